This is an optimization exercise on Yosys and OpenROAD, whose aim is small area, not a production implementation.
RTL that was checked went through simulation tests only; none was proved equivalent to the original.
Order is by start time. A run may have started before the one above it ended, and the first run may already hold edits.
The series may have gaps, and a smaller design here may also do less where the tests do not look.
For runs 2 and 3, only the layout was checked, not whether the RTL still works.
No activity file was given, so power comes from the tool's default toggle rates.

**flow/config.mk**
```make
export PLATFORM = sky130hd
export DESIGN_NAME = banco_registradores_v2
export DESIGN_NICKNAME = banco_registradores_v2
export VERILOG_FILES = /design/flow/design.v
export SDC_FILE = /design/flow/constraint.sdc
export NUM_CORES = 4
export LEC_CHECK = 0
export CAP_MARGIN = 20
export CORE_MARGIN = 2
export CORE_UTILIZATION = 30
export PLACE_DENSITY = 0.5
export SLEW_MARGIN = 20
```
**flow/constraint.sdc**
```tcl
create_clock -name core_clock -period 5.0 [get_ports {clock}]
set_input_delay 1.0000 -clock core_clock [delete_from_list [all_inputs] [get_ports {clock}]]
set_output_delay 1.0000 -clock core_clock [all_outputs]
set_load 0.01 [all_outputs]
```
**flow/design.v**
```verilog
module banco_registradores_v2 #(
    parameter int                ADDR_W    = 5,
    parameter int                DATA_W    = 32,
    parameter int                ZERO_REG  = 0,
    parameter int                LINK_REG  = 30,
    parameter int                SP_IDX    = 28,
    parameter logic [DATA_W-1:0] SP_INIT   = DATA_W'(48),
    parameter int                GP_IDX    = 29,
    parameter logic [DATA_W-1:0] GP_INIT   = DATA_W'(49),
    parameter int                TRUE_IDX  = 31,
    parameter logic [DATA_W-1:0] TRUE_INIT = DATA_W'(1)
) (
    input  logic              clock,
    input  logic              reset_n,
    input  logic              write_en,
    input  logic [ADDR_W-1:0] write_reg,
    input  logic [DATA_W-1:0] data,
    input  logic [ADDR_W-1:0] read1,
    input  logic [ADDR_W-1:0] read2,
    input  logic              ctrl_d2,
    input  logic              ctrl_jal,
    input  logic              read_en,
    output logic [DATA_W-1:0] D1,
    output logic [DATA_W-1:0] D2,
    output logic [DATA_W-1:0] SWR,
    output logic              ready
);
    localparam int                DEPTH     = 1 << ADDR_W;
    localparam int                CNT_W     = ADDR_W + 1;
    localparam logic [CNT_W-1:0]  CNT_LAST  = CNT_W'(DEPTH - 1);
    localparam logic [ADDR_W-1:0] LINK_ADDR = ADDR_W'(LINK_REG);
    localparam logic [ADDR_W-1:0] SP_ADDR   = ADDR_W'(SP_IDX);
    localparam logic [ADDR_W-1:0] GP_ADDR   = ADDR_W'(GP_IDX);
    localparam logic [ADDR_W-1:0] TRUE_ADDR = ADDR_W'(TRUE_IDX);
    localparam bit                HAS_ZERO  = (ZERO_REG != 0);
    typedef enum logic {
        ST_INIT = 1'b0,
        ST_RUN  = 1'b1
    } state_t;
    state_t            state;
    logic [CNT_W-1:0]  cnt;
    logic [DATA_W-1:0] regs [DEPTH];
    logic [ADDR_W-1:0] init_addr;
    logic [ADDR_W-1:0] d1_addr;
    logic [ADDR_W-1:0] d2_addr;
    logic              wr_blocked;
    logic              wr_accept;
    logic [DATA_W-1:0] d1_next;
    logic [DATA_W-1:0] d2_next;
    logic [DATA_W-1:0] swr_next;
    function automatic [DATA_W-1:0] init_value(input [ADDR_W-1:0] idx);
        if (idx == SP_ADDR)        init_value = SP_INIT;
        else if (idx == GP_ADDR)   init_value = GP_INIT;
        else if (idx == TRUE_ADDR) init_value = TRUE_INIT;
        else                       init_value = '0;
    endfunction
    function automatic [DATA_W-1:0] read_value(
        input [ADDR_W-1:0] addr,
        input [DATA_W-1:0] stored,
        input              accept,
        input [ADDR_W-1:0] waddr,
        input [DATA_W-1:0] wdata
    );
        if (HAS_ZERO && (addr == '0))       read_value = '0;
        else if (accept && (addr == waddr)) read_value = wdata;
        else                                read_value = stored;
    endfunction
    assign init_addr = cnt[ADDR_W-1:0];
    always_comb begin
        d1_addr    = ctrl_jal ? LINK_ADDR : read1;
        d2_addr    = ctrl_d2 ? read2 : write_reg;
        wr_blocked = HAS_ZERO && (write_reg == '0);
        wr_accept  = (state == ST_RUN) && write_en && !wr_blocked;
        d1_next    = read_value(d1_addr, regs[d1_addr], wr_accept, write_reg, data);
        d2_next    = read_value(d2_addr, regs[d2_addr], wr_accept, write_reg, data);
        swr_next   = read_value(write_reg, regs[write_reg], wr_accept, write_reg, data);
    end
    always_ff @(posedge clock) begin
        if (state == ST_INIT) begin
            regs[init_addr] <= init_value(init_addr);
        end else if (wr_accept) begin
            regs[write_reg] <= data;
        end
    end
    always_ff @(posedge clock or negedge reset_n) begin
        if (!reset_n) begin
            state <= ST_INIT;
            cnt   <= '0;
            ready <= 1'b0;
            D1    <= '0;
            D2    <= '0;
            SWR   <= '0;
        end else begin
            case (state)
                ST_INIT: begin
                    cnt <= cnt + 1'b1;
                    if (cnt == CNT_LAST) begin
                        state <= ST_RUN;
                        ready <= 1'b1;
                    end
                end
                ST_RUN: begin
                    if (read_en) begin
                        D1  <= d1_next;
                        D2  <= d2_next;
                        SWR <= swr_next;
                    end
                end
                default: state <= ST_INIT;
            endcase
        end
    end
endmodule
```
**flow/run.sh**
```bash
#!/bin/bash
# synth_recipe.tcl (not shown) runs the flow's synth.tcl, then flattens the netlist and writes it again
# the make line also repeats each setting of config.mk as NAME=value (left out here)
make -C /OpenROAD-flow-scripts/flow DESIGN_CONFIG=/design/flow/config.mk WORK_HOME=/design/flow/orfs CLKGATE_MAP_FILE= SYNTH_SCRIPT=/design/flow/synth_recipe.tcl finish
```
==> results of run 1 <==
-- how the worst max path moves through the flow --
stage	from	end	depth (start not counted)	slack (ns)
CTS	ctrl_d2	D2[7]	10	1.27
finish	ctrl_d2	D2[7]	10	1.11
floorplan	write_reg[2]	regs[24][0]	8	0.93
detailed placement	ctrl_d2	D2[7]	10	0.46
global placement	ctrl_d2	D2[7]	10	0.52
global route	ctrl_d2	D2[7]	10	1.05
-- through the flow --
step / instance area (µm²) / total power [µW] / hold WS (ns) / utilization, %
2_1_floorplan: 62400 / 12500 / 0.445 / -
3_3_place_gp: 68500 / 14100 / 0.461 / 33.1
3_5_place_dp: 68500 / 14100 / 0.464 / 33.1
4_1_cts: 72700 / 23800 / 0.187 / 35.2
5_1_grt: 72800 / 24300 / 0.242 / 35.2
6_report: 72800 / 23800 / 0.194 / 35.2
-- Yosys cell counts, types with 26 or more instances --
master    count  area share (%)
buf_4        26            0.31
and3_1       86            0.86
a211oi_1    126             1.5
a22oi_1      48            0.58
a32oi_1      43            0.60
buf_2       163             1.3
a31oi_1      55            0.55
mux2i_1     218             3.5
clkbuf_1    158            0.95
nor2b_1      62            0.62
nand2b_1     36            0.36
a311oi_1     50            0.70
dfrtp_1     104             4.2
mux4_2      585              21
mux2_2       27            0.49
o311ai_0     34            0.48
o21ai_0     103            0.83
nor2_1      111            0.67
buf_1        43            0.26
edfxtp_1   1024              49
a21oi_1     141             1.1
nand3_1     190             1.5
nand2_1     693             4.2
o22ai_1      60            0.60
-- sequential cells by signal, summed over array words and instances, names as in the netlist --
signal and count:
SWR 32, D1 32, D2 32, state 1, ready 1, regs 1024
cnt 6
-- critical path: cells and delay by family --
family / cells / cell delay (ns)
compound gates: 3 / 0.65
buf+inv: 4 / 1.71
simple gates: 2 / 0.84
mux: 1 / 0.22
-- cell families (layout without fill, tap and decap cells) --
group                    after synthesis  in the layout  share of synthesized area [%]
XOR/XNOR                              15             15                          0.211
multiplexers                         832            832                           25.2
buffers and inverters                427            678                           3.26
AND/OR/NAND/NOR                     1245           1245                           8.91
flip-flops                          1128           1128                           53.5
adder cells (fa/ha/maj)                4              4                         0.0802
other                                  0              4                              0
AO/OA/AOI/OAI                        808            808                           8.90
-- area by class of cell --
cell class	instances	area share, %
multi-input cells	2904	37.7
flip-flops and latches	1128	45.8
repair buffers	431	5.91
clock inverters	71	1.23
clock buffers	157	4.59
diodes	4	0.0138
inverters	19	0.0980
well taps	2704	4.65
-- report_power, final --
part           switching, µW  internal [µW]
Sequential               172          10400
Combinational           2120           1260
Clock                   4080           5720
Total                   6370          17400
-- layer usage --
metal / GRT usage (%) / vias to the layer above / part of all wire, %
met5: 0 / - / 0.0062
met4: 14.1 / 2 / 6.0
met3: 6.14 / 689 / 11
met2: 38.7 / 3583 / 44
met1: 33.9 / 24726 / 38
li1: - / 18344 / -
==> summary.txt, run 1 <==
crit path DAT: 4.49 ns
Power per Cell Area: 327 mW/mm²
initial drt markers: 7,327
Layout area overhead: 16.7%
Fin. Hold Viols: 0
Multi-input gate area: 0.0274 mm²
number of enable flip-flop cells after synthesis: 1,024
Root Buffer: clkbuf_16
worst-path maximum fanout: 28
count of final setup violators: 0
RSZ-0062 raised after global routing: no
VDD IR-drop max: 283 µV
Placed Instances: 7,185
Period Utilization, post-route: 77.8%
final worst setup slack: 1.11 ns
reg2reg end: D2[7]
worst reg2reg setup slack: 1.51 ns
port bufs: 149
# DRC: 0
clk sinks: 1,128
status: timing/DRC/antenna clean
ANT nets after route: 0
share of layout cells above drive strength 1: 25.0%
Crit Path Category: in2reg
synthesized cell area: 0.0624 mm²
RR Startpoint: state
first-pass GRT wire length: 380,000 µm
Tmin final: 3.89 ns
count of cell types in the netlist: 77
site row count: 167
GR Util All Layers: 25.6%
Critical Path RT: 5.59 ns
Mapped Cells: 4,459
post-route insts no fill: 7,418
Synthesis Warnings: 1
Leak Pwr: 0.0248 µW
commonest non-fill, non-tap cell in the layout: edfxtp_1
total number of vias: 47,344
Max-Cap Viols: 0
Top cell by count, worst path: buf_4
Hold WC Path Type: in2async
CTS tree: done
CTS Hold Bufs: 0
Die W: 460 µm
Filler cells: 19,844
detailed placement HPWL: 168,000 µm
Worst path max stage delay: 0.64 ns
Worst-Margin Slew: 1.30 ns
Post-synth ARST share: 9.22%
Primary FF master, synth: edfxtp_1
vias per inst: 6.38
Setup TNS: 0 ns
FMAX: 0.257 GHz
wire length per cell: 37.3 µm
io pins: 150
Max-slew headroom: 13.3%
die area: 0.212 mm²
H-tree depth: 3
# resized after CTS: 0
Clock Path Buffers: 3
FF+latch count, synth: 1,128
Worst-path clk slew: 0.07 ns
GR Overflow Total: 0
post-synthesis sequential area ratio: 53.5%
r2r worst-path depth: 9
vias in the first global route: 45,689
dpl ws: 0.464 ns
Die Y: 460 µm
CP cell instances: buf_2, buf_4, inv_1, a221o_1, a21oi_1, or3_1, or2_2, buf_4, mux2i_1, o21ai_0
CP Launch Type: primary input
worst skew pair latency: 0.80 ns
Core Region: 0.207 mm²
commonest non-fill, non-tap cells in the layout: edfxtp_1 (1,024), nand2_1 (692), mux4_2 (585)
initial antenna violation count: 8
Register Area: 0.0334 mm²
routability cong.: 0.901
Routed WL: 276,000 µm
nets@finish: 4,662
TritonCTS buffer count: 121
Clock Skews: 0.0479 ns
Initial Util: 30.2%
setup bufs post-CTS: 0
slowest cell on the critical path: or2_2
drt first pass iters: 9
largest net degree at the start of global routing: 76
Max Slew Vio Count: 0
Syn Area/Cell: 14.0 µm²
Mapped Nets: 4,516
crit end category: flip-flop
==> run 2, diff against run 1 <==
==> flow/design.v (replaced) <==
module banco_registradores_v2 (
    input  logic        clock,
    input  logic        reset_n,
    input  logic        write_en,
    input  logic [4:0]  write_reg,
    input  logic [31:0] data,
    input  logic [4:0]  read1,
    input  logic [4:0]  read2,
    input  logic        ctrl_d2,
    input  logic        ctrl_jal,
    input  logic        read_en,
    output logic [31:0] D1,
    output logic [31:0] D2,
    output logic [31:0] SWR,
    output logic        ready
);
    function automatic [31:0] init_value(input integer idx);
        if (idx == 28)      init_value = 32'd48;
        else if (idx == 29) init_value = 32'd49;
        else if (idx == 31) init_value = 32'd1;
        else                init_value = 32'd0;
    endfunction
    logic [31:0] regs [32];
    logic        init;
    logic [31:0] wdec;
    logic [31:0] wsel;
    assign init = ~ready;
    logic [7:0] whi;
    logic [3:0] wlo;
    assign whi = 8'b1 << write_reg[4:2];
    assign wlo = 4'b1 << write_reg[1:0];
    genvar gi, gb, gk;
    generate
        for (gi = 0; gi < 32; gi++) begin : g_row
            logic [31:0] wdata;
            assign wdec[gi] = (write_reg == 5'(gi));
            assign wsel[gi] = write_en & wdec[gi];
            assign wdata    = (data & ~{32{init}}) | (init_value(gi) & {32{init}});
            logic        ld, hd;
            assign ld = init | wsel[gi];
            assign hd = ready & ~(write_en & whi[gi / 4] & wlo[gi % 4]);
            logic [31:0] q;
            always_ff @(posedge clock) begin
                q <= (wdata & {32{ld}}) | (q & {32{hd}});
            end
            assign regs[gi] = q;
        end
    endgenerate
    logic        load;
    logic [4:0]  a1, a2;
    logic [33:0] s1, s2, ss;
    assign load = ready & read_en;
    assign a1   = ctrl_jal ? 5'd30 : read1;
    assign a2   = ctrl_d2 ? read2 : write_reg;
    generate
        for (gi = 0; gi < 32; gi++) begin : g_sel
            assign s1[gi] = load & (a1 == 5'(gi)) & ~wsel[gi];
            assign s2[gi] = load & (a2 == 5'(gi)) & ~wsel[gi];
            assign ss[gi] = load & ~write_en & wdec[gi];
        end
    endgenerate
    assign s1[32] = load & write_en & (a1 == write_reg);
    assign s2[32] = load & write_en & (a2 == write_reg);
    assign ss[32] = load & write_en;
    assign s1[33] = ~load;
    assign s2[33] = ~load;
    assign ss[33] = ~load;
    logic [31:0] n1, n2, ns;
    generate
        for (gb = 0; gb < 32; gb++) begin : g_bit
            logic [33:0] d1, d2, ds;
            logic [11:0] t1, t2, ts;
            for (gi = 0; gi < 32; gi++) begin : g_term
                assign d1[gi] = regs[gi][gb];
            end
            assign d1[32] = data[gb];
            assign d1[33] = D1[gb];
            assign d2 = {D2[gb], d1[32:0]};
            assign ds = {SWR[gb], d1[32:0]};
            for (gk = 0; gk < 11; gk++) begin : g_grp
                assign t1[gk] = ~(|(s1[3*gk +: 3] & d1[3*gk +: 3]));
                assign t2[gk] = ~(|(s2[3*gk +: 3] & d2[3*gk +: 3]));
                assign ts[gk] = ~(|(ss[3*gk +: 3] & ds[3*gk +: 3]));
            end
            assign t1[11] = ~(s1[33] & d1[33]);
            assign t2[11] = ~(s2[33] & d2[33]);
            assign ts[11] = ~(ss[33] & ds[33]);
            assign n1[gb] = ~(&t1[3:0]) | ~(&t1[7:4]) | ~(&t1[11:8]);
            assign n2[gb] = ~(&t2[3:0]) | ~(&t2[7:4]) | ~(&t2[11:8]);
            assign ns[gb] = ~(&ts[3:0]) | ~(&ts[7:4]) | ~(&ts[11:8]);
        end
    endgenerate
    always_ff @(posedge clock or negedge reset_n) begin
        if (!reset_n) begin
            ready <= 1'b0;
            D1    <= '0;
            D2    <= '0;
            SWR   <= '0;
        end else begin
            ready <= 1'b1;
            D1    <= n1;
            D2    <= n2;
            SWR   <= ns;
        end
    end
endmodule
==> flow/flow/run.sh (new file) <==
#!/bin/bash
# Own layout flow: the standard layout, except that synthesis maps the logic with an
# area-oriented ABC script (&nf), ports get small buffers and CTS uses small clock buffers
# without dummy loads. Each tool's output goes to a log file in the work folder.
set -euo pipefail
W=$(pwd)
S=$FLOW_HOME/scripts

# Synthesis: ORFS's synth.tcl with only its ABC script replaced, wrapped as synth_recipe.tcl.
sed 's#^  log_cmd abc {\*}$abc_args#  log_cmd abc -script '"$W"'/flow/abc_nf.script {*}[lrange $abc_args 2 end]#' \
  "$S/synth.tcl" > "$W/synth_core.tcl"
grep -q abc_nf.script "$W/synth_core.tcl"
sed 's#source $::env(SCRIPTS_DIR)/synth.tcl#source '"$W"'/synth_core.tcl#' synth_recipe.tcl > "$W/own_synth.tcl"
grep -q synth_core.tcl "$W/own_synth.tcl"

ARGS=(
  "SYNTH_SCRIPT=$W/own_synth.tcl"
  "BUFFER_PORTS_ARGS=-buffer_cell sky130_fd_sc_hd__buf_1"
  "CTS_ARGS=-sink_clustering_enable -repair_clock_nets -dont_use_dummy_load -buf_list sky130_fd_sc_hd__clkbuf_4 sky130_fd_sc_hd__clkbuf_8"
)
bash standard.sh "${ARGS[@]}" synth > "$W/synth.log" 2>&1
bash standard.sh "${ARGS[@]}" finish > "$W/layout.log" 2>&1
test -f out/final.def
==> flow/flow/abc_nf.script (new file) <==
strash; &get -n; &nf -R 1000; &put
==> flow/standard.sh (new file) <==
#!/bin/bash
# synth_recipe.tcl (not shown) runs the flow's synth.tcl, then flattens the netlist and writes it again
# the make line also repeats each setting of config.mk as NAME=value (left out here)
make -C /OpenROAD-flow-scripts/flow DESIGN_CONFIG=/design/flow/config.mk WORK_HOME=/design/flow/orfs CLKGATE_MAP_FILE= SYNTH_SCRIPT=/design/flow/synth_recipe.tcl "${@:-finish}"
--- a/flow/config.mk
+++ b/flow/config.mk
@@ -7,6 +7,7 @@
 export LEC_CHECK = 0
 export CAP_MARGIN = 20
 export CORE_MARGIN = 2
-export CORE_UTILIZATION = 30
-export PLACE_DENSITY = 0.5
+export CORE_UTILIZATION = 35
+export GPL_TIMING_DRIVEN = 0
+export PLACE_DENSITY = 0.45
 export SLEW_MARGIN = 20
removed: flow/run.sh
==> run 2 against run 1 <==
Compared with the run above: the flow now stops in 4_1_cts; area after synthesis fell by 24%; synthesized cell count rose by 11%.
==> summary.txt, run 2 <==
port bufs: 149
area share of the largest cell type after synthesis: 43.1%
Synth area leaders: dfxtp_1 (43%), a222oi_1 (22%), o21ai_0 (9.1%), nand2_1 (8.1%), dfrtp_1 (5.1%)
Mapped Cells: 4,955
post-synthesis sequential area ratio: 48.2%
status: did not finish
Die W: 373 µm
Primary FF master, synth: dfxtp_1
Initial Util: 35.2%
Syn Area/Cell: 9.61 µm²
io pins: 150
routability cong.: 0.928
synthesized cell area: 0.0476 mm²
number of enable flip-flop cells after synthesis: 0
count leader, synth: a222oi_1
Die Y: 373 µm
detailed placement HPWL: 245,000 µm
site row count: 135
largest area contributor in the netlist: dfxtp_1
Synthesis Warnings: 2
Mapped Nets: 5,008
stopping stage: 4_1_cts
Post-Place Cell Area: 0.0595 mm²
Tool Error: [ERROR STA-0564] clock_tree_synthesis positional arguments not supported.
FF+latch count, synth: 1,121
count of cell types in the netlist: 25
Post-synth ARST share: 8.65%
Synth top cells by count: a222oi_1 (1,056), nand2_1 (1,027), dfxtp_1 (1,024)
[run 2: worst max-delay path by stage]
stage,startpoint,to
2_1_floorplan,ready,D1[0]
3_3_place_gp,ready,D2[11]
3_5_place_dp,write_reg[1],D2[13]
[run 2: cell families after synthesis]
group | Yosys count | synth area share [%]
AO/OA/AOI/OAI | 2112 | 34.7
other | 1 | 0.00788
buffers and inverters | 33 | 0.512
AND/OR/NAND/NOR | 1672 | 16.3
XOR/XNOR | 10 | 0.184
multiplexers | 6 | 0.129
flip-flops | 1121 | 48.2
[run 2: through the flow]
| step | util, % | hold slack (ns) | cells | TNS [ns] | worst slack, ns |
|---|---|---|---|---|---|
| global placement | 37.4 | 0.475 | 6885 | -4080.79 | -10.79 |
| floorplan | - | 0.465 | 4955 | -21.53 | -0.337 |
| detailed placement | 44.0 | 0.485 | 7529 | -24.23 | -0.727 |
[run 2: power by group through the flow]
stage                     Clock, µW  Sequential [µW]  Combinational [µW]
after detailed placement          0            10900                2690
after floorplan                   0            10600                1110
after global placement            0            10900                2260
==> run 3, diff against run 2 <==
--- a/flow/config.mk
+++ b/flow/config.mk
@@ -6,8 +6,9 @@
 export NUM_CORES = 4
 export LEC_CHECK = 0
 export CAP_MARGIN = 20
+export CELL_PAD_IN_SITES_GLOBAL_PLACEMENT = 1
 export CORE_MARGIN = 2
-export CORE_UTILIZATION = 35
+export CORE_UTILIZATION = 45
 export GPL_TIMING_DRIVEN = 0
-export PLACE_DENSITY = 0.45
+export PLACE_DENSITY = 0.55
 export SLEW_MARGIN = 20
==> run 3 against run 2 <==
Compared with the run above: the run again fails in 4_1_cts; area after synthesis unchanged; synthesized cell count did not move.
==> summary.txt, run 3 <==
Mapped Nets: 5,008
Synth area leaders: dfxtp_1 (43%), a222oi_1 (22%), o21ai_0 (9.1%), nand2_1 (8.1%), dfrtp_1 (5.1%)
site row count: 119
Synth top cells by count: a222oi_1 (1,056), nand2_1 (1,027), dfxtp_1 (1,024)
Placed Instances: 7,078
Syn Area/Cell: 9.61 µm²
Mapped Cells: 4,955
Synthesis Warnings: 2
count of cell types in the netlist: 25
FF+latch count, synth: 1,121
detailed placement HPWL: 226,000 µm
Primary FF master, synth: dfxtp_1
count leader, synth: a222oi_1
routability cong.: 0.967
post-synthesis sequential area ratio: 48.2%
Die W: 329 µm
Initial Util: 45.3%
io pins: 150
number of enable flip-flop cells after synthesis: 0
area share of the largest cell type after synthesis: 43.1%
Post-synth ARST share: 8.65%
port bufs: 149
stopping stage: 4_1_cts
Die Y: 329 µm
synthesized cell area: 0.0476 mm²
Tool Error: [ERROR STA-0564] clock_tree_synthesis positional arguments not supported.
status: did not finish
largest area contributor in the netlist: dfxtp_1
-- run 3: cell counts after synthesis --
Identical to the previous run, type by type.
-- run 3: kinds of logic after synthesis --
logic type	count (synthesis)	synth area share (%)
AND/OR/NAND/NOR	1672	16.3
flip-flops	1121	48.2
other	1	0.00788
XOR/XNOR	10	0.184
multiplexers	6	0.129
buffers and inverters	33	0.512
AO/OA/AOI/OAI	2112	34.7
-- run 3: power groups by stage --
stage	clock network (µW)	registers, µW	logic (µW)
after global placement	0	10800	2140
after floorplan	0	10600	1110
after detailed placement	0	10900	2570
-- run 3: worst max-delay path by stage --
stage | from | end | cells past startpoint
2_1_floorplan | ready | D1[0] | 5
3_3_place_gp | write_reg[4] | D2[26] | 6
3_5_place_dp | write_reg[1] | D2[17] | 10
-- run 3: through the flow --
stage / hold WS, ns / instance area, µm² / power, µW / worst slack [ns] / util (%)
after detailed placement: 0.485 / 58300 / 13400 / -0.782 / 55.4
after global placement: 0.475 / 50200 / 13000 / -9.52 / 47.7
after floorplan: 0.465 / 47900 / 11800 / -0.337 / -
==> run 4, diff against run 3 <==
==> flow/design.v (replaced) <==
module banco_registradores_v2 (
    input  logic        clock,
    input  logic        reset_n,
    input  logic        write_en,
    input  logic [4:0]  write_reg,
    input  logic [31:0] data,
    input  logic [4:0]  read1,
    input  logic [4:0]  read2,
    input  logic        ctrl_d2,
    input  logic        ctrl_jal,
    input  logic        read_en,
    output logic [31:0] D1,
    output logic [31:0] D2,
    output logic [31:0] SWR,
    output logic        ready
);
    function automatic [31:0] init_value(input integer idx);
        if (idx == 28)      init_value = 32'd48;
        else if (idx == 29) init_value = 32'd49;
        else if (idx == 31) init_value = 32'd1;
        else                init_value = 32'd0;
    endfunction
    logic        init;
    assign init = ~ready;
    logic [7:0] whi;
    logic [3:0] wlo;
    assign whi = 8'b1 << write_reg[4:2];
    assign wlo = 4'b1 << write_reg[1:0];
    logic [31:0] nxt [32];
    genvar gi, gb, gk;
    generate
        for (gi = 0; gi < 32; gi++) begin : g_row
            logic [31:0] wdata;
            logic [31:0] q;
            logic        ld, hd;
            assign wdata = (data & ~{32{init}}) | (init_value(gi) & {32{init}});
            assign ld    = init | (write_en & (write_reg == 5'(gi)));
            assign hd    = ready & ~(write_en & whi[gi / 4] & wlo[gi % 4]);
            assign nxt[gi] = (wdata & {32{ld}}) | (q & {32{hd}});
            always_ff @(posedge clock) begin
                q <= nxt[gi];
            end
        end
    endgenerate
    logic        load;
    logic [4:0]  a1, a2;
    logic [32:0] s1, s2, ss;
    assign load = ready & read_en;
    assign a1   = ctrl_jal ? 5'd30 : read1;
    assign a2   = ctrl_d2 ? read2 : write_reg;
    generate
        for (gi = 0; gi < 32; gi++) begin : g_sel
            assign s1[gi] = load & (a1 == 5'(gi));
            assign s2[gi] = load & (a2 == 5'(gi));
            assign ss[gi] = load & (write_reg == 5'(gi));
        end
    endgenerate
    assign s1[32] = ~load;
    assign s2[32] = ~load;
    assign ss[32] = ~load;
    logic [31:0] n1, n2, ns;
    generate
        for (gb = 0; gb < 32; gb++) begin : g_bit
            logic [31:0] col;
            logic [10:0] t1, t2, ts;
            for (gi = 0; gi < 32; gi++) begin : g_term
                assign col[gi] = nxt[gi][gb];
            end
            for (gk = 0; gk < 10; gk++) begin : g_grp
                assign t1[gk] = ~(|(s1[3*gk +: 3] & col[3*gk +: 3]));
                assign t2[gk] = ~(|(s2[3*gk +: 3] & col[3*gk +: 3]));
                assign ts[gk] = ~(|(ss[3*gk +: 3] & col[3*gk +: 3]));
            end
            assign t1[10] = ~(|(s1[32:30] & {D1[gb], col[31:30]}));
            assign t2[10] = ~(|(s2[32:30] & {D2[gb], col[31:30]}));
            assign ts[10] = ~(|(ss[32:30] & {SWR[gb], col[31:30]}));
            assign n1[gb] = ~(&t1[3:0]) | ~(&t1[7:4]) | ~(&t1[10:8]);
            assign n2[gb] = ~(&t2[3:0]) | ~(&t2[7:4]) | ~(&t2[10:8]);
            assign ns[gb] = ~(&ts[3:0]) | ~(&ts[7:4]) | ~(&ts[10:8]);
        end
    endgenerate
    always_ff @(posedge clock or negedge reset_n) begin
        if (!reset_n) begin
            ready <= 1'b0;
            D1    <= '0;
            D2    <= '0;
            SWR   <= '0;
        end else begin
            ready <= 1'b1;
            D1    <= n1;
            D2    <= n2;
            SWR   <= ns;
        end
    end
endmodule
--- a/flow/flow/run.sh
+++ b/flow/flow/run.sh
@@ -1,7 +1,7 @@
 #!/bin/bash
 # Own layout flow: the standard layout, except that synthesis maps the logic with an
-# area-oriented ABC script (&nf), ports get small buffers and CTS uses small clock buffers
-# without dummy loads. Each tool's output goes to a log file in the work folder.
+# area-oriented ABC script (&nf), ports get small buffers, every high-fanout net gets one buffer
+# before repair_design, and CTS uses mid-size clock buffers without dummy loads. Each tool's output goes to a log file in the work folder.
 set -euo pipefail
 W=$(pwd)
 S=$FLOW_HOME/scripts
@@ -16,7 +16,8 @@
 ARGS=(
   "SYNTH_SCRIPT=$W/own_synth.tcl"
   "BUFFER_PORTS_ARGS=-buffer_cell sky130_fd_sc_hd__buf_1"
-  "CTS_ARGS=-sink_clustering_enable -repair_clock_nets -dont_use_dummy_load -buf_list sky130_fd_sc_hd__clkbuf_4 sky130_fd_sc_hd__clkbuf_8"
+  "CTS_ARGS=-sink_clustering_enable -repair_clock_nets -dont_use_dummy_load -buf_list {sky130_fd_sc_hd__clkbuf_8} -sink_clustering_size 16 -sink_clustering_max_diameter 50"
+  "PRE_RESIZE_TCL=$W/flow/fanout.tcl"
 )
 bash standard.sh "${ARGS[@]}" synth > "$W/synth.log" 2>&1
 bash standard.sh "${ARGS[@]}" finish > "$W/layout.log" 2>&1
==> flow/flow/fanout.tcl (new file) <==
# Put one buffer after the driver of every high-fanout signal net, at the centre of its
# loads, so that repair_design starts from a driver strong enough for the net.
proc my_fanout_buffers {min_fo cell} {
  set block [ord::get_db_block]
  set done 0
  foreach n [$block getNets] {
    if {[$n getSigType] ne "SIGNAL"} continue
    set its [$n getITerms]
    if {[llength $its] < $min_fo} continue
    set drv ""; set sx 0; set sy 0; set k 0
    foreach it $its {
      if {[$it isOutputSignal]} { set drv $it; continue }
      set b [[$it getInst] getBBox]
      set sx [expr {$sx + ([$b xMin] + [$b xMax]) / 2}]
      set sy [expr {$sy + ([$b yMin] + [$b yMax]) / 2}]
      incr k
    }
    if {$drv eq "" || $k < $min_fo} continue
    set dm [[$drv getInst] getMaster]
    if {[string match "*buf*" [$dm getName]] && [llength $its] < 2 * $min_fo} continue
    set dbu [$block getDbUnitsPerMicron]
    set x [expr {double($sx) / $k / $dbu}]
    set y [expr {double($sy) / $k / $dbu}]
    insert_buffer -buffer_cell $cell -net [get_nets [$n getName]] -location [list $x $y]
    incr done
  }
  puts "my_fanout_buffers: $done buffers"
}

my_fanout_buffers 16 sky130_fd_sc_hd__buf_2
--- a/flow/config.mk
+++ b/flow/config.mk
@@ -6,9 +6,9 @@
 export NUM_CORES = 4
 export LEC_CHECK = 0
 export CAP_MARGIN = 20
-export CELL_PAD_IN_SITES_GLOBAL_PLACEMENT = 1
 export CORE_MARGIN = 2
-export CORE_UTILIZATION = 45
+export CORE_UTILIZATION = 25
 export GPL_TIMING_DRIVEN = 0
-export PLACE_DENSITY = 0.55
+export PLACE_DENSITY = 0.35
+export SETUP_SLACK_MARGIN = 0.4
 export SLEW_MARGIN = 20
==> run 4 against run 3 <==
Compared with the run above: now clean on timing, DRC and antenna; synthesized cell count down 3.1%; area after synthesis down 2.3%.
==> summary.txt, run 4 <==
die area: 0.189 mm²
Max-Cap Viols: 0
number of enable flip-flop cells after synthesis: 0
ANT nets after route: 0
count of final setup violators: 0
clk sinks: 1,121
Period Utilization, post-route: 93.4%
worst-path maximum fanout: 51
FMAX: 0.214 GHz
worst skew pair latency: 0.97 ns
largest net degree at the start of global routing: 93
Die Y: 435 µm
share of total power in the clock network: 33.1%
Leak Pwr: 0.0185 µW
Fin. Hold Viols: 0
Clock Skews: 0.0766 ns
Core Region: 0.185 mm²
routability cong.: 0.932
Worst-Margin Slew: 1.29 ns
CP Launch Type: flip-flop
Synthesis Warnings: 2
Routed WL: 359,000 µm
max FFs per register: 1,024
VDD IR-drop max: 295 µV
status: timing/DRC/antenna clean
Worst-path clk slew: 0.09 ns
port bufs: 149
commonest non-fill, non-tap cells in the layout: a222oi_1 (1,056), dfxtp_1 (1,024), nand2_1 (929)
count of cell types in the netlist: 24
Sw Ratio: 33.1%
switching pwr: 6550 µW
first-pass GRT wire length: 468,000 µm
total number of vias: 54,584
Critical Path RT: 5.81 ns
# DRC: 0
Mapped Cells: 4,800
share of layout cells above drive strength 1: 9.59%
RSZ-0062 raised after global routing: no
Int Power: 13,200 µW
CTS Hold Bufs: 0
vias in the first global route: 48,853
Clock Path Buffers: 3
Post-Place Cell Area: 0.0518 mm²
vias per inst: 6.97
Die W: 435 µm
initial drt markers: 14,585
wire length per cell: 45.8 µm
Power per Cell Area: 361 mW/mm²
Flop pwr share: 51.3%
GR Overflow Total: 0
Synth top cells by count: a222oi_1 (1,056), dfxtp_1 (1,024), nand2_1 (930)
combinational fraction of design power: 15.6%
crit path DAT: 5.49 ns
Root Buffer: clkbuf_8
synthesized cell area: 0.0465 mm²
Layout area overhead: 18.1%
drt first pass iters: 14
GR Util All Layers: 35.9%
Design Area, Final: 0.0549 mm²
Biggest register: g_row.q
Hold WC Path Type: in2async
FF+latch count, synth: 1,121
detailed placement HPWL: 213,000 µm
Final Core Density: 29.7%
Post-synth ARST share: 8.65%
count leader, synth: a222oi_1
nets@finish: 5,383
commonest non-fill, non-tap cell in the layout: a222oi_1
Syn Area/Cell: 9.69 µm²
Primary FF master, synth: dfxtp_1
Synth area leaders: dfxtp_1 (44%), a222oi_1 (23%), o21ai_0 (9.3%), nand2_1 (7.5%), dfrtp_1 (5.2%)
Crit Path Category: reg2reg
largest area contributor in the netlist: dfxtp_1
Mapped Nets: 4,853
Tmin final: 4.67 ns
dpl ws: -0.952 ns
site row count: 158
final worst setup slack: 0.328 ns
H-tree depth: 4
area share of the largest cell type after synthesis: 44.1%
io pins: 150
Max-slew headroom: 13.9%
TritonCTS buffer count: 158
post-synthesis sequential area ratio: 49.3%
Max Slew Vio Count: 0
initial antenna violation count: 50
CTS tree: done
Initial Util: 25.1%
crit end category: flip-flop
## run 4: changes by cell type after synthesis, sizes merged, moves of 16 or more
cell,change
a21boi,-16
a21oi,+28
a41oi,+16
buf,-32
nand2,-97
nor2,+105
nor2b,-35
nor3,+41
nor4,-46
o21a,-16
or3,-97
## run 4: cell families (layout without fill, tap and decap cells)
logic type / count (synthesis) / count (layout) / synth area share [%]
and+or+nand+nor: 1538 / 1538 / 14.7
other: 1 / 27 / 0.00807
muxes: 10 / 10 / 0.229
DFF: 1121 / 1121 / 49.3
buffers and inverters: 1 / 529 / 0.00807
AOI/OAI and AO/OA: 2129 / 2129 / 35.7
## run 4: metrics by stage
step / cells / total power, µW / TNS (ns) / hold WS [ns]
final: 7834 / 19800 / 0 / 0.318
after CTS: 7801 / 19700 / 0 / 0.264
after global routing: 7820 / 20300 / 0 / 0.307
after global placement: 7429 / 13100 / -4986.44 / 0.504
after detailed placement: 7642 / 13200 / -68.43 / 0.512
after floorplan: 4800 / 11700 / 0 / 0.488
## run 4: worst paths after layout
| kind | start | endpoint | slack, ns | cells after the start |
|---|---|---|---|---|
| worst max register to register | ready | D2[21] | 0.33 | 12 |
| min in group core_clock | g_row[14].q[15] | g_row[14].q[15] | 0.53 | 1 |
| worst max-delay path | ready | D2[21] | 0.33 | 12 |
| worst min-delay path | reset_n | SWR[23] | 0.32 | 2 |
| worst min register to register | g_row[14].q[15] | g_row[14].q[15] | 0.53 | 1 |
| max in group asynchronous | reset_n | SWR[24] | 3.96 | 3 |
## run 4: layer usage
metal	vias to the layer above	track usage, %	routed length, µm
met3	946	11.7	41500
met5	-	1.21	377
li1	21888	-	-
met4	14	27.0	32300
met1	27457	44.2	138000
met2	4279	51.7	147000
## run 4: power groups by stage
stage / Combinational (µW) / Clock (µW) / Sequential [µW]
3_5_place_dp: 2900 / 0 / 10300
4_1_cts: 2940 / 6590 / 10100
5_1_grt: 3210 / 6920 / 10200
2_1_floorplan: 1400 / 0 / 10300
6_report: 3090 / 6550 / 10100
3_3_place_gp: 2730 / 0 / 10300
## run 4: what timing repair did
action / CTS / global route
endpoints found under the hold margin: 0 / 0
setup buffers: 0 / 1
gates cloned: 1 / 5
pin swaps: 19 / 6
endpoints found under the setup margin: 96 / 94
resized for setup: 176 / 30
## run 4: final cells by class
| type | count | area [µm²] |
|---|---|---|
| diodes | 26 | 65.1 |
| inverters | 1 | 7.51 |
| flip-flops and latches | 1121 | 22900 |
| multi-input cells | 3678 | 24200 |
| fillers | 19723 | 130000 |
| well taps | 2480 | 3100 |
| clock buffers | 158 | 2170 |
| repair buffers | 370 | 2370 |
## run 4: worst max-delay path, stage by stage (launching register included)
cell	delay (ns)
dfrtp_4	0.57
buf_12	0.20
buf_16	0.19
nand2_8	0.15
buf_16	0.31
buf_16	0.29
nor4_2	0.12
buf_2	0.33
buf_12	0.27
a222oi_1	0.37
nand4_1	0.90
nor2_4	0.56
nand4_1	0.16
==> run 5, diff against run 4 <==
--- a/flow/design.v
+++ b/flow/design.v
@@ -30,13 +30,11 @@
     genvar gi, gb, gk;
     generate
         for (gi = 0; gi < 32; gi++) begin : g_row
-            logic [31:0] wdata;
             logic [31:0] q;
             logic        ld, hd;
-            assign wdata = (data & ~{32{init}}) | (init_value(gi) & {32{init}});
-            assign ld    = init | (write_en & (write_reg == 5'(gi)));
-            assign hd    = ready & ~(write_en & whi[gi / 4] & wlo[gi % 4]);
-            assign nxt[gi] = (wdata & {32{ld}}) | (q & {32{hd}});
+            assign ld = ready & write_en & (write_reg == 5'(gi));
+            assign hd = ready & ~(write_en & whi[gi / 4] & wlo[gi % 4]);
+            assign nxt[gi] = (data & {32{ld}}) | (q & {32{hd}}) | (init_value(gi) & {32{init}});
             always_ff @(posedge clock) begin
                 q <= nxt[gi];
             end
--- a/flow/config.mk
+++ b/flow/config.mk
@@ -10,5 +10,5 @@
 export CORE_UTILIZATION = 25
 export GPL_TIMING_DRIVEN = 0
 export PLACE_DENSITY = 0.35
-export SETUP_SLACK_MARGIN = 0.4
+export SETUP_SLACK_MARGIN = 0.3
 export SLEW_MARGIN = 20
==> run 5 against run 4 <==
Compared with the run above: sequential power shrank about 10%; hold slack improved by 0.13 ns; critical path depth is 2 lower; maximum frequency decreased by 1.9%; clock power grew 2%; design area shrank 1.1%; first-iteration DRC count rose by 10%; via count fell by 3.1%; combinational power down 61%; total power is 15% lower; global-route usage rose by 1.0 points; count of clock-buffer cells in the layout increased by 4; largest cell class unchanged.
==> summary.txt, run 5 <==
status: timing/DRC/antenna clean
Final Core Density: 29.7%
count of cell types in the netlist: 24
Synth area leaders: dfxtp_1 (44%), a222oi_1 (23%), a22o_1 (19%), dfrtp_1 (5.3%), nand4_1 (3.9%)
Worst-Margin Slew: 1.38 ns
final worst setup slack: 0.239 ns
GR Util All Layers: 36.9%
FF+latch count, synth: 1,121
crit path buf inv count: 3
commonest non-fill, non-tap cell in the layout: a222oi_1
setup bufs post-CTS: 0
Max-Cap Viols: 0
count of final setup violators: 0
largest area contributor in the netlist: dfxtp_1
clk sinks: 1,121
Clock Skews: 0.0830 ns
RSZ-0062 raised after global routing: no
Biggest register: g_row.q
CTS tree: done
total number of vias: 52,894
Setup TNS: 0 ns
ANT nets after route: 0
Tmin final: 4.76 ns
initial antenna violation count: 42
drt first pass iters: 15
Layout area overhead: 17.8%
slowest cell on the critical path: nor4_2
TritonCTS buffer count: 162
Die Y: 433 µm
Mapped Cells: 3,843
largest net degree at the start of global routing: 100
max FFs per register: 1,024
Hold WC Path Type: in2async
number of enable flip-flop cells after synthesis: 0
worst-path maximum fanout: 41
first-pass GRT wire length: 467,000 µm
VDD IR-drop max: 243 µV
vias per inst: 7.71
H-tree depth: 4
wire length per cell: 53.1 µm
Die W: 433 µm
CP Launch Type: flip-flop
Synthesis Warnings: 2
GR Overflow Total: 0
die area: 0.188 mm²
port bufs: 149
synthesized cell area: 0.0461 mm²
Period Utilization, post-route: 95.2%
crit path DAT: 5.65 ns
Worst path max stage delay: 1.02 ns
vias in the first global route: 47,187
Max-slew headroom: 7.57%
Fin. Hold Viols: 0
Mapped Nets: 3,896
count leader, synth: a222oi_1
Routed WL: 364,000 µm
Core Region: 0.183 mm²
nets@finish: 4,430
Crit Path Category: reg2reg
area share of the largest cell type after synthesis: 44.5%
Crit path max-delay family: simple AND/OR/NAND/NOR gates
dpl ws: -0.928 ns
Hold WS: 0.444 ns
commonest non-fill, non-tap cells in the layout: a222oi_1 (1,056), dfxtp_1 (1,024), a22o_1 (1,018)
io pins: 150
Critical Path RT: 5.89 ns
initial drt markers: 16,096
Synth top cells by count: a222oi_1 (1,056), dfxtp_1 (1,024), a22o_1 (1,018)
Filler cells: 18,880
# DRC: 0
Initial Util: 25.2%
CP cell instances: buf_4, nand2_1, buf_2, nor4_2, buf_4, a22o_1, a222oi_1, nand4_1, nor2_1, nand4_1
Syn Area/Cell: 12.0 µm²
Leak Pwr: 0.0181 µW
Root Buffer: clkbuf_8
post-synthesis sequential area ratio: 49.8%
Post-synth ARST share: 8.65%
Clock Path Buffers: 3
FMAX: 0.210 GHz
r2r worst-path depth: 10
site row count: 157
crit end category: flip-flop
routability cong.: 0.978
Power per Cell Area: 312 mW/mm²
Max Slew Vio Count: 0
worst skew pair latency: 0.98 ns
detailed placement HPWL: 207,000 µm
Primary FF master, synth: dfxtp_1
share of layout cells above drive strength 1: 11.0%
CP Depth: 10
Worst-path clk slew: 0.08 ns
[run 5: cell types whose count changed after synthesis, sizes merged]
cell / before / now
o21a: 0 / 16
nor2: 148 / 137
a31oi: 4 / 0
and2: 34 / 2
a21boi: 0 / 16
a21oi: 28 / 1
o21ai: 865 / 1
a22oi: 0 / 6
a22o: 160 / 1018
nand2: 930 / 32
a41oi: 16 / 0
nor4: 52 / 68
clkinv: 1 / 0
nor3: 49 / 33
[run 5: final timing paths]
path,start,end,slack [ns]
min in group core_clock,g_row[0].q[13],g_row[0].q[13],0.53
worst max register to register,ready,SWR[1],0.24
worst min register to register,g_row[0].q[13],g_row[0].q[13],0.53
worst max-delay path,ready,SWR[1],0.24
worst min-delay path,reset_n,D2[29],0.44
max in group asynchronous,reset_n,D1[25],3.66
[run 5: power by group]
part / switching [µW] / internal [µW] / total [µW]
sequential: 34.5 / 9020 / 9050
combinational: 1050 / 154 / 1210
clock: 3800 / 2850 / 6650
total: 4890 / 12000 / 16900
[run 5: cells by family after synthesis]
logic type         Yosys count  share of synthesized area (%)
AOI/OAI and AO/OA         2114                           42.9
DFF                       1121                           49.8
muxes                       10                          0.231
other                        1                        0.00814
and+or+nand+nor            597                           7.06
[run 5: worst register-to-register path, delay by kind of cell (launching register included)]
family / cells / cell delay, ns
AO/OA/AOI/OAI: 2 / 0.46
AND/OR/NAND/NOR: 5 / 2.19
flip-flops: 1 / 0.38
buffers and inverters: 3 / 1.67
[run 5: per-stage QoR]
stage | cell area, µm² | total power, µW | cells
after detailed placement | 51800 | 10400 | 6676
final | 54300 | 16900 | 6856
after CTS | 54100 | 16900 | 6838
after global routing | 54300 | 17200 | 6847
after floorplan | 46400 | 9580 | 3843
after global placement | 50100 | 10300 | 6456
[run 5: timing repair]
item,in CTS,in global routing
endpoints found under the setup margin,96,67
cloned,0,1
resized for setup,41,31
hold buffers,0,0
pin swaps,0,7
[run 5: metal layers]
metal | share of wire [%] | up-vias | global-route usage, %
li1 | - | 19846 | -
met1 | 37 | 26845 | 45.5
met2 | 41 | 4983 | 53.4
met3 | 15 | 1172 | 16.3
met4 | 7.1 | 48 | 20.3
met5 | 0.10 | - | 1.38
[run 5: final cells by class]
| type | instances | area, µm² | share of cell area (%) |
|---|---|---|---|
| Sequential cell | 1121 | 22900 | 42.2 |
| Multi-Input combinational cell | 2722 | 23800 | 43.8 |
| Tap cell | 2464 | 3080 | 5.68 |
| Timing Repair Buffer | 370 | 2230 | 4.10 |
| Clock buffer | 162 | 2230 | 4.11 |
| Antenna cell | 17 | 42.5 | 0.0784 |
==> run 6, diff against run 5 <==
--- a/flow/flow/run.sh
+++ b/flow/flow/run.sh
@@ -1,7 +1,8 @@
 #!/bin/bash
 # Own layout flow: the standard layout, except that synthesis maps the logic with an
 # area-oriented ABC script (&nf), ports get small buffers, every high-fanout net gets one buffer
-# before repair_design, and CTS uses mid-size clock buffers without dummy loads. Each tool's output goes to a log file in the work folder.
+# before repair_design, the register array is placed as a regular grid before global
+# placement (flow/struct.tcl), and CTS uses mid-size clock buffers without dummy loads. Each tool's output goes to a log file in the work folder.
 set -euo pipefail
 W=$(pwd)
 S=$FLOW_HOME/scripts
@@ -18,6 +19,11 @@
   "BUFFER_PORTS_ARGS=-buffer_cell sky130_fd_sc_hd__buf_1"
   "CTS_ARGS=-sink_clustering_enable -repair_clock_nets -dont_use_dummy_load -buf_list {sky130_fd_sc_hd__clkbuf_8} -sink_clustering_size 16 -sink_clustering_max_diameter 50"
   "PRE_RESIZE_TCL=$W/flow/fanout.tcl"
+  "PRE_GLOBAL_PLACE_SKIP_IO_TCL=$W/flow/struct_pre.tcl"
+  "PRE_GLOBAL_PLACE_TCL=$W/flow/struct_pre.tcl"
+  "POST_GLOBAL_PLACE_TCL=$W/flow/struct_post.tcl"
+  "FLOW_PITCH_SITES=35"
+  "FLOW_ROWS_PER_REG=2"
 )
 bash standard.sh "${ARGS[@]}" synth > "$W/synth.log" 2>&1
 bash standard.sh "${ARGS[@]}" finish > "$W/layout.log" 2>&1
--- a/flow/flow/fanout.tcl
+++ b/flow/flow/fanout.tcl
@@ -1,5 +1,4 @@
-# Put one buffer after the driver of every high-fanout signal net, at the centre of its
-# loads, so that repair_design starts from a driver strong enough for the net.
+# Put one buffer after the driver of every high-fanout signal net, next to the driver, so that repair_design starts from a driver strong enough for the net.
 proc my_fanout_buffers {min_fo cell} {
   set block [ord::get_db_block]
   set done 0
@@ -19,8 +18,9 @@
     set dm [[$drv getInst] getMaster]
     if {[string match "*buf*" [$dm getName]] && [llength $its] < 2 * $min_fo} continue
     set dbu [$block getDbUnitsPerMicron]
-    set x [expr {double($sx) / $k / $dbu}]
-    set y [expr {double($sy) / $k / $dbu}]
+    set db [[$drv getInst] getBBox]
+    set x [expr {double([$db xMin] + [$db xMax]) / 2 / $dbu}]
+    set y [expr {double([$db yMin] + [$db yMax]) / 2 / $dbu}]
     insert_buffer -buffer_cell $cell -net [get_nets [$n getName]] -location [list $x $y]
     incr done
   }
==> flow/flow/struct.tcl (new file) <==
# Structured placement of the register array: register i, bit b's flip-flop and the cell
# that drives its D pin go side by side at column b, row pair i, before global placement
# places everything else around them. POST_GLOBAL_PLACE releases them for legalisation.
proc my_array_cells {} {
  set block [ord::get_db_block]
  set cells {}
  foreach inst [$block getInsts] {
    set name [string map {\\ {}} [$inst getName]]
    if {![regexp {^g_row\[(\d+)\]\.q\[(\d+)\]\$_DFF_P_$} $name -> i b]} continue
    set drv ""
    set d [$inst findITerm D]
    set net [$d getNet]
    if {$net ne "NULL"} {
      foreach it [$net getITerms] {
        if {[$it isOutputSignal]} { set drv [$it getInst] }
      }
    }
    lappend cells [list $i $b $inst $drv]
  }
  return $cells
}

proc my_struct_place {status pitch_sites rows_per_reg} {
  set block [ord::get_db_block]
  set rows {}
  foreach row [$block getRows] {
    lappend rows [list [lindex [$row getOrigin] 1] $row]
  }
  set rows [lsort -integer -index 0 $rows]
  set nrows [llength $rows]
  set row0 [lindex $rows 0 1]
  set site_w [[$row0 getSite] getWidth]
  set core [$block getCoreArea]
  set x_lo [lindex [$row0 getOrigin] 0]
  set ncols [expr {([$core xMax] - $x_lo) / $site_w}]
  set span [expr {32 * $pitch_sites}]
  set col0 [expr {($ncols - $span) / 2}]
  set r0 [expr {($nrows - 32 * $rows_per_reg) / 2}]
  set n 0
  foreach c [my_array_cells] {
    lassign $c i b inst drv
    set row [lindex $rows [expr {$r0 + $i * $rows_per_reg}] 1]
    set y [lindex [$row getOrigin] 1]
    set orient [$row getOrient]
    set x [expr {$x_lo + ($col0 + $b * $pitch_sites) * $site_w}]
    $inst setOrient $orient
    $inst setLocation $x $y
    $inst setPlacementStatus $status
    incr n
    if {$drv ne ""} {
      set x2 [expr {$x + [[$inst getMaster] getWidth]}]
      $drv setOrient $orient
      $drv setLocation $x2 $y
      $drv setPlacementStatus $status
      incr n
    }
  }
  puts "my_struct_place: $n cells $status"
}

proc my_struct_release {} {
  set n 0
  foreach c [my_array_cells] {
    lassign $c i b inst drv
    $inst setPlacementStatus PLACED
    incr n
    if {$drv ne ""} { $drv setPlacementStatus PLACED; incr n }
  }
  puts "my_struct_release: $n cells"
}
==> flow/flow/struct_post.tcl (new file) <==
source [file join [file dirname [info script]] struct.tcl]
my_struct_release
==> flow/flow/struct_pre.tcl (new file) <==
source [file join [file dirname [info script]] struct.tcl]
my_struct_place FIRM $::env(FLOW_PITCH_SITES) $::env(FLOW_ROWS_PER_REG)
--- a/flow/config.mk
+++ b/flow/config.mk
@@ -6,9 +6,9 @@
 export NUM_CORES = 4
 export LEC_CHECK = 0
 export CAP_MARGIN = 20
-export CORE_MARGIN = 2
-export CORE_UTILIZATION = 25
+export CORE_AREA = 5 5 549 229
+export DIE_AREA = 0 0 554 234
 export GPL_TIMING_DRIVEN = 0
-export PLACE_DENSITY = 0.35
-export SETUP_SLACK_MARGIN = 0.3
+export PLACE_DENSITY = 0.72
+export SETUP_SLACK_MARGIN = 0.4
 export SLEW_MARGIN = 20
==> run 6 against run 5 <==
Compared with the run above: largest power group unchanged; design area shrank 5.5%; first-iteration DRC count rose by 9.6%; register-to-register slack better by 0.75 ns; setup slack improved by 0.75 ns; via count decreased by 9.0%; synthesized cell count is the same; area after synthesis did not move; clock skew shrank 0.0032 ns; critical endpoint is now D1[0]; critical path depth stayed put; non-clock buffer count is 18 lower.
==> summary.txt, run 6 <==
Final Core Density: 42.3%
CTS Hold Bufs: 0
Crit Path Category: reg2reg
Biggest register: g_row.q
Power per Cell Area: 278 mW/mm²
Tmin final: 4.01 ns
share of layout cells above drive strength 1: 8.14%
Register Area: 0.0229 mm²
H-tree depth: 3
largest net degree at the start of global routing: 105
crit end category: flip-flop
initial drt markers: 17,637
detailed placement HPWL: 146,000 µm
commonest non-fill, non-tap cell in the layout: a222oi_1
Synth area leaders: dfxtp_1 (44%), a222oi_1 (23%), a22o_1 (19%), dfrtp_1 (5.3%), nand4_1 (3.9%)
Worst-path clk slew: 0.11 ns
io pins: 150
Synth top cells by count: a222oi_1 (1,056), dfxtp_1 (1,024), a22o_1 (1,018)
vias per inst: 8.13
synthesized cell area: 0.0461 mm²
drt first pass iters: 17
TritonCTS buffer count: 80
Clock Skews: 0.0798 ns
first-pass GRT wire length: 277,000 µm
Final Power: 14,200 µW
initial antenna violation count: 7
reg2reg end: D1[0]
CTS tree: done
wire length per cell: 32.6 µm
Clock Path Buffers: 3
crit path to: D1[0]
die area: 0.130 mm²
Int Power: 10,600 µW
Die Y: 234 µm
vias in the first global route: 43,637
Worst Setup SP: ready
RSZ-0062 raised after global routing: no
Layout area overhead: 11.3%
switching pwr: 3650 µW
share of total power in the clock network: 30.7%
Hold WS: 0.215 ns
Sw Ratio: 25.6%
Syn Area/Cell: 12.0 µm²
Flop pwr share: 63.5%
RR Startpoint: ready
Leak Pwr: 0.0173 µW
Mapped Nets: 3,896
Multi-input gate area: 0.0236 mm²
Die W: 554 µm
Setup TNS: 0 ns
Primary FF master, synth: dfxtp_1
r2r worst-path depth: 10
total number of vias: 48,133
ANT nets after route: 0
# DRC: 0
Max-Cap Viols: 0
site row count: 82
Core Region: 0.121 mm²
Max Slew Vio Count: 0
Fin. Hold Viols: 0
worst reg2reg setup slack: 0.99 ns
Filler cells: 11,364
VDD IR-drop max: 161 µV
clk sinks: 1,121
FF+latch count, synth: 1,121
commonest non-fill, non-tap cells in the layout: a222oi_1 (1,056), dfxtp_1 (1,024), a22o_1 (1,018)
Mapped Cells: 3,843
CP Launch Type: flip-flop
largest area contributor in the netlist: dfxtp_1
Post-synth ARST share: 8.65%
Synthesis Warnings: 2
Hold WC Path Type: in2async
Critical Path RT: 5.62 ns
status: timing/DRC/antenna clean
post-synthesis sequential area ratio: 49.8%
Initial Util: 38.0%
count of cell types in the netlist: 24
Max-slew headroom: 28.1%
count leader, synth: a222oi_1
nets@finish: 4,330
port bufs: 149
combinational fraction of design power: 5.8%
number of enable flip-flop cells after synthesis: 0
GR Util All Layers: 27.3%
Routed WL: 193,000 µm
max FFs per register: 1,024
count of final setup violators: 0
setup bufs post-CTS: 0
# resized after CTS: 0
Period Utilization, post-route: 80.2%
Worst-Margin Slew: 1.08 ns
GR Overflow Total: 0
Root Buffer: clkbuf_8
crit path DAT: 4.63 ns
worst-path maximum fanout: 104
FMAX: 0.249 GHz
worst skew pair latency: 0.76 ns
area share of the largest cell type after synthesis: 44.5%
==> run 6: cell counts after synthesis <==
No cell type changed its count.
==> run 6: cell families (layout without fill, tap and decap cells) <==
family          count (synthesis)  count (layout)  share of synthesized area [%]
buf+inv                         0             432                              0
other cells                     1               8                        0.00814
flops                        1121            1121                           49.8
compound gates               2114            2114                           42.9
simple gates                  597             597                           7.06
mux                            10              10                          0.231
==> run 6: routing by layer <==
layer | track usage [%] | wire, µm
met5 | 0.108 | 14
met4 | 8.72 | 6700
met3 | 11.8 | 37700
met2 | 34.1 | 70000
met1 | 40.8 | 78500
==> run 6: metrics by stage <==
| step | std cells | setup WS [ns] | cell area (µm²) |
|---|---|---|---|
| 2_1_floorplan | 3843 | 0.486 | 46500 |
| 3_3_place_gp | 5630 | -5.92 | 49100 |
| 3_5_place_dp | 5833 | 0.502 | 50200 |
| 4_1_cts | 5913 | 1.20 | 51300 |
| 5_1_grt | 5919 | 0.930 | 51300 |
| 6_report | 5920 | 0.988 | 51300 |
==> run 6: worst max-delay path, cell delays in order (launching register included) <==
cell and delay [ns]:
dfrtp_2 0.40, buf_2 0.39, nand2_8 0.18, buf_8 0.54
buf_16 0.39, nor4_2 0.10, buf_2 0.45, a222oi_1 0.60
nand4_1 0.22, nor2_1 0.31, nand4_1 0.15
==> run 6: how the worst min path moves through the flow <==
stage	cells past startpoint	slack, ns	startpoint	end
2_1_floorplan	1	0.49	g_row[10].q[31]	g_row[10].q[31]
3_3_place_gp	1	0.50	g_row[26].q[16]	g_row[26].q[16]
3_5_place_dp	1	0.51	g_row[5].q[6]	g_row[5].q[6]
4_1_cts	2	0.16	reset_n	SWR[29]
5_1_grt	2	0.19	reset_n	SWR[29]
6_report	2	0.21	reset_n	SWR[29]
==> run 6: cell type report <==
| type | instances | share of cell area, % |
|---|---|---|
| Sequential cell | 1121 | 44.7 |
| Clock buffer | 80 | 2.15 |
| Antenna cell | 7 | 0.0342 |
| Multi-Input combinational cell | 2722 | 45.9 |
| Tap cell | 1638 | 4.00 |
| Timing Repair Buffer | 352 | 3.20 |
==> run 6: power by group through the flow <==
stage / clock network, µW / registers [µW] / logic [µW]
after CTS: 4390 / 9030 / 781
after floorplan: 0 / 9240 / 339
after detailed placement: 0 / 9240 / 781
final: 4370 / 9040 / 828
after global routing: 4730 / 9050 / 859
after global placement: 0 / 9240 / 718
==> run 7, diff against run 6 <==
--- a/flow/flow/run.sh
+++ b/flow/flow/run.sh
@@ -22,7 +22,7 @@
   "PRE_GLOBAL_PLACE_SKIP_IO_TCL=$W/flow/struct_pre.tcl"
   "PRE_GLOBAL_PLACE_TCL=$W/flow/struct_pre.tcl"
   "POST_GLOBAL_PLACE_TCL=$W/flow/struct_post.tcl"
-  "FLOW_PITCH_SITES=35"
+  "FLOW_PITCH_SITES=37"
   "FLOW_ROWS_PER_REG=2"
 )
 bash standard.sh "${ARGS[@]}" synth > "$W/synth.log" 2>&1
--- a/flow/config.mk
+++ b/flow/config.mk
@@ -6,9 +6,9 @@
 export NUM_CORES = 4
 export LEC_CHECK = 0
 export CAP_MARGIN = 20
-export CORE_AREA = 5 5 549 229
-export DIE_AREA = 0 0 554 234
+export CORE_AREA = 5 5 579 229
+export DIE_AREA = 0 0 584 234
 export GPL_TIMING_DRIVEN = 0
-export PLACE_DENSITY = 0.72
+export PLACE_DENSITY = 0.7
 export SETUP_SLACK_MARGIN = 0.4
 export SLEW_MARGIN = 20
==> run 7 against run 6 <==
Compared with the run above: still clean on timing, DRC and antenna; critical path depth unchanged; sequential share of layout area down 0.091 points; count of clock-buffer cells in the layout stayed put; register-to-register slack worse by 0.11 ns; sequential power about the same; sequential cell count unchanged; area after synthesis stayed put; largest power group unchanged; highest routed layer is now met4.
==> summary.txt, run 7 <==
dpl ws: 0.575 ns
port bufs: 149
detailed placement HPWL: 151,000 µm
GR Overflow Total: 0
final worst setup slack: 0.882 ns
Final Power: 14,300 µW
Worst-Margin Slew: 1.11 ns
initial antenna violation count: 6
VDD IR-drop max: 185 µV
first-pass GRT wire length: 283,000 µm
Max-Cap Viols: 0
Post-synth ARST share: 8.65%
Hold WS: 0.178 ns
post-synthesis sequential area ratio: 49.8%
commonest non-fill, non-tap cells in the layout: a222oi_1 (1,056), dfxtp_1 (1,024), a22o_1 (1,018)
FMAX: 0.243 GHz
Die W: 584 µm
Clock Skews: 0.0372 ns
# DRC: 0
clk sinks: 1,121
FF+latch count, synth: 1,121
area share of the largest cell type after synthesis: 44.5%
CP Launch Type: flip-flop
Worst-path clk slew: 0.11 ns
io pins: 150
GR Util All Layers: 26.8%
Biggest register: g_row.q
Critical Path RT: 5.66 ns
Max Slew Vio Count: 0
Hold WC Path Type: in2async
ANT nets after route: 0
Syn Area/Cell: 12.0 µm²
vias in the first global route: 43,251
Root Buffer: clkbuf_8
Final Core Density: 40.2%
H-tree depth: 3
site row count: 82
commonest non-fill, non-tap cell in the layout: a222oi_1
initial drt markers: 19,229
Crit Path Category: reg2reg
largest net degree at the start of global routing: 103
worst-path maximum fanout: 102
wire length per cell: 33.3 µm
layer carrying the most global-route usage: met1
Routed WL: 200,000 µm
# resized after CTS: 0
Fin. Hold Viols: 0
TritonCTS buffer count: 80
nets@finish: 4,330
Synthesis Warnings: 2
Tmin final: 4.12 ns
crit end category: flip-flop
total number of vias: 48,356
count leader, synth: a222oi_1
drt first pass iters: 19
synthesized cell area: 0.0461 mm²
share of layout cells above drive strength 1: 8.14%
Setup TNS: 0 ns
Synth area leaders: dfxtp_1 (44%), a222oi_1 (23%), a22o_1 (19%), dfrtp_1 (5.3%), nand4_1 (3.9%)
Clock Path Buffers: 3
Mapped Nets: 3,896
Die Y: 234 µm
status: timing/DRC/antenna clean
number of enable flip-flop cells after synthesis: 0
Period Utilization, post-route: 82.4%
Primary FF master, synth: dfxtp_1
CTS Hold Bufs: 0
crit path DAT: 4.77 ns
worst skew pair latency: 0.82 ns
Max-slew headroom: 26.2%
die area: 0.137 mm²
Power per Cell Area: 278 mW/mm²
Mapped Cells: 3,843
Layout area overhead: 11.6%
Synth top cells by count: a222oi_1 (1,056), dfxtp_1 (1,024), a22o_1 (1,018)
Leak Pwr: 0.0173 µW
count of final setup violators: 0
r2r worst-path depth: 10
vias per inst: 8.05
count of cell types in the netlist: 24
RSZ-0062 raised after global routing: no
met3 track demand over resource: 12.7%
met1 Use GR: 40.1%
CTS tree: done
setup bufs post-CTS: 0
max FFs per register: 1,024
M2 GR Usage: 32.9%
largest area contributor in the netlist: dfxtp_1
Initial Util: 36.0%
Core Region: 0.128 mm²
[run 7: layout make-up]
| cell class | count | area (µm²) |
|---|---|---|
| Timing Repair Buffer | 352 | 1640 |
| Antenna cell | 7 | 17.5 |
| Sequential cell | 1121 | 22900 |
| Fill cell | 12117 | 76500 |
| Tap cell | 1722 | 2150 |
| Multi-Input combinational cell | 2722 | 23600 |
| Clock buffer | 80 | 1100 |
[run 7: path summary, 6_finish.rpt]
check                                startpoint               to  slack [ns]
worst max-delay path                      ready            D2[9]        0.88
worst min-delay path                    reset_n          SWR[31]        0.18
worst max register to register            ready            D2[9]        0.88
worst min register to register  g_row[21].q[18]  g_row[21].q[18]        0.54
max in group asynchronous               reset_n           SWR[0]        4.05
min in group core_clock         g_row[21].q[18]  g_row[21].q[18]        0.54
[run 7: through the flow]
stage / std cells / area [µm²]
6_report: 6004 / 51400
2_1_floorplan: 3843 / 46500
5_1_grt: 6002 / 51400
4_1_cts: 5997 / 51400
3_3_place_gp: 5714 / 49200
3_5_place_dp: 5917 / 50300
[run 7: logic make-up after synthesis]
kind of cell     Yosys count  synth area share (%)
AO/OA/AOI/OAI           2114                  42.9
flip-flops              1121                  49.8
AND/OR/NAND/NOR          597                  7.06
other                      1               0.00814
multiplexers              10                 0.231
[run 7: report_power, final]
part           switching [µW]  internal, µW  total [µW]
clock                    2980          1440        4420
combinational             707           136         843
sequential               24.1          9010        9040
[run 7: metal layers]
metal | share of wire (%) | routed length (µm)
met5 | 0 | 0
met4 | 3.2 | 6470
met1 | 41 | 82600
met3 | 20 | 39000
met2 | 36 | 71700
[run 7: worst max-delay path, cell delays in order (launching register included)]
cell and delay (ns):
dfrtp_2 0.40, buf_2 0.41, nand2_8 0.19, buf_8 0.47
buf_16 0.47, nor4_2 0.12, buf_2 0.47, a222oi_1 0.57
nand4_1 0.33, nor2_1 0.30, nand4_1 0.17
==> run 8, diff against run 7 <==
--- a/flow/flow/run.sh
+++ b/flow/flow/run.sh
@@ -22,7 +22,7 @@
   "PRE_GLOBAL_PLACE_SKIP_IO_TCL=$W/flow/struct_pre.tcl"
   "PRE_GLOBAL_PLACE_TCL=$W/flow/struct_pre.tcl"
   "POST_GLOBAL_PLACE_TCL=$W/flow/struct_post.tcl"
-  "FLOW_PITCH_SITES=37"
+  "FLOW_PITCH_SITES=35"
   "FLOW_ROWS_PER_REG=2"
 )
 bash standard.sh "${ARGS[@]}" synth > "$W/synth.log" 2>&1
--- a/flow/config.mk
+++ b/flow/config.mk
@@ -6,9 +6,9 @@
 export NUM_CORES = 4
 export LEC_CHECK = 0
 export CAP_MARGIN = 20
-export CORE_AREA = 5 5 579 229
-export DIE_AREA = 0 0 584 234
+export CORE_AREA = 5 5 549 229
+export DIE_AREA = 0 0 554 234
 export GPL_TIMING_DRIVEN = 0
-export PLACE_DENSITY = 0.7
-export SETUP_SLACK_MARGIN = 0.4
+export PLACE_DENSITY = 0.72
+export SETUP_SLACK_MARGIN = 0.1
 export SLEW_MARGIN = 20
==> run 8 against run 7 <==
Compared with the run above: non-clock buffer count did not move; sequential share of layout area rose by 0.19 points; design area fell by 0.43%; combinational power fell by 2%; largest cell class unchanged; critical path depth did not move; sequential power barely moved; routed wire length fell by 2.7%; via count rose by 0.14%.
==> summary.txt, run 8 <==
Post-Place Cell Area: 0.0501 mm²
Fin. Hold Viols: 0
commonest non-fill, non-tap cells in the layout: a222oi_1 (1,056), dfxtp_1 (1,024), a22o_1 (1,018)
Clock Skews: 0.0562 ns
Routed WL: 194,000 µm
CTS Hold Bufs: 0
port bufs: 149
vias in the first global route: 44,284
RSZ-0062 raised after global routing: no
Mapped Cells: 3,843
worst skew pair latency: 0.75 ns
die area: 0.130 mm²
Multi-input gate area: 0.0234 mm²
Mapped Nets: 3,896
FF+latch count, synth: 1,121
post-synthesis sequential area ratio: 49.8%
Synth top cells by count: a222oi_1 (1,056), dfxtp_1 (1,024), a22o_1 (1,018)
crit path DAT: 4.62 ns
Worst-Margin Slew: 1.15 ns
site row count: 82
# resized after CTS: 0
largest net degree at the start of global routing: 105
number of enable flip-flop cells after synthesis: 0
Max Slew Vio Count: 0
Die W: 554 µm
Final Power: 14,200 µW
dpl ws: 0.508 ns
worst reg2reg setup slack: 1.00 ns
Biggest register: g_row.q
Initial Util: 38.0%
Clock Path Buffers: 3
status: timing/DRC/antenna clean
Synth area leaders: dfxtp_1 (44%), a222oi_1 (23%), a22o_1 (19%), dfrtp_1 (5.3%), nand4_1 (3.9%)
nets@finish: 4,330
RR Startpoint: ready
Primary FF master, synth: dfxtp_1
Hold WS: 0.203 ns
Worst-path clk slew: 0.11 ns
post-synthesis adder-cell area fraction: 0%
count of final setup violators: 0
Leak Pwr: 0.0173 µW
TritonCTS buffer count: 80
count of cell types in the netlist: 24
initial antenna violation count: 5
first-pass GRT wire length: 279,000 µm
H-tree depth: 3
r2r worst-path depth: 10
commonest non-fill, non-tap cell in the layout: a222oi_1
Period Utilization, post-route: 80.0%
io pins: 150
Layout area overhead: 11.1%
FMAX: 0.250 GHz
Core Region: 0.121 mm²
Placed Instances: 5,833
post-route insts no fill: 5,917
compound-gate portion of the synthesized area: 42.9%
share of layout cells above drive strength 1: 7.72%
Crit Path Category: reg2reg
Critical Path RT: 5.62 ns
initial drt markers: 17,677
Simple-Gate Fraction of Synth Area: 7.06%
clk sinks: 1,121
combinational family with the most area after synthesis: compound AO/OA/AOI/OAI gates
Design Area, Final: 0.0512 mm²
Hold WC Path Type: in2async
Die Y: 234 µm
# DRC: 0
multiplexer share of the synthesized area: 0.231%
vias per inst: 8.18
crit path to: D1[0]
GR Util All Layers: 27.5%
reg2reg end: D1[0]
worst-path maximum fanout: 104
drt first pass iters: 15
setup bufs post-CTS: 0
area share of the largest cell type after synthesis: 44.5%
GR Overflow Total: 0
Max-Cap Viols: 0
Register Area: 0.0229 mm²
count leader, synth: a222oi_1
synthesized cell area: 0.0461 mm²
crit end category: flip-flop
CP Launch Type: flip-flop
detailed placement HPWL: 146,000 µm
Worst Setup SP: ready
Syn Area/Cell: 12.0 µm²
Max-slew headroom: 23.0%
wire length per cell: 32.8 µm
largest area contributor in the netlist: dfxtp_1
Post-synth ARST share: 8.65%
VDD IR-drop max: 179 µV
ANT nets after route: 0
XOR/XNOR Fraction of Synth Area: 0%
final worst setup slack: 1.00 ns
Root Buffer: clkbuf_8
CTS tree: done
total number of vias: 48,424
Filler cells: 11,458
Synthesis Warnings: 2
Power per Cell Area: 278 mW/mm²
max FFs per register: 1,024
Tmin final: 4.00 ns
run 8: cell counts after synthesis:
Identical to the previous run, type by type.
run 8: critical path, stage by stage (launching register included):
cell and delay [ns]:
dfrtp_1 0.38, buf_2 0.40, nand2_8 0.15, buf_8 0.49, buf_16 0.38, nor4_2 0.10, buf_2 0.45, a222oi_1 0.68
nand4_1 0.20, nor2_1 0.31, nand4_1 0.14
run 8: cell families after synthesis:
group,Yosys count
AO/OA/AOI/OAI,2114
flip-flops,1121
AND/OR/NAND/NOR,597
multiplexers,10
other,1
run 8: how the worst min path moves through the flow:
stage	start	endpoint	slack, ns	depth (start not counted)
2_1_floorplan	g_row[10].q[31]	g_row[10].q[31]	0.49	1
3_3_place_gp	g_row[26].q[17]	g_row[26].q[17]	0.50	1
3_5_place_dp	g_row[14].q[11]	g_row[14].q[11]	0.51	1
4_1_cts	reset_n	D2[29]	0.16	2
5_1_grt	reset_n	D1[30]	0.19	2
6_report	reset_n	D1[30]	0.20	2
run 8: per-stage QoR:
step | util (%) | setup TNS (ns)
after CTS | 42.2 | 0
after floorplan | - | 0
after detailed placement | 41.3 | 0
after global routing | 42.2 | 0
final | 42.2 | 0
after global placement | 40.4 | -2360.19
run 8: report_power, final:
group,switching [µW],internal (µW)
registers,24.4,9010
clock network,2920,1440
logic,690,135
run 8: final cells by class:
| cell class | count | area share, % |
|---|---|---|
| clock buffers | 80 | 2.15 |
| diodes | 4 | 0.0196 |
| repair buffers | 352 | 3.20 |
| well taps | 1638 | 4.00 |
| flip-flops and latches | 1121 | 44.8 |
| multi-input cells | 2722 | 45.8 |
run 8: layer usage:
| metal | wire length, µm | global-route usage [%] |
|---|---|---|
| met3 | 37600 | 12.0 |
| met1 | 79000 | 40.8 |
| met2 | 70800 | 34.7 |
| met4 | 6830 | 9.07 |
| met5 | 13 | 0.0723 |

what the ideal ports hide:
In the flow no input, the clock included, has a driving cell. The finished layouts below were timed again as built, in two steps. Step 1 sets driving cells, clkbuf_16 on the clock port and buf_2 on the other inputs (assumed; they add their load-dependent delay and slew). Step 2 moves the port delays by t, midway between the first and last clock arrival at a register: inputs arrive t later, outputs are due t later. That takes back most of the time a late clock gives input paths. a / b / c = no drivers / after step 1 / after step 2; a / b = the first two.
run	t (ns)	slack for setup (ns)	hold WS [ns]	latest minus earliest clock arrival (ns)	worst slew at a driven data input, ns
run 1	0.863	1.108 / 1.165 / 0.302	0.194 / 0.149 / 0.479	0.048 / 0.049	0.07
run 4	1.017	0.328 / 0.328 / -0.604	0.318 / 0.259 / 0.533	0.096 / 0.096	0.21
run 5	1.038	0.239 / 0.238 / -0.693	0.444 / 0.379 / 0.530	0.108 / 0.108	0.18
run 6	0.799	0.988 / 0.988 / 0.320	0.215 / 0.169 / 0.543	0.084 / 0.084	0.16
run 7	0.873	0.882 / 0.882 / 0.210	0.178 / 0.132 / 0.544	0.063 / 0.063	0.14
run 8	0.818	1.002 / 1.002 / 0.299	0.203 / 0.155 / 0.544	0.086 / 0.086	0.16
With both steps, setup timing fails in run 4 and run 5, where it was met with ideal ports.
